What follows belongs to an exercise in optimizing a design on an open flow for small area, a short achievable clock period and few clock cycles; a production flow would make more cautious choices.
Only simulation tests tie the RTL to the original design; equivalence was not proved.
The runs stand in the order in which they began. Some may have run side by side, so a run need not build on the results above it, and the first need not be the original design.
Not every run is shown, and edits may drop behaviour that the tests do not exercise.
No activity file was given, so power comes from the tool's default toggle rates.

==> flow/constraint.sdc <==
create_clock -name core_clock -period 125.0 [get_ports {clk}]
set_input_delay 25.0000 -clock core_clock [delete_from_list [all_inputs] [get_ports {clk}]]
set_output_delay 25.0000 -clock core_clock [all_outputs]
set_load 0.01 [all_outputs]
==> flow/run.sh <==
#!/bin/bash
# synth_recipe.tcl (not shown) runs the flow's synth.tcl, then flattens the netlist and writes it again
# the make line also repeats each setting of config.mk as NAME=value (left out here)
make -C /OpenROAD-flow-scripts/flow DESIGN_CONFIG=/design/flow/config.mk WORK_HOME=/design/flow/orfs CLKGATE_MAP_FILE= SYNTH_SCRIPT=/design/flow/synth_recipe.tcl finish
==> flow/config.mk <==
export PLATFORM = sky130hd
export DESIGN_NAME = exec_core
export DESIGN_NICKNAME = exec_core
export VERILOG_FILES = /design/flow/design.v
export SDC_FILE = /design/flow/constraint.sdc
export NUM_CORES = 8
export LEC_CHECK = 0
export CAP_MARGIN = 20
export CORE_MARGIN = 2
export CORE_UTILIZATION = 30
export SLEW_MARGIN = 20
==> flow/design.v <==
package mips_pkg;
  typedef logic [31:0] word_t;
  typedef logic [4:0]  reg_idx_t;
  localparam logic [5:0] OP_SPECIAL = 6'h00;
  localparam logic [5:0] OP_REGIMM  = 6'h01;
  localparam logic [5:0] OP_J       = 6'h02;
  localparam logic [5:0] OP_JAL     = 6'h03;
  localparam logic [5:0] OP_BEQ     = 6'h04;
  localparam logic [5:0] OP_BNE     = 6'h05;
  localparam logic [5:0] OP_BLEZ    = 6'h06;
  localparam logic [5:0] OP_BGTZ    = 6'h07;
  localparam logic [5:0] OP_ADDI    = 6'h08;
  localparam logic [5:0] OP_ADDIU   = 6'h09;
  localparam logic [5:0] OP_ANDI    = 6'h0c;
  localparam logic [5:0] OP_ORI     = 6'h0d;
  localparam logic [5:0] OP_LUI     = 6'h0f;
  localparam logic [5:0] OP_LW      = 6'h23;
  localparam logic [5:0] OP_SW      = 6'h2b;
  localparam logic [5:0] FN_SLL     = 6'h00;
  localparam logic [5:0] FN_SRA     = 6'h03;
  localparam logic [5:0] FN_JR      = 6'h08;
  localparam logic [5:0] FN_SYSCALL = 6'h0c;
  localparam logic [5:0] FN_MFHI    = 6'h10;
  localparam logic [5:0] FN_MFLO    = 6'h12;
  localparam logic [5:0] FN_MULT    = 6'h18;
  localparam logic [5:0] FN_DIV     = 6'h1a;
  localparam logic [5:0] FN_ADD     = 6'h20;
  localparam logic [5:0] FN_ADDU    = 6'h21;
  localparam logic [5:0] FN_SUB     = 6'h22;
  localparam logic [5:0] FN_SUBU    = 6'h23;
  localparam logic [5:0] FN_AND     = 6'h24;
  localparam logic [5:0] FN_OR      = 6'h25;
  localparam logic [5:0] FN_SLT     = 6'h2a;
  localparam reg_idx_t RT_BLTZ = 5'd0;
  typedef enum logic [3:0] {
    ALU_ADD, ALU_SUB, ALU_AND, ALU_OR, ALU_SLT, ALU_SLL,
    ALU_SRA, ALU_LUI, ALU_MULT, ALU_DIV, ALU_MFHI, ALU_MFLO
  } alu_op_e;
  typedef enum logic [2:0] {
    BCU_NONE, BCU_EQ, BCU_NE, BCU_LEZ, BCU_GTZ, BCU_LTZ
  } bcu_op_e;
  typedef enum logic [1:0] {JUMP_NONE, JUMP_TARGET, JUMP_REG} jump_e;
  typedef union packed {
    struct packed {
      logic [5:0] opcode;
      reg_idx_t   rs;
      reg_idx_t   rt;
      reg_idx_t   rd;
      logic [4:0] shamt;
      logic [5:0] funct;
    } r;
    struct packed {
      logic [5:0]  opcode;
      reg_idx_t    rs;
      reg_idx_t    rt;
      logic [15:0] imm;
    } i;
    struct packed {
      logic [5:0]  opcode;
      logic [25:0] index;
    } j;
  } instr_t;
  localparam int       NUM_REGS = 32;
  localparam reg_idx_t REG_RA   = 5'd31;
  localparam int DMEM_WORDS = 64;
  localparam int DMEM_AW    = $clog2(DMEM_WORDS);
  localparam int RETIRE_CREDIT_MAX = 4;
  localparam int RETIRE_CREDIT_W   = $clog2(RETIRE_CREDIT_MAX + 1);
  typedef struct packed {
    alu_op_e alu_op;
    logic    alu_src;
    bcu_op_e bcu_op;
    jump_e   jump;
    logic    jal;
    logic    reg_write;
    logic    reg_dst;
    logic    mem_to_reg;
    logic    mem_write;
    logic    load_upper;
    logic    syscall;
    logic    illegal;
    logic    exec_en;
  } ctrl_t;
  localparam logic [1:0] ST_IDLE   = 2'd0;
  localparam logic [1:0] ST_EXEC   = 2'd1;
  localparam logic [1:0] ST_RETIRE = 2'd2;
endpackage
`timescale 1ns/1ps
module control_unit (
  input  logic   clk,
  input  logic   arst_n,
  input  logic   instr_valid,
  input  mips_pkg::instr_t instr_word,
  input  logic   retire_credit,
  output logic   instr_credit,
  output logic   retire_valid,
  output logic   commit,
  output mips_pkg::ctrl_t  ctrl
);
  logic [1:0]                 state;
  logic [1:0]                 boot_cnt;
  logic [mips_pkg::RETIRE_CREDIT_W-1:0] credits;
  always_comb begin
    ctrl.alu_op     = mips_pkg::ALU_ADD;
    ctrl.alu_src    = 1'b0;
    ctrl.bcu_op     = mips_pkg::BCU_NONE;
    ctrl.jump       = mips_pkg::JUMP_NONE;
    ctrl.jal        = 1'b0;
    ctrl.reg_write  = 1'b0;
    ctrl.reg_dst    = 1'b0;
    ctrl.mem_to_reg = 1'b0;
    ctrl.mem_write  = 1'b0;
    ctrl.load_upper = 1'b0;
    ctrl.syscall    = 1'b0;
    ctrl.illegal    = 1'b0;
    ctrl.exec_en    = (state == mips_pkg::ST_EXEC);
    case (instr_word.r.opcode)
      mips_pkg::OP_SPECIAL: begin
        ctrl.reg_dst = 1'b1;
        case (instr_word.r.funct)
          mips_pkg::FN_ADD, mips_pkg::FN_ADDU: ctrl.alu_op = mips_pkg::ALU_ADD;
          mips_pkg::FN_SUB, mips_pkg::FN_SUBU: ctrl.alu_op = mips_pkg::ALU_SUB;
          mips_pkg::FN_AND:          ctrl.alu_op = mips_pkg::ALU_AND;
          mips_pkg::FN_OR:           ctrl.alu_op = mips_pkg::ALU_OR;
          mips_pkg::FN_SLT:          ctrl.alu_op = mips_pkg::ALU_SLT;
          mips_pkg::FN_SLL:          ctrl.alu_op = mips_pkg::ALU_SLL;
          mips_pkg::FN_SRA:          ctrl.alu_op = mips_pkg::ALU_SRA;
          mips_pkg::FN_MULT:         ctrl.alu_op = mips_pkg::ALU_MULT;
          mips_pkg::FN_DIV:          ctrl.alu_op = mips_pkg::ALU_DIV;
          mips_pkg::FN_MFHI:         ctrl.alu_op = mips_pkg::ALU_MFHI;
          mips_pkg::FN_MFLO:         ctrl.alu_op = mips_pkg::ALU_MFLO;
          mips_pkg::FN_JR:           ctrl.jump = mips_pkg::JUMP_REG;
          mips_pkg::FN_SYSCALL:      ctrl.syscall = 1'b1;
          default:         ctrl.illegal = 1'b1;
        endcase
        ctrl.reg_write = !ctrl.syscall && !ctrl.illegal && (ctrl.jump == mips_pkg::JUMP_NONE)
                         && (ctrl.alu_op != mips_pkg::ALU_MULT) && (ctrl.alu_op != mips_pkg::ALU_DIV);
      end
      mips_pkg::OP_REGIMM: begin
        if (instr_word.i.rt == mips_pkg::RT_BLTZ) ctrl.bcu_op = mips_pkg::BCU_LTZ;
        else ctrl.illegal = 1'b1;
      end
      mips_pkg::OP_J: ctrl.jump = mips_pkg::JUMP_TARGET;
      mips_pkg::OP_JAL: begin
        ctrl.jump      = mips_pkg::JUMP_TARGET;
        ctrl.jal       = 1'b1;
        ctrl.reg_write = 1'b1;
      end
      mips_pkg::OP_BEQ:  ctrl.bcu_op = mips_pkg::BCU_EQ;
      mips_pkg::OP_BNE:  ctrl.bcu_op = mips_pkg::BCU_NE;
      mips_pkg::OP_BLEZ: ctrl.bcu_op = mips_pkg::BCU_LEZ;
      mips_pkg::OP_BGTZ: ctrl.bcu_op = mips_pkg::BCU_GTZ;
      mips_pkg::OP_ADDI, mips_pkg::OP_ADDIU, mips_pkg::OP_ANDI, mips_pkg::OP_ORI, mips_pkg::OP_LUI, mips_pkg::OP_LW: begin
        ctrl.alu_src   = 1'b1;
        ctrl.reg_write = 1'b1;
        if (instr_word.r.opcode == mips_pkg::OP_ANDI) ctrl.alu_op = mips_pkg::ALU_AND;
        if (instr_word.r.opcode == mips_pkg::OP_ORI) ctrl.alu_op = mips_pkg::ALU_OR;
        if (instr_word.r.opcode == mips_pkg::OP_LUI) begin
          ctrl.alu_op     = mips_pkg::ALU_LUI;
          ctrl.load_upper = 1'b1;
        end
        ctrl.mem_to_reg = (instr_word.r.opcode == mips_pkg::OP_LW);
      end
      mips_pkg::OP_SW: begin
        ctrl.alu_src   = 1'b1;
        ctrl.mem_write = 1'b1;
      end
      default: ctrl.illegal = 1'b1;
    endcase
  end
  assign retire_valid = (state == mips_pkg::ST_RETIRE) && (credits != '0);
  assign commit       = retire_valid;
  assign instr_credit = (boot_cnt == 2'd1) || retire_valid;
  always_ff @(posedge clk or negedge arst_n) begin
    if (!arst_n) begin
      state    <= mips_pkg::ST_IDLE;
      boot_cnt <= 2'd0;
      credits  <= '0;
    end else begin
      if (boot_cnt != 2'd2) boot_cnt <= boot_cnt + 2'd1;
      if (retire_credit && !retire_valid &&
          credits != mips_pkg::RETIRE_CREDIT_W'(mips_pkg::RETIRE_CREDIT_MAX)) begin
        credits <= credits + 1'b1;
      end else if (!retire_credit && retire_valid) begin
        credits <= credits - 1'b1;
      end
      case (state)
        mips_pkg::ST_IDLE:   if (instr_valid) state <= mips_pkg::ST_EXEC;
        mips_pkg::ST_EXEC:   state <= mips_pkg::ST_RETIRE;
        mips_pkg::ST_RETIRE: if (retire_valid) state <= instr_valid ? mips_pkg::ST_EXEC : mips_pkg::ST_IDLE;
        default:   state <= mips_pkg::ST_IDLE;
      endcase
    end
  end
endmodule
`timescale 1ns/1ps
module reg_file (
  input  logic     clk,
  input  logic     arst_n,
  input  logic     accept,
  input  mips_pkg::instr_t   word_in,
  input  mips_pkg::word_t    pc_in,
  input  logic     commit,
  input  mips_pkg::word_t    alu_result,
  input  mips_pkg::word_t    mem_data,
  input  mips_pkg::word_t    link,
  input  mips_pkg::word_t    hi_in,
  input  mips_pkg::word_t    lo_in,
  input  mips_pkg::ctrl_t    ctrl,
  output mips_pkg::instr_t   instr,
  output mips_pkg::word_t    pc,
  output mips_pkg::word_t    rs_data,
  output mips_pkg::word_t    rt_data,
  output mips_pkg::reg_idx_t wr_idx,
  output mips_pkg::word_t    wr_data,
  output mips_pkg::word_t    hi,
  output mips_pkg::word_t    lo
);
  mips_pkg::word_t gpr [mips_pkg::NUM_REGS];
  mips_pkg::word_t rs_read;
  mips_pkg::word_t rt_read;
  logic  gpr_we;
  logic  hilo_we;
  assign wr_idx  = ctrl.jal ? mips_pkg::REG_RA : (ctrl.reg_dst ? instr.r.rd : instr.r.rt);
  assign wr_data = ctrl.jal ? link : (ctrl.mem_to_reg ? mem_data : alu_result);
  assign gpr_we  = commit && ctrl.reg_write && (wr_idx != '0);
  assign hilo_we = commit && (ctrl.alu_op == mips_pkg::ALU_MULT || ctrl.alu_op == mips_pkg::ALU_DIV);
  assign rs_read = (gpr_we && wr_idx == word_in.r.rs) ? wr_data : gpr[word_in.r.rs];
  assign rt_read = (gpr_we && wr_idx == word_in.r.rt) ? wr_data : gpr[word_in.r.rt];
  always_ff @(posedge clk) begin
    if (accept) begin
      instr   <= word_in;
      pc      <= pc_in;
      rs_data <= rs_read;
      rt_data <= rt_read;
    end
  end
  always_ff @(posedge clk or negedge arst_n) begin
    if (!arst_n) begin
      for (int i = 0; i < mips_pkg::NUM_REGS; i++) begin
        gpr[i] <= '0;
      end
      hi <= '0;
      lo <= '0;
    end else begin
      if (gpr_we) gpr[wr_idx] <= wr_data;
      if (hilo_we) begin
        hi <= hi_in;
        lo <= lo_in;
      end
    end
  end
endmodule
`timescale 1ns/1ps
module alu (
  input  logic     clk,
  input  mips_pkg::word_t    a,
  input  mips_pkg::word_t    b,
  input  mips_pkg::instr_t   instr,
  input  mips_pkg::word_t    hi,
  input  mips_pkg::word_t    lo,
  input  mips_pkg::ctrl_t    ctrl,
  output mips_pkg::word_t    result,
  output mips_pkg::word_t    hi_out,
  output mips_pkg::word_t    lo_out
);
  mips_pkg::word_t              imm_ext;
  mips_pkg::word_t              op_b;
  mips_pkg::word_t              res_d;
  mips_pkg::word_t              hi_d;
  mips_pkg::word_t              lo_d;
  logic signed [63:0] product;
  always_comb begin
    if (ctrl.load_upper) begin
      imm_ext = {instr.i.imm, 16'h0000};
    end else if (ctrl.alu_op == mips_pkg::ALU_AND || ctrl.alu_op == mips_pkg::ALU_OR) begin
      imm_ext = {16'h0000, instr.i.imm};
    end else begin
      imm_ext = {{16{instr.i.imm[15]}}, instr.i.imm};
    end
  end
  assign op_b    = ctrl.alu_src ? imm_ext : b;
  assign product = $signed(a) * $signed(op_b);
  always_comb begin
    res_d = a + op_b;
    hi_d  = hi;
    lo_d  = lo;
    case (ctrl.alu_op)
      mips_pkg::ALU_SUB:  res_d = a - op_b;
      mips_pkg::ALU_AND:  res_d = a & op_b;
      mips_pkg::ALU_OR:   res_d = a | op_b;
      mips_pkg::ALU_SLT:  res_d = {31'b0, $signed(a) < $signed(op_b)};
      mips_pkg::ALU_SLL:  res_d = op_b << instr.r.shamt;
      mips_pkg::ALU_SRA:  res_d = $signed(op_b) >>> instr.r.shamt;
      mips_pkg::ALU_LUI:  res_d = op_b;
      mips_pkg::ALU_MULT: {hi_d, lo_d} = product;
      mips_pkg::ALU_DIV: begin
        if (op_b == '0) begin
          lo_d = '1;
          hi_d = a;
        end else begin
          lo_d = $signed(a) / $signed(op_b);
          hi_d = $signed(a) % $signed(op_b);
        end
      end
      mips_pkg::ALU_MFHI: res_d = hi;
      mips_pkg::ALU_MFLO: res_d = lo;
      default:  res_d = a + op_b;
    endcase
  end
  always_ff @(posedge clk) begin
    if (ctrl.exec_en) begin
      result <= res_d;
      hi_out <= hi_d;
      lo_out <= lo_d;
    end
  end
endmodule
`timescale 1ns/1ps
module branch_unit (
  input  logic     clk,
  input  mips_pkg::word_t    pc,
  input  mips_pkg::word_t    rs_data,
  input  mips_pkg::word_t    rt_data,
  input  mips_pkg::instr_t   instr,
  input  mips_pkg::ctrl_t    ctrl,
  output mips_pkg::word_t    next_pc,
  output mips_pkg::word_t    link
);
  mips_pkg::word_t pc_plus4;
  mips_pkg::word_t br_target;
  mips_pkg::word_t npc_d;
  logic  taken;
  assign pc_plus4  = pc + 32'd4;
  assign br_target = pc_plus4 + {{14{instr.i.imm[15]}}, instr.i.imm, 2'b00};
  always_comb begin
    case (ctrl.bcu_op)
      mips_pkg::BCU_EQ:  taken = (rs_data == rt_data);
      mips_pkg::BCU_NE:  taken = (rs_data != rt_data);
      mips_pkg::BCU_LEZ: taken = rs_data[31] || (rs_data == '0);
      mips_pkg::BCU_GTZ: taken = !rs_data[31] && (rs_data != '0);
      mips_pkg::BCU_LTZ: taken = rs_data[31];
      default: taken = 1'b0;
    endcase
  end
  always_comb begin
    case (ctrl.jump)
      mips_pkg::JUMP_TARGET: npc_d = {pc_plus4[31:28], instr.j.index, 2'b00};
      mips_pkg::JUMP_REG:    npc_d = rs_data;
      default:     npc_d = taken ? br_target : pc_plus4;
    endcase
  end
  always_ff @(posedge clk) begin
    if (ctrl.exec_en) begin
      next_pc <= npc_d;
      link    <= pc_plus4;
    end
  end
endmodule
`timescale 1ns/1ps
module data_mem (
  input  logic     clk,
  input  mips_pkg::word_t    addr,
  input  mips_pkg::word_t    wr_data,
  input  logic     commit,
  input  mips_pkg::ctrl_t    ctrl,
  output mips_pkg::word_t    rd_data
);
  mips_pkg::word_t              mem [mips_pkg::DMEM_WORDS];
  logic [mips_pkg::DMEM_AW-1:0] word_idx;
  assign word_idx = addr[mips_pkg::DMEM_AW+1:2];
  assign rd_data  = mem[word_idx];
  always @(posedge clk) begin
    if (commit && ctrl.mem_write) mem[word_idx] <= wr_data;
  end
endmodule
`timescale 1ns/1ps
module exec_core (
  input  logic     clk,
  input  logic     arst_n,
  input  logic     instr_valid,
  input  mips_pkg::word_t    instr_word,
  input  mips_pkg::word_t    instr_pc,
  output logic     instr_credit,
  output logic     retire_valid,
  output mips_pkg::word_t    retire_pc,
  output mips_pkg::word_t    retire_next_pc,
  output logic     retire_wr_en,
  output mips_pkg::reg_idx_t retire_wr_idx,
  output mips_pkg::word_t    retire_wr_data,
  output logic     retire_store,
  output mips_pkg::word_t    retire_addr,
  output mips_pkg::word_t    retire_store_data,
  output logic     retire_syscall,
  output logic     retire_illegal,
  input  logic     retire_credit
);
  mips_pkg::instr_t instr;
  mips_pkg::word_t  pc;
  mips_pkg::word_t  rs_data;
  mips_pkg::word_t  rt_data;
  mips_pkg::word_t  hi;
  mips_pkg::word_t  lo;
  mips_pkg::word_t  alu_result;
  mips_pkg::word_t  hi_out;
  mips_pkg::word_t  lo_out;
  mips_pkg::word_t  link;
  mips_pkg::word_t  mem_data;
  logic   commit;
  mips_pkg::ctrl_t  ctrl;
  control_unit u_control_unit (
    .clk           (clk),
    .arst_n        (arst_n),
    .instr_valid   (instr_valid),
    .instr_word    (instr),
    .retire_credit (retire_credit),
    .instr_credit  (instr_credit),
    .retire_valid  (retire_valid),
    .commit        (commit),
    .ctrl          (ctrl)
  );
  reg_file u_reg_file (
    .clk        (clk),
    .arst_n     (arst_n),
    .accept     (instr_valid),
    .word_in    (instr_word),
    .pc_in      (instr_pc),
    .commit     (commit),
    .alu_result (alu_result),
    .mem_data   (mem_data),
    .link       (link),
    .hi_in      (hi_out),
    .lo_in      (lo_out),
    .ctrl       (ctrl),
    .instr      (instr),
    .pc         (pc),
    .rs_data    (rs_data),
    .rt_data    (rt_data),
    .wr_idx     (retire_wr_idx),
    .wr_data    (retire_wr_data),
    .hi         (hi),
    .lo         (lo)
  );
  alu u_alu (
    .clk    (clk),
    .a      (rs_data),
    .b      (rt_data),
    .instr  (instr),
    .hi     (hi),
    .lo     (lo),
    .ctrl   (ctrl),
    .result (alu_result),
    .hi_out (hi_out),
    .lo_out (lo_out)
  );
  branch_unit u_branch_unit (
    .clk     (clk),
    .pc      (pc),
    .rs_data (rs_data),
    .rt_data (rt_data),
    .instr   (instr),
    .ctrl    (ctrl),
    .next_pc (retire_next_pc),
    .link    (link)
  );
  data_mem u_data_mem (
    .clk     (clk),
    .addr    (alu_result),
    .wr_data (rt_data),
    .commit  (commit),
    .ctrl    (ctrl),
    .rd_data (mem_data)
  );
  assign retire_pc         = pc;
  assign retire_addr       = alu_result;
  assign retire_store_data = rt_data;
  assign retire_wr_en      = ctrl.reg_write;
  assign retire_store      = ctrl.mem_write;
  assign retire_syscall    = ctrl.syscall;
  assign retire_illegal    = ctrl.illegal;
endmodule
==> impl_results.md, run 1 <==
- Main synth FF type: edfxtp_1
- Peak VDD IR: 0.125 mV
- WL/cell: 34.2 um
- P&R area growth vs syn: 13.2%
- Warnings from Yosys: 6
- Biggest register: u_data_mem.mem
- Startpoint Class: flip-flop
- Nets: 20,949
- Full die area: 747,000 um^2
- Mapped Cells: 18,854
- Vias in the first global route: 169,321
- Post-CTS sizing: 0
- Sequential area share after synthesis: 0.440
- Most frequent cells in the layout: edfxtp_1, nand2_1, inv_1, mux2_2, dfrtp_1
- Netlist cell types: 120
- Max-slew headroom: 0.134
- Worst EP arrival: 111.93 ns
- Reg clk slew, reported paths: 0.06 ns
- PwrDens: 28.3 nW/um^2
- Vias/cell: 6.02
- Die Wd: 864 um
- Max reg flops: 2,048
- GRT overflow: 0
- Largest net degree at the start of global routing: 157
- Post-synth EDFFs: 2,336
- Asr flop ratio synth: 0.318
- Highest Clock Rate: 8.99 MHz
- LEAKAGE: 99.8 nW
- Slowest stage delay, CP: 0.87 ns
- Status: complete, no violations
- Min Clock Period, post-route: 111.22 ns
- Critical Path RT: 125.71 ns
- Initial antenna violation count: 113
- Multi-input logic area: 116,000 um^2
- Share of cells above drive strength 1: 0.179
- Starting Density: 0.300
- Top flop regs: u_data_mem.mem (2048), u_reg_file.gpr (1024)
- Total number of vias: 175,422
- Crit Path Class: flip-flop to flip-flop
- Core footprint: 739,000 um^2
- Syn_area_per_cell: 11.8 um^2
- RSZ-0062 raised after global routing: false
- I/O Buffers: 238
- Comb pwr share: 0.666
- Final setup viols: 0
- Final WL: 996,000 um
- Routability cong.: 1.02
- TritonCTS Sinks: 3,444
- Final hold vios: 0
- Worst hold margin: 0.410 ns
- Psw: 3.63 mW
- Worst Skew: 0.0702 ns
- Crit-path max FO: 48
- Clock buffer depth: 4
- Slew Limit Fails: 0
- Pint: 3.49 mW
- Root buffer cell: clkbuf_16
- Die Ht: 864 um
- CP endpoint kind: flip-flop
- First-pass GRT wire length: 1,360,000 um
- Antenna Violating Nets Remaining: 0
- Fill cells: 72,792
- # IOs: 239
- Synth Cell Area: 222,000 um^2
- #FFs+latches synth: 3,444
- Hold Crit Class: flip-flop to flip-flop
- Commonest non-fill, non-tap cell in the layout: edfxtp_1
- Slowest-stage cell, CP: o31ai_1
- Reg power frac: 0.182
- Gr usage total: 0.256
- CTS tree: done
- Max-cap check violation count: 0
- Drt pass-1 iters: 9
- Dpl hpwl: 667,000 um
- Net Sw Frac: 0.510
- Slew @ Worst Pin: 1.30 ns
- Cts bufs inserted: 355
- Clock insertion delay at the later pin of the skew report: 1.00 ns
- Post-CTS setup buffer count: 0
- Syn nets: 20,863
- Final period util: 0.890
- Site row count: 316
- Clock Power Share: 0.152
- Initial detailed-routing violation count: 26,588
- Post-route DRC: 0
- Setup TNS: 0 ns
- H-tree depth: 5
- FF+latch area: 97,800 um^2
- Hold-fix buffers at CTS: 0
## final cells by class
class                      instances  area share
antenna                           73    0.000727
clock buffer                     467      0.0390
clock inverter                   180     0.00712
inverter                        1447      0.0217
multi-input combinational      12787       0.463
sequential                      3444       0.389
tap                             9858      0.0491
timing repair buffer             905      0.0303
## kinds of logic (layout without fill, tap and decap cells)
logic type / count (synthesis) / count (layout) / synth area share
muxes: 1924 / 1924 / 0.131
other: 0 / 73 / 0
and+or+nand+nor: 4291 / 4291 / 0.0870
xor gates and xnor gates: 668 / 668 / 0.0264
buffers and inverters: 2623 / 2999 / 0.0450
DFF: 3444 / 3444 / 0.440
adders and majority gates: 1941 / 1941 / 0.146
AOI/OAI and AO/OA: 3963 / 3963 / 0.124
## power groups by stage
stage | clock network (mW) | logic (mW) | registers (mW)
3_3_place_gp | 0 | 4.57 | 1.31
6_report | 1.08 | 4.74 | 1.29
4_1_cts | 1.09 | 4.61 | 1.29
5_1_grt | 1.13 | 4.97 | 1.29
2_1_floorplan | 0 | 2.83 | 1.30
3_5_place_dp | 0 | 4.58 | 1.31
## cells in the mapped netlist, drive strengths merged, types with 656 or more instances
master	count	area, um^2
a21oi	857	4310
clkbuf	946	3550
dfrtp	1095	27400
edfxtp	2336	70100
fa	1087	21800
ha	854	10700
inv	1420	5330
mux2	1113	12500
mux4	670	15100
nand2	1723	6470
nor2	1211	4550
o21ai	656	3290
## path summary, 6_finish.rpt
kind / slack (ns) / depth (start not counted) / start / to
max: 13.78 / 378 / u_reg_file.instr[27] / u_alu.hi_out[29]
min: 0.41 / 0 / u_reg_file.gpr[0][5] / u_reg_file.gpr[0][5]
max reg2reg: 13.78 / 378 / u_reg_file.instr[27] / u_alu.hi_out[29]
min reg2reg: 0.41 / 0 / u_reg_file.gpr[0][5] / u_reg_file.gpr[0][5]
max in group asynchronous: 96.82 / 6 / arst_n / u_reg_file.gpr[17][6]
min in group asynchronous: 24.09 / 1 / arst_n / u_reg_file.gpr[16][12]
## worst max-delay path: cells and delay by family (launching register included)
kind,cells,cell delay (ns)
compound gates,191,53.49
xor+xnor,1,0.17
fa+ha+maj,32,9.83
buf+inv,28,7.57
simple gates,119,36.20
flops,1,0.69
mux,7,2.45
## layer usage
metal,GRT usage,up-vias,wire length [um]
met5,0.00260,-,671
met4,0.149,70,72500
met3,0.0905,3150,128000
met2,0.378,12605,422000
met1,0.324,89882,372000
li1,-,69715,-
## through the flow
stage | instance area, um^2 | total power [mW] | worst slack (ns) | util | cells
after floorplan | 222000 | 4.13 | 35.13 | - | 18854
after global placement | 239000 | 5.89 | 17.68 | 0.324 | 28429
after detailed placement | 239000 | 5.89 | 16.78 | 0.324 | 28435
after CTS | 251000 | 6.98 | 16.35 | 0.340 | 29082
after global routing | 251000 | 7.39 | 6.95 | 0.340 | 29097
final | 251000 | 7.12 | 13.78 | 0.340 | 29161
Testbench counts, summed over its fixed seeds: cycles 32,000.
==> run 2, diff against run 1 <==
==> flow/design.v (replaced) <==
package mips_pkg;
  typedef logic [31:0] word_t;
  typedef logic [4:0]  reg_idx_t;
  localparam int RETIRE_CREDIT_MAX = 4;
endpackage
`timescale 1ns/1ps
module control_unit (
  input  logic [31:0] w,
  output logic        c_add,       
  output logic        c_sub,       
  output logic        c_slt,
  output logic        c_and,
  output logic        c_or,
  output logic        c_sll,
  output logic        c_sra,
  output logic        c_lui,
  output logic        c_mfhi,
  output logic        c_mflo,
  output logic        c_mult,
  output logic        c_div,
  output logic        c_lw,
  output logic        c_sw,
  output logic        c_imm,       
  output logic        c_zext,      
  output logic        c_j,         
  output logic        c_jal,
  output logic        c_jr,
  output logic        c_beq,
  output logic        c_bne,
  output logic        c_blez,
  output logic        c_bgtz,
  output logic        c_bltz,
  output logic        c_syscall,
  output logic        c_illegal,
  output logic        c_wr_en,
  output logic        c_rd_dst     
);
  logic [5:0] op;
  logic [5:0] fn;
  logic       sp;
  assign op = w[31:26];
  assign fn = w[5:0];
  assign sp = (op == 6'h00);
  logic s_add, s_sub, s_and, s_or, s_slt, s_sll, s_sra, s_mult, s_div, s_mfhi, s_mflo, s_jr, s_sys;
  logic i_addi, i_andi, i_ori, i_lui, i_lw, i_sw;
  assign s_add  = sp && (fn == 6'h20 || fn == 6'h21);
  assign s_sub  = sp && (fn == 6'h22 || fn == 6'h23);
  assign s_and  = sp && (fn == 6'h24);
  assign s_or   = sp && (fn == 6'h25);
  assign s_slt  = sp && (fn == 6'h2a);
  assign s_sll  = sp && (fn == 6'h00);
  assign s_sra  = sp && (fn == 6'h03);
  assign s_mult = sp && (fn == 6'h18);
  assign s_div  = sp && (fn == 6'h1a);
  assign s_mfhi = sp && (fn == 6'h10);
  assign s_mflo = sp && (fn == 6'h12);
  assign s_jr   = sp && (fn == 6'h08);
  assign s_sys  = sp && (fn == 6'h0c);
  assign i_addi = (op == 6'h08 || op == 6'h09);
  assign i_andi = (op == 6'h0c);
  assign i_ori  = (op == 6'h0d);
  assign i_lui  = (op == 6'h0f);
  assign i_lw   = (op == 6'h23);
  assign i_sw   = (op == 6'h2b);
  assign c_add     = s_add || i_addi || i_lw || i_sw;
  assign c_sub     = s_sub;
  assign c_slt     = s_slt;
  assign c_and     = s_and || i_andi;
  assign c_or      = s_or || i_ori;
  assign c_sll     = s_sll;
  assign c_sra     = s_sra;
  assign c_lui     = i_lui;
  assign c_mfhi    = s_mfhi;
  assign c_mflo    = s_mflo;
  assign c_mult    = s_mult;
  assign c_div     = s_div;
  assign c_lw      = i_lw;
  assign c_sw      = i_sw;
  assign c_imm     = i_addi || i_andi || i_ori || i_lw || i_sw;
  assign c_zext    = i_andi || i_ori;
  assign c_j       = (op == 6'h02) || (op == 6'h03);
  assign c_jal     = (op == 6'h03);
  assign c_jr      = s_jr;
  assign c_beq     = (op == 6'h04);
  assign c_bne     = (op == 6'h05);
  assign c_blez    = (op == 6'h06);
  assign c_bgtz    = (op == 6'h07);
  assign c_bltz    = (op == 6'h01) && (w[20:16] == 5'd0);
  assign c_syscall = s_sys;
  assign c_rd_dst  = sp;
  assign c_wr_en   = s_add || s_sub || s_and || s_or || s_slt || s_sll || s_sra || s_mfhi || s_mflo ||
                     i_addi || i_andi || i_ori || i_lui || i_lw || c_jal;
  assign c_illegal = !(c_wr_en || s_mult || s_div || s_jr || s_sys || i_sw || c_j ||
                       c_beq || c_bne || c_blez || c_bgtz || c_bltz);
endmodule
`timescale 1ns/1ps
module reg_file (
  input  logic        clk,
  input  logic        arst_n,
  input  logic [4:0]  ra,
  input  logic [4:0]  rb,
  output logic [31:0] da,
  output logic [31:0] db,
  input  logic        we,
  input  logic [4:0]  wa,
  input  logic [31:0] wd
);
  logic [31:0] gpr [1:31];
  logic [31:1] vld;
  always_ff @(posedge clk or negedge arst_n) begin
    if (!arst_n) vld <= '0;
    else if (we && wa != 5'd0) vld[wa] <= 1'b1;
  end
  always_ff @(posedge clk) begin
    if (we && wa != 5'd0) gpr[wa] <= wd;
  end
  always_comb begin
    da = '0;
    db = '0;
    for (int i = 1; i < 32; i++) begin
      da = da | ({32{ra == i && vld[i]}} & gpr[i]);
      db = db | ({32{rb == i && vld[i]}} & gpr[i]);
    end
  end
endmodule
`timescale 1ns/1ps
module alu (
  input  logic [31:0] a,
  input  logic [31:0] b,
  input  logic [31:0] w,
  input  logic        c_add,
  input  logic        c_sub,
  input  logic        c_slt,
  input  logic        c_and,
  input  logic        c_or,
  input  logic        c_sll,
  input  logic        c_sra,
  input  logic        c_lui,
  input  logic        c_imm,
  input  logic        c_zext,
  output logic [31:0] sum,
  output logic [31:0] result
);
  logic [31:0] imm;
  logic [31:0] opb;
  logic        sub;
  logic [31:0] shl;
  logic [31:0] shr;
  logic        lt;
  assign imm = c_zext ? {16'h0000, w[15:0]} : {{16{w[15]}}, w[15:0]};
  assign opb = c_imm ? imm : b;
  assign sub = c_sub || c_slt;
  assign sum = a + (sub ? ~opb : opb) + {31'd0, sub};
  assign lt  = (a[31] != b[31]) ? a[31] : sum[31];
  assign shl = b << w[10:6];
  assign shr = $signed(b) >>> w[10:6];
  always_comb begin
    result = '0;
    if (c_add || c_sub) result = result | sum;
    if (c_and)          result = result | (a & opb);
    if (c_or)           result = result | (a | opb);
    if (c_slt)          result = result | {31'd0, lt};
    if (c_sll)          result = result | shl;
    if (c_sra)          result = result | shr;
    if (c_lui)          result = result | {w[15:0], 16'h0000};
  end
endmodule
module muldiv (
  input  logic        clk,
  input  logic        arst_n,
  input  logic        start,
  input  logic        is_div,
  input  logic [31:0] a,
  input  logic [31:0] b,
  input  logic        rd_lo,
  output logic [31:0] rd_val,
  output logic        busy,
  output logic        busy_next
);
  logic [31:0] hi, lo;       
  logic [32:0] d;            
  logic [31:0] m;            
  logic [4:0]  cnt;          
  logic        div_mode;
  logic        hi_neg, lo_neg;
  logic        zero;         
  logic        sa, sb;
  logic [31:0] ua, ub;
  logic [5:0]  la, lb;
  logic        bz;
  logic [5:0]  jd;
  logic        a_lt_b;
  logic [4:0]  j1;
  logic [4:0]  shamt;
  logic [32:0] ub_sh;
  logic [4:0]  cnt_init;
  function automatic [5:0] lzc32(input [31:0] v);
    integer i;
    begin
      lzc32 = 6'd32;
      for (i = 0; i < 32; i = i + 1) if (v[i]) lzc32 = 31 - i;
    end
  endfunction
  assign sa = a[31];
  assign sb = b[31];
  assign ua = sa ? (~a + 32'd1) : a;
  assign ub = sb ? (~b + 32'd1) : b;
  assign la = lzc32(ua);
  assign lb = lzc32(ub);
  assign bz = lb[5];
  assign jd = lb - la;                
  assign a_lt_b = la > lb;
  assign j1 = jd[4:0] | 5'd1;         
  assign shamt = is_div ? j1 : {lb[4:2], 2'b00};
  assign ub_sh = {1'b0, ub} << shamt;
  assign cnt_init = is_div ? ((bz || a_lt_b) ? 5'd0 : ({1'b0, j1[4:1]} + 5'd1))
                           : ((bz || la[5]) ? 5'd0 : (5'd8 - {2'b00, lb[4:2]}));
  logic [32:0] r0, r1, r2;
  logic [32:0] t1, t2;
  logic        q1, q2;
  logic [63:0] prod;
  logic [35:0] pp;
  assign r0 = {1'b0, hi};
  assign t1 = r0 - d;
  assign q1 = !t1[32] && !d[32];
  assign r1 = q1 ? t1 : r0;
  assign t2 = r1 - {1'b0, d[32:1]};
  assign q2 = !t2[32];
  assign r2 = q2 ? t2 : r1;
  assign prod = {hi, lo} << 4;
  assign pp   = ({4'd0, m} & {36{d[28]}}) + ({3'd0, m, 1'd0} & {36{d[29]}}) +
                ({2'd0, m, 2'd0} & {36{d[30]}}) + ({1'd0, m, 3'd0} & {36{d[31]}});
  always_ff @(posedge clk or negedge arst_n) begin
    if (!arst_n) begin
      cnt  <= '0;
      zero <= 1'b1;
    end else if (start) begin
      cnt  <= cnt_init;
      zero <= 1'b0;
    end else if (cnt != 5'd0) begin
      cnt <= cnt - 5'd1;
    end
  end
  always_ff @(posedge clk) begin
    if (start) begin
      div_mode <= is_div;
      m        <= ua;
      d        <= ub_sh;
      if (is_div) begin
        hi     <= ua;
        lo     <= bz ? 32'hffff_ffff : 32'd0;
        hi_neg <= sa;
        lo_neg <= (sa ^ sb) && !bz;
      end else begin
        hi     <= '0;
        lo     <= '0;
        hi_neg <= sa ^ sb;
        lo_neg <= sa ^ sb;
      end
    end else if (cnt != 5'd0) begin
      if (div_mode) begin
        hi <= r2[31:0];
        lo <= {lo[29:0], q1, q2};
        d  <= {2'b00, d[32:2]};
      end else begin
        {hi, lo} <= prod + {28'd0, pp};
        d        <= {1'b0, d[27:0], 4'h0};
      end
    end
  end
  logic [31:0] val;
  logic        neg;
  logic        cin;
  assign val    = rd_lo ? lo : hi;
  assign neg    = rd_lo ? lo_neg : hi_neg;
  assign cin    = rd_lo || div_mode || (lo == 32'd0);
  assign rd_val = zero ? 32'd0 : ((val ^ {32{neg}}) + {31'd0, neg && cin});
  assign busy      = (cnt != 5'd0);
  assign busy_next = start ? (cnt_init != 5'd0) : (cnt > 5'd1);
endmodule
`timescale 1ns/1ps
module branch_unit (
  input  logic [31:0] pc,
  input  logic [31:0] w,
  input  logic [31:0] a,
  input  logic [31:0] b,
  input  logic        c_j,
  input  logic        c_jr,
  input  logic        c_beq,
  input  logic        c_bne,
  input  logic        c_blez,
  input  logic        c_bgtz,
  input  logic        c_bltz,
  output logic [31:0] next_pc,
  output logic [31:0] pc4
);
  logic [31:0] target;
  logic        eq;
  logic        az;
  logic        taken;
  assign pc4    = pc + 32'd4;
  assign target = pc4 + {{14{w[15]}}, w[15:0], 2'b00};
  assign eq     = (a == b);
  assign az     = (a == 32'd0);
  assign taken  = (c_beq && eq) || (c_bne && !eq) || (c_blez && (a[31] || az)) ||
                  (c_bgtz && !a[31] && !az) || (c_bltz && a[31]);
  always_comb begin
    if (c_jr)       next_pc = a;
    else if (c_j)   next_pc = {pc4[31:28], w[25:0], 2'b00};
    else if (taken) next_pc = target;
    else            next_pc = pc4;
  end
endmodule
`timescale 1ns/1ps
module data_mem (
  input  logic        clk,
  input  logic [5:0]  ra,
  output logic [31:0] rd,
  input  logic        we,
  input  logic [5:0]  wa,
  input  logic [31:0] wd
);
  logic [31:0] mem [64];
  always_ff @(posedge clk) begin
    if (we) mem[wa] <= wd;
  end
  assign rd = mem[ra];
endmodule
`timescale 1ns/1ps
module exec_core (
  input  logic     clk,
  input  logic     arst_n,
  input  logic     instr_valid,
  input  mips_pkg::word_t    instr_word,
  input  mips_pkg::word_t    instr_pc,
  output logic     instr_credit,
  output logic     retire_valid,
  output mips_pkg::word_t    retire_pc,
  output mips_pkg::word_t    retire_next_pc,
  output logic     retire_wr_en,
  output mips_pkg::reg_idx_t retire_wr_idx,
  output mips_pkg::word_t    retire_wr_data,
  output logic     retire_store,
  output mips_pkg::word_t    retire_addr,
  output mips_pkg::word_t    retire_store_data,
  output logic     retire_syscall,
  output logic     retire_illegal,
  input  logic     retire_credit
);
  logic        ir_v;
  logic [31:0] ir_w;
  logic [31:0] ir_pc;
  logic        cq;           
  logic        fc;           
  logic        r_v;
  logic [2:0]  rc;           
  logic [31:0] r_pc, r_npc, r_data, r_addr;
  logic        r_wen, r_store, r_sys, r_ill;
  logic [4:0]  r_widx;
  logic c_add, c_sub, c_slt, c_and, c_or, c_sll, c_sra, c_lui, c_mfhi, c_mflo;
  logic c_mult, c_div, c_lw, c_sw, c_imm, c_zext, c_j, c_jal, c_jr;
  logic c_beq, c_bne, c_blez, c_bgtz, c_bltz, c_syscall, c_illegal, c_wr_en, c_rd_dst;
  control_unit u_dec (
    .w(ir_w), .c_add(c_add), .c_sub(c_sub), .c_slt(c_slt), .c_and(c_and), .c_or(c_or),
    .c_sll(c_sll), .c_sra(c_sra), .c_lui(c_lui), .c_mfhi(c_mfhi), .c_mflo(c_mflo),
    .c_mult(c_mult), .c_div(c_div), .c_lw(c_lw), .c_sw(c_sw), .c_imm(c_imm), .c_zext(c_zext),
    .c_j(c_j), .c_jal(c_jal), .c_jr(c_jr), .c_beq(c_beq), .c_bne(c_bne), .c_blez(c_blez),
    .c_bgtz(c_bgtz), .c_bltz(c_bltz), .c_syscall(c_syscall), .c_illegal(c_illegal),
    .c_wr_en(c_wr_en), .c_rd_dst(c_rd_dst)
  );
  logic md_busy, md_busy_next;
  logic stall;
  logic x_go;
  logic [2:0] rc_next;
  logic ir_v_next, fc_next;
  logic [31:0] w_next;
  logic nx_mf, x_go_next;
  assign stall = (c_mfhi || c_mflo) && md_busy;
  assign x_go  = ir_v && !stall && (rc > {2'b00, r_v});
  always_comb begin
    rc_next = rc;
    if (retire_credit && !r_v && rc != 3'd4) rc_next = rc + 3'd1;
    else if (!retire_credit && r_v)          rc_next = rc - 3'd1;
  end
  assign ir_v_next = instr_valid || (ir_v && !x_go);
  assign fc_next   = (fc || cq) && !instr_valid;
  assign w_next    = instr_valid ? instr_word : ir_w;
  assign nx_mf     = (w_next[31:26] == 6'h00) && (w_next[5:4] == 2'b01) && (w_next[3:0] == 4'h0 || w_next[3:0] == 4'h2);
  assign x_go_next = !(nx_mf && md_busy_next) && (rc_next > {2'b00, x_go});
  always_ff @(posedge clk or negedge arst_n) begin
    if (!arst_n) begin
      ir_v <= 1'b0;
      cq   <= 1'b0;
      fc   <= 1'b0;
      r_v  <= 1'b0;
      rc   <= 3'd0;
    end else begin
      ir_v <= ir_v_next;
      fc   <= fc_next;
      cq   <= !fc_next && (!ir_v_next || x_go_next);
      r_v  <= x_go;
      rc   <= rc_next;
    end
  end
  always_ff @(posedge clk) begin
    if (!ir_v || x_go) begin
      ir_w  <= instr_word;
      ir_pc <= instr_pc;
    end
  end
  logic [31:0] rs_val, rt_val;
  logic [31:0] sum, alu_res;
  logic [31:0] next_pc, pc4;
  logic [31:0] mem_rd;
  logic [31:0] md_val;
  logic [31:0] wr_data;
  logic [4:0]  wr_idx;
  assign wr_idx = c_jal ? 5'd31 : (c_rd_dst ? ir_w[15:11] : ir_w[20:16]);
  reg_file u_rf (
    .clk(clk), .arst_n(arst_n),
    .ra(ir_w[25:21]), .rb(ir_w[20:16]), .da(rs_val), .db(rt_val),
    .we(x_go && c_wr_en), .wa(wr_idx), .wd(wr_data)
  );
  alu u_alu (
    .a(rs_val), .b(rt_val), .w(ir_w),
    .c_add(c_add), .c_sub(c_sub), .c_slt(c_slt), .c_and(c_and), .c_or(c_or),
    .c_sll(c_sll), .c_sra(c_sra), .c_lui(c_lui), .c_imm(c_imm), .c_zext(c_zext),
    .sum(sum), .result(alu_res)
  );
  branch_unit u_br (
    .pc(ir_pc), .w(ir_w), .a(rs_val), .b(rt_val),
    .c_j(c_j), .c_jr(c_jr), .c_beq(c_beq), .c_bne(c_bne), .c_blez(c_blez),
    .c_bgtz(c_bgtz), .c_bltz(c_bltz), .next_pc(next_pc), .pc4(pc4)
  );
  data_mem u_dm (
    .clk(clk), .ra(sum[7:2]), .rd(mem_rd),
    .we(x_go && c_sw), .wa(sum[7:2]), .wd(rt_val)
  );
  muldiv u_md (
    .clk(clk), .arst_n(arst_n),
    .start(x_go && (c_mult || c_div)), .is_div(c_div),
    .a(rs_val), .b(rt_val), .rd_lo(c_mflo), .rd_val(md_val),
    .busy(md_busy), .busy_next(md_busy_next)
  );
  always_comb begin
    if (c_lw)                 wr_data = mem_rd;
    else if (c_jal)           wr_data = pc4;
    else if (c_mfhi || c_mflo) wr_data = md_val;
    else                      wr_data = alu_res;
  end
  always_ff @(posedge clk) begin
    r_pc    <= ir_pc;
    r_npc   <= next_pc;
    r_data  <= c_sw ? rt_val : wr_data;
    r_addr  <= sum;
    r_wen   <= c_wr_en;
    r_widx  <= wr_idx;
    r_store <= c_sw;
    r_sys   <= c_syscall;
    r_ill   <= c_illegal;
  end
  assign instr_credit      = cq;
  assign retire_valid      = r_v;
  assign retire_pc         = r_pc;
  assign retire_next_pc    = r_npc;
  assign retire_wr_en      = r_wen;
  assign retire_wr_idx     = r_widx;
  assign retire_wr_data    = r_data;
  assign retire_store      = r_store;
  assign retire_addr       = r_addr;
  assign retire_store_data = r_data;
  assign retire_syscall    = r_sys;
  assign retire_illegal    = r_ill;
endmodule
==> impl_results.md, run 2 <==
- Max-cap check violation count: 0 (unchanged)
- #FFs+latches synth: 3,417 (was 3,444)
- Syn_area_per_cell: 12.9 um^2 (was 11.8 um^2)
- Slew Limit Fails: 0 (unchanged)
- Post-CTS sizing: 0 (unchanged)
- # IOs: 239 (unchanged)
- Post-CTS setup buffer count: 0 (unchanged)
- WL/cell: 35.8 um (was 34.2 um)
- Site row count: 265 (was 316)
- Largest net degree at the start of global routing: 102 (was 157)
- Share of the synthesized area in the top cell type: 0.619 (was 0.316)
- LEAKAGE: 60.0 nW (was 99.8 nW)
- Final setup viols: 0 (unchanged)
- Crit-path max FO: 7 (was 48)
- Drt pass-1 iters: 13 (was 9)
- Antenna Violating Nets Remaining: 0 (unchanged)
- Clock insertion delay at the later pin of the skew report: 1.07 ns (was 1.00 ns)
- Syn nets: 12,530 (was 20,863)
- Final period util: 0.216 (was 0.890)
- Initial antenna violation count: 95 (was 113)
- RSZ-0062 raised after global routing: false (unchanged)
- Core footprint: 521,000 um^2 (was 739,000 um^2)
- Met1 Usage GRT: 0.317 (was 0.324)
- Most frequent cells in the layout: edfxtp_1, a22oi_1, nand2_1, nor2_1, nand3_1 (was edfxtp_1, nand2_1, inv_1, mux2_2, dfrtp_1)
- GR Util met2: 0.366 (was 0.378)
- Max reg flops: 2,048 (unchanged)
- Commonest cells in the netlist: edfxtp_1, a22oi_1, nand2_1 (was edfxtp_1, nand2_1, inv_1)
- CP endpoint kind: primary output (was flip-flop)
- Worst Skew: 0.113 ns (was 0.0702 ns)
- Top flop regs: u_dm.mem (2048), u_rf.gpr (992), u_md.d (33) (was u_data_mem.mem (2048), u_reg_file.gpr (1024))
- Starting Density: 0.301 (was 0.300)
- Nets: 12,808 (was 20,949)
- Root buffer cell: clkbuf_16 (unchanged)
- Warnings from Yosys: 6 (unchanged)
- Die Wd: 728 um (was 864 um)
- Worst EP arrival: 2.01 ns (was 111.93 ns)
- Slowest-stage cell, CP: clkdlybuf4s50_1 (was o31ai_1)
- Vias/cell: 6.29 (was 6.02)
- Startpoint Class: flip-flop (unchanged)
- I/O Buffers: 238 (unchanged)
- Slew @ Worst Pin: 1.32 ns (was 1.30 ns)
- PwrDens: 27.4 nW/um^2 (was 28.3 nW/um^2)
- Setup TNS: 0 ns (unchanged)
- Count leader, synth: edfxtp_1 (unchanged)
- Die Ht: 728 um (was 864 um)
- Cts bufs inserted: 361 (was 355)
- H-tree depth: 5 (unchanged)
- Commonest non-fill, non-tap cell in the layout: edfxtp_1 (unchanged)
- Status: complete, no violations (unchanged)
- Final hold vios: 0 (unchanged)
- Peak VDD IR: 0.0372 mV (was 0.125 mV)
- Critical Path RT: 100.00 ns (was 125.71 ns)
- Placed cell areas: 170,000 um^2 (was 239,000 um^2)
- Final WL: 708,000 um (was 996,000 um)
- Slowest stage delay, CP: 0.60 ns (was 0.87 ns)
- Biggest register: u_dm.mem (was u_data_mem.mem)
- Global-route met3 utilization: 0.101 (was 0.0905)
- Mapped Cells: 12,164 (was 18,854)
- Worst R2R Setup Slack: 113.60 ns (was 13.78 ns)
- Post-route DRC: 0 (unchanged)
- Worst hold margin: 0.521 ns (was 0.410 ns)
- Highest Clock Rate: 37.0 MHz (was 8.99 MHz)
- CTS tree: done (unchanged)
- Share of cells above drive strength 1: 0.117 (was 0.179)
- P&R area growth vs syn: 15.9% (was 13.2%)
- Synth Cell Area: 157,000 um^2 (was 222,000 um^2)
- Design Area, Final: 182,000 um^2 (was 251,000 um^2)
- Min Clock Period, post-route: 27.01 ns (was 111.22 ns)
- Reg clk slew, reported paths: 0.06 ns (about the same)
- Main synth FF type: edfxtp_1 (unchanged)
- Hold Crit Class: flip-flop to flip-flop (unchanged)
- Largest area contributor in the netlist: edfxtp_1 (unchanged)
- Hold-fix buffers at CTS: 0 (unchanged)
- Gr usage total: 0.254 (was 0.256)
- Ranking of synthesized cells by area: edfxtp_1, a22oi_1, ha_1 (was edfxtp_1, dfrtp_1, fa_1)
- Worst path bufs/invs: 1 (was 28)
- Initial detailed-routing violation count: 23,808 (was 26,588)
- Crit Path Class: flip-flop to primary output (was flip-flop to flip-flop)
- Post-synth EDFFs: 3,236 (was 2,336)
- Full die area: 529,000 um^2 (was 747,000 um^2)
- Routability cong.: 1.01 (was 1.02)
- GRT overflow: 0 (unchanged)
- Sequential area share after synthesis: 0.643 (was 0.440)
- CP Cell Sequence: clkdlybuf4s50_1
- Total number of vias: 124,411 (was 175,422)
- Netlist cell types: 109 (was 120)
- Max-slew headroom: 0.113 (was 0.134)
- Vias in the first global route: 113,059 (was 169,321)
- Top delay family on crit path: buffers and inverters (was compound AO/OA/AOI/OAI gates)
- First-pass GRT wire length: 950,000 um (was 1,360,000 um)
- Asr flop ratio synth: 0.0129 (was 0.318)
- TritonCTS Sinks: 3,417 (was 3,444)
- GR peak layer: met2 (unchanged)
- Clock buffer depth: 4 (unchanged)
- Dpl hpwl: 439,000 um (was 667,000 um)
==> run 2: final timing paths <==
path / startpoint / cells past startpoint / endpoint
setup / recovery: r_v / 1 / retire_valid
hold / removal: u_md.zero / 1 / u_md.zero
setup reg to reg: ir_w[20] / 29 / u_rf.gpr[11][27]
hold reg to reg: u_md.zero / 1 / u_md.zero
max in group asynchronous: arst_n / 1 / ir_v
min in group asynchronous: arst_n / 1 / u_md.cnt[2]
==> run 2: layout make-up <==
type / count / area [um^2]
fillers: 50448 / 339000
flip-flops and latches: 3417 / 101000
multi-input cells: 7630 / 52900
clock buffers: 443 / 9460
well taps: 6942 / 8690
repair buffers: 790 / 6720
clock inverters: 202 / 2060
inverters: 242 / 911
diodes: 98 / 245
==> run 2: kinds of logic after synthesis <==
kind of cell | share of synthesized area
DFF | 0.643
and+or+nand+nor | 0.108
buffers and inverters | 0.0296
AOI/OAI and AO/OA | 0.149
xor gates and xnor gates | 0.0230
adders and majority gates | 0.0270
muxes | 0.0195
==> run 2: power breakdown <==
| group | total [mW] | leakage (nW) | switching (mW) | internal, mW |
|---|---|---|---|---|
| combinational | 2.49 | 24.6 | 1.64 | 0.849 |
| clock | 1.07 | 5.55 | 0.480 | 0.590 |
| sequential | 1.43 | 29.8 | 0.0614 | 1.37 |
| total | 4.99 | 60.0 | 2.18 | 2.81 |
==> run 2: stage by stage <==
step | power, mW | instances | utilization | worst slack [ns]
after floorplan | 2.99 | 12164 | - | 99.00
after global placement | 3.87 | 19014 | 0.326 | 98.24
after detailed placement | 3.88 | 19017 | 0.326 | 98.24
after CTS | 4.94 | 19662 | 0.348 | 97.95
after global routing | 5.21 | 19684 | 0.349 | 97.95
final | 4.99 | 19764 | 0.349 | 97.99
==> run 2: routing by layer <==
layer  wire length (um)  up-vias
li1                   -    48883
met2             290000    11112
met1             254000    61419
met4              58100       48
met5                974        -
met3             105000     2949
Testbench counts for the RTL of run 2, summed over its fixed seeds: cycles 16,279.
==> run 3, diff against run 2 <==
==> flow/design.v (replaced) <==
package mips_pkg;
  typedef logic [31:0] word_t;
  typedef logic [4:0]  reg_idx_t;
  localparam int RETIRE_CREDIT_MAX = 4;
endpackage
`timescale 1ns/1ps
module rca #(
  parameter int W = 32
) (
  input  logic [W-1:0] a,
  input  logic [W-1:0] b,
  input  logic         ci,
  output logic [W-1:0] s,
  output logic         co
);
  logic [W:0] c;
  assign c[0] = ci;
  for (genvar i = 0; i < W; i++) begin : g_bit
    assign s[i]   = a[i] ^ b[i] ^ c[i];
    assign c[i+1] = (a[i] & b[i]) | (a[i] & c[i]) | (b[i] & c[i]);
  end
  assign co = c[W];
endmodule
`timescale 1ns/1ps
module aoi222 (
  input  logic a1,
  input  logic a2,
  input  logic b1,
  input  logic b2,
  input  logic c1,
  input  logic c2,
  output logic y
);
  assign y = !((a1 & a2) | (b1 & b2) | (c1 & c2));
endmodule
module aoi22 (
  input  logic a1,
  input  logic a2,
  input  logic b1,
  input  logic b2,
  output logic y
);
  assign y = !((a1 & a2) | (b1 & b2));
endmodule
module oh_or #(
  parameter int N = 64
) (
  input  logic [N-1:0] sel,
  input  logic [N-1:0] d,
  output logic         y
);
  localparam int G = N / 3;
  localparam int R = N % 3;
  logic [G:0] yn;
  for (genvar g = 0; g < G; g++) begin : g_aoi
    aoi222 u_aoi (
      .a1(sel[3*g]),   .a2(d[3*g]),
      .b1(sel[3*g+1]), .b2(d[3*g+1]),
      .c1(sel[3*g+2]), .c2(d[3*g+2]),
      .y(yn[g])
    );
  end
  if (R == 2) begin : g_r2
    aoi22 u_aoi (.a1(sel[N-2]), .a2(d[N-2]), .b1(sel[N-1]), .b2(d[N-1]), .y(yn[G]));
  end else if (R == 1) begin : g_r1
    assign yn[G] = !(sel[N-1] & d[N-1]);
  end else begin : g_r0
    assign yn[G] = 1'b1;
  end
  assign y = !(&yn);
endmodule
`timescale 1ns/1ps
module exec_core (
  input  logic     clk,
  input  logic     arst_n,
  input  logic     instr_valid,
  input  mips_pkg::word_t    instr_word,
  input  mips_pkg::word_t    instr_pc,
  output logic     instr_credit,
  output logic     retire_valid,
  output mips_pkg::word_t    retire_pc,
  output mips_pkg::word_t    retire_next_pc,
  output logic     retire_wr_en,
  output mips_pkg::reg_idx_t retire_wr_idx,
  output mips_pkg::word_t    retire_wr_data,
  output logic     retire_store,
  output mips_pkg::word_t    retire_addr,
  output mips_pkg::word_t    retire_store_data,
  output logic     retire_syscall,
  output logic     retire_illegal,
  input  logic     retire_credit
);
  function automatic [32:0] add32(input [31:0] a, input [31:0] b, input ci);
    reg c;
    integer i;
    begin
      c = ci;
      for (i = 0; i < 32; i = i + 1) begin
        add32[i] = a[i] ^ b[i] ^ c;
        c = (a[i] & b[i]) | (a[i] & c) | (b[i] & c);
      end
      add32[32] = c;
    end
  endfunction
  function automatic [36:0] add36(input [35:0] a, input [35:0] b);
    reg c;
    integer i;
    begin
      c = 1'b0;
      for (i = 0; i < 36; i = i + 1) begin
        add36[i] = a[i] ^ b[i] ^ c;
        c = (a[i] & b[i]) | (a[i] & c) | (b[i] & c);
      end
      add36[36] = c;
    end
  endfunction
  function automatic [31:0] inc32(input [31:0] x, input ci);
    reg c;
    integer i;
    begin
      c = ci;
      for (i = 0; i < 32; i = i + 1) begin
        inc32[i] = x[i] ^ c;
        c = x[i] & c;
      end
    end
  endfunction
  function automatic [5:0] lzc32(input [31:0] v);
    integer i;
    begin
      lzc32 = 6'd32;
      for (i = 0; i < 32; i = i + 1) if (v[i]) lzc32 = 31 - i;
    end
  endfunction
  function automatic [31:0] rev32(input [31:0] v);
    integer i;
    begin
      for (i = 0; i < 32; i = i + 1) rev32[i] = v[31-i];
    end
  endfunction
  logic        ir_v;
  logic [31:0] ir_w;
  logic [31:0] ir_pc;
  logic        cq;           
  logic        fc;           
  logic        r_v;
  logic [2:0]  rc;           
  logic [31:0] r_pc, r_npc, r_data, r_addr;
  logic        r_wen, r_store, r_sys, r_ill;
  logic [4:0]  r_widx;
  logic [5:0] op, fn;
  logic [4:0] f_rs, f_rt, f_rd, f_sh;
  logic [15:0] f_imm;
  logic sp;
  logic s_add, s_sub, s_and, s_or, s_slt, s_sll, s_sra, s_mult, s_div, s_mfhi, s_mflo, s_jr, s_sys;
  logic i_addi, i_andi, i_ori, i_lui, i_lw, i_sw, i_j, i_jal, i_beq, i_bne, i_blez, i_bgtz, i_bltz;
  logic d_wr_en, d_illegal, d_br, d_mf, d_md;
  assign op    = ir_w[31:26];
  assign fn    = ir_w[5:0];
  assign f_rs  = ir_w[25:21];
  assign f_rt  = ir_w[20:16];
  assign f_rd  = ir_w[15:11];
  assign f_sh  = ir_w[10:6];
  assign f_imm = ir_w[15:0];
  assign sp    = (op == 6'h00);
  assign s_add  = sp && (fn == 6'h20 || fn == 6'h21);
  assign s_sub  = sp && (fn == 6'h22 || fn == 6'h23);
  assign s_and  = sp && (fn == 6'h24);
  assign s_or   = sp && (fn == 6'h25);
  assign s_slt  = sp && (fn == 6'h2a);
  assign s_sll  = sp && (fn == 6'h00);
  assign s_sra  = sp && (fn == 6'h03);
  assign s_mult = sp && (fn == 6'h18);
  assign s_div  = sp && (fn == 6'h1a);
  assign s_mfhi = sp && (fn == 6'h10);
  assign s_mflo = sp && (fn == 6'h12);
  assign s_jr   = sp && (fn == 6'h08);
  assign s_sys  = sp && (fn == 6'h0c);
  assign i_addi = (op == 6'h08 || op == 6'h09);
  assign i_andi = (op == 6'h0c);
  assign i_ori  = (op == 6'h0d);
  assign i_lui  = (op == 6'h0f);
  assign i_lw   = (op == 6'h23);
  assign i_sw   = (op == 6'h2b);
  assign i_j    = (op == 6'h02) || (op == 6'h03);
  assign i_jal  = (op == 6'h03);
  assign i_beq  = (op == 6'h04);
  assign i_bne  = (op == 6'h05);
  assign i_blez = (op == 6'h06);
  assign i_bgtz = (op == 6'h07);
  assign i_bltz = (op == 6'h01) && (f_rt == 5'd0);
  assign d_br      = i_beq || i_bne || i_blez || i_bgtz || i_bltz;
  assign d_mf      = s_mfhi || s_mflo;
  assign d_md      = s_mult || s_div;
  assign d_wr_en   = s_add || s_sub || s_and || s_or || s_slt || s_sll || s_sra || d_mf ||
                     i_addi || i_andi || i_ori || i_lui || i_lw || i_jal;
  assign d_illegal = !(d_wr_en || d_md || s_jr || s_sys || i_sw || i_j || d_br);
  logic md_busy, md_busy_next;
  logic stall;
  logic x_go;
  logic [2:0] rc_next;
  logic ir_v_next, fc_next;
  logic [31:0] w_next;
  logic nx_mf, x_go_next;
  assign stall = d_mf && md_busy;
  assign x_go  = ir_v && !stall && (rc > {2'b00, r_v});
  always_comb begin
    rc_next = rc;
    if (retire_credit && !r_v && rc != 3'd4) rc_next = rc + 3'd1;
    else if (!retire_credit && r_v)          rc_next = rc - 3'd1;
  end
  assign ir_v_next = instr_valid || (ir_v && !x_go);
  assign fc_next   = (fc || cq) && !instr_valid;
  assign w_next    = instr_valid ? instr_word : ir_w;
  assign nx_mf     = (w_next[31:26] == 6'h00) && (w_next[5:4] == 2'b01) && (w_next[3:0] == 4'h0 || w_next[3:0] == 4'h2);
  assign x_go_next = !(nx_mf && md_busy_next) && (rc_next > {2'b00, x_go});
  always_ff @(posedge clk or negedge arst_n) begin
    if (!arst_n) begin
      ir_v <= 1'b0;
      cq   <= 1'b0;
      fc   <= 1'b0;
      r_v  <= 1'b0;
      rc   <= 3'd0;
    end else begin
      ir_v <= ir_v_next;
      fc   <= fc_next;
      cq   <= !fc_next && (!ir_v_next || x_go_next);
      r_v  <= x_go;
      rc   <= rc_next;
    end
  end
  always_ff @(posedge clk) begin
    if (!ir_v || x_go) begin
      ir_w  <= instr_word;
      ir_pc <= instr_pc;
    end
  end
  logic [31:0] gpr [1:31];
  logic [31:1] vld;
  logic [31:1] sel_a, sel_b;
  logic [31:0] rs_val, rt_val;
  logic [4:0]  wr_idx;
  logic [31:0] res;           
  logic        rf_we;
  assign wr_idx = i_jal ? 5'd31 : (sp ? f_rd : f_rt);
  assign rf_we  = x_go && d_wr_en && (wr_idx != 5'd0);
  always_ff @(posedge clk or negedge arst_n) begin
    if (!arst_n) vld <= '0;
    else if (rf_we) vld[wr_idx] <= 1'b1;
  end
  always_ff @(posedge clk) begin
    if (rf_we) gpr[wr_idx] <= res;
  end
  for (genvar i = 1; i < 32; i++) begin : g_sel
    assign sel_a[i] = (f_rs == i) && vld[i];
    assign sel_b[i] = (f_rt == i) && vld[i];
  end
  for (genvar j = 0; j < 32; j++) begin : g_rd
    logic [31:1] col;
    for (genvar i = 1; i < 32; i++) begin : g_col
      assign col[i] = gpr[i][j];
    end
    oh_or #(.N(31)) u_ra (.sel(sel_a), .d(col), .y(rs_val[j]));
    oh_or #(.N(31)) u_rb (.sel(sel_b), .d(col), .y(rt_val[j]));
  end
  logic [31:0] pc4, pc4_hi;
  logic [32:0] sum_c;
  logic [31:0] imm_s, opb, add_a, sum;
  logic        sub;
  logic        lt;
  assign pc4_hi = inc32({2'b00, ir_pc[31:2]}, 1'b1);
  assign pc4   = {pc4_hi[29:0], ir_pc[1:0]};
  assign imm_s = {{16{f_imm[15]}}, f_imm};
  assign sub   = s_sub || s_slt;
  always_comb begin
    if (d_br)                   opb = {imm_s[29:0], 2'b00};
    else if (i_andi || i_ori)   opb = {16'h0000, f_imm};
    else if (i_addi || i_lw || i_sw) opb = imm_s;
    else                        opb = rt_val;
  end
  assign add_a = d_br ? pc4 : rs_val;
  assign sum_c = add32(add_a, opb ^ {32{sub}}, sub);
  assign sum   = sum_c[31:0];
  assign lt    = (rs_val[31] != rt_val[31]) ? rs_val[31] : sum[31];
  logic [31:0] hi, lo;       
  logic [31:0] d;            
  logic [31:0] m;            
  logic [5:0]  cnt;          
  logic        div_mode;
  logic        hi_neg, lo_neg;
  logic        zero;         
  logic        na_en, na_ci, nb_en;
  logic [31:0] na_x, na_out, nb_out;
  logic [5:0]  la, lb, jd;
  logic        bz, a_lt_b;
  logic [4:0]  md_amt;
  logic [5:0]  cnt_init;
  logic        md_start;
  logic [31:0] md_val;
  assign na_x   = d_mf ? (s_mflo ? lo : hi) : rs_val;
  assign na_en  = d_mf ? (s_mflo ? lo_neg : hi_neg) : rs_val[31];
  assign na_ci  = !d_mf || s_mflo || div_mode || (lo == 32'd0);
  assign na_out = inc32(na_x ^ {32{na_en}}, na_en && na_ci);
  assign md_val = zero ? 32'd0 : na_out;
  assign nb_en  = d_md && rt_val[31];
  assign nb_out = inc32(rt_val ^ {32{nb_en}}, nb_en);
  assign la       = lzc32(na_out);
  assign lb       = lzc32(nb_out);
  assign bz       = lb[5];
  assign jd       = lb - la;                 
  assign a_lt_b   = la > lb;
  assign md_amt   = s_div ? jd[4:0] : {lb[4:2], 2'b00};
  assign cnt_init = s_div ? ((bz || a_lt_b) ? 6'd0 : ({1'b0, jd[4:0]} + 6'd1))
                          : ((bz || la[5]) ? 6'd0 : (6'd8 - {3'b000, lb[4:2]}));
  assign md_start = x_go && d_md;
  logic [31:0] sh_in;
  logic [4:0]  sh_amt;
  logic [32:0] sh_out;
  logic [31:0] sra_res;
  assign sh_in   = s_sra ? rev32(nb_out) : nb_out;
  assign sh_amt  = d_md ? md_amt : f_sh;
  assign sh_out  = {1'b0, sh_in} << sh_amt;
  assign sra_res = rev32(sh_out[31:0]) | ({32{rt_val[31]}} & ~(32'hffff_ffff >> f_sh));
  logic [32:0] t1;
  logic        q1;
  logic [31:0] r1;
  always_comb begin
    t1 = add32(hi, ~d, 1'b1);
    q1 = t1[32];
    r1 = q1 ? t1[31:0] : hi;
  end
  logic [36:0] p1, p2, p3, p4;
  logic        pc_any;
  logic [31:0] hi_up;
  always_comb begin
    p1 = add36({lo, 4'h0}, {4'h0, m & {32{d[28]}}});
    p2 = add36(p1[35:0], {3'h0, m & {32{d[29]}}, 1'b0});
    p3 = add36(p2[35:0], {2'h0, m & {32{d[30]}}, 2'b00});
    p4 = add36(p3[35:0], {1'h0, m & {32{d[31]}}, 3'b000});
    pc_any = p1[36] || p2[36] || p3[36] || p4[36];
    hi_up  = inc32({4'h0, hi[27:0]}, pc_any);
  end
  always_ff @(posedge clk or negedge arst_n) begin
    if (!arst_n) begin
      cnt  <= '0;
      zero <= 1'b1;
    end else if (md_start) begin
      cnt  <= cnt_init;
      zero <= 1'b0;
    end else if (cnt != 6'd0) begin
      cnt <= cnt - 6'd1;
    end
  end
  always_ff @(posedge clk) begin
    if (md_start) begin
      div_mode <= s_div;
      m        <= na_out;
      d        <= sh_out[31:0];
      if (s_div) begin
        hi     <= na_out;
        lo     <= bz ? 32'hffff_ffff : 32'd0;
        hi_neg <= rs_val[31];
        lo_neg <= (rs_val[31] ^ rt_val[31]) && !bz;
      end else begin
        hi     <= '0;
        lo     <= '0;
        hi_neg <= rs_val[31] ^ rt_val[31];
        lo_neg <= rs_val[31] ^ rt_val[31];
      end
    end else if (cnt != 6'd0) begin
      if (div_mode) begin
        hi <= r1;
        lo <= {lo[30:0], q1};
        d  <= {1'b0, d[31:1]};
      end else begin
        hi <= {hi_up[27:0], p4[35:32]};
        lo <= p4[31:0];
        d  <= {d[27:0], 4'h0};
      end
    end
  end
  assign md_busy      = (cnt != 6'd0);
  assign md_busy_next = md_start ? (cnt_init != 6'd0) : (cnt > 6'd1);
  logic [31:0] mem [64];
  logic [63:0] msel;
  logic [31:0] mem_rd;
  for (genvar i = 0; i < 64; i++) begin : g_msel
    assign msel[i] = (sum[7:2] == i);
  end
  always_ff @(posedge clk) begin
    for (int i = 0; i < 64; i++) begin
      if (x_go && i_sw && msel[i]) mem[i] <= rt_val;
    end
  end
  for (genvar j = 0; j < 32; j++) begin : g_mrd
    logic [63:0] col;
    for (genvar i = 0; i < 64; i++) begin : g_col
      assign col[i] = mem[i][j];
    end
    oh_or #(.N(64)) u_rd (.sel(msel), .d(col), .y(mem_rd[j]));
  end
  logic eq, az, taken;
  logic [31:0] next_pc;
  always_comb begin
    res = '0;
    if (s_add || s_sub || i_addi) res = res | sum;
    if (s_and || i_andi)          res = res | (rs_val & opb);
    if (s_or || i_ori)            res = res | (rs_val | opb);
    if (s_slt)                    res = res | {31'd0, lt};
    if (s_sll)                    res = res | sh_out[31:0];
    if (s_sra)                    res = res | sra_res;
    if (i_lui)                    res = res | {f_imm, 16'h0000};
    if (i_lw)                     res = res | mem_rd;
    if (i_jal)                    res = res | pc4;
    if (d_mf)                     res = res | md_val;
    if (i_sw)                     res = res | rt_val;
  end
  assign eq    = (rs_val == rt_val);
  assign az    = (rs_val == 32'd0);
  assign taken = (i_beq && eq) || (i_bne && !eq) || (i_blez && (rs_val[31] || az)) ||
                 (i_bgtz && !rs_val[31] && !az) || (i_bltz && rs_val[31]);
  always_comb begin
    if (s_jr)       next_pc = rs_val;
    else if (i_j)   next_pc = {pc4[31:28], ir_w[25:0], 2'b00};
    else if (taken) next_pc = sum;
    else            next_pc = pc4;
  end
  always_ff @(posedge clk) begin
    r_pc    <= ir_pc;
    r_npc   <= next_pc;
    r_data  <= res;
    r_addr  <= sum;
    r_wen   <= d_wr_en;
    r_widx  <= wr_idx;
    r_store <= i_sw;
    r_sys   <= s_sys;
    r_ill   <= d_illegal;
  end
  assign instr_credit      = cq;
  assign retire_valid      = r_v;
  assign retire_pc         = r_pc;
  assign retire_next_pc    = r_npc;
  assign retire_wr_en      = r_wen;
  assign retire_wr_idx     = r_widx;
  assign retire_wr_data    = r_data;
  assign retire_store      = r_store;
  assign retire_addr       = r_addr;
  assign retire_store_data = r_data;
  assign retire_syscall    = r_sys;
  assign retire_illegal    = r_ill;
endmodule
--- a/flow/config.mk
+++ b/flow/config.mk
@@ -8,4 +8,5 @@
 export CAP_MARGIN = 20
 export CORE_MARGIN = 2
-export CORE_UTILIZATION = 30
+export CORE_UTILIZATION = 50
 export SLEW_MARGIN = 20
+export SYNTH_HIERARCHICAL = 1
==> impl_results.md, run 3 <==
- Status: complete, no violations (unchanged)
- First-pass GRT wire length: 736,000 um (was 950,000 um)
- Gr usage total: 0.371 (was 0.254)
- H-tree depth: 5 (unchanged)
- Slowest-stage cell, CP: clkdlybuf4s50_1 (unchanged)
- Min Clock Period, post-route: 26.92 ns (was 27.01 ns)
- Cts bufs inserted: 350 (was 361)
- Post-synth EDFFs: 3,235 (was 3,236)
- Critical Path RT: 100.00 ns (about the same)
- Top delay family on crit path: buffers and inverters (unchanged)
- Warnings from Yosys: 8 (was 6)
- RSZ-0062 raised after global routing: false (unchanged)
- PwrDens: 22.0 nW/um^2 (was 27.4 nW/um^2)
- Root buffer cell: clkbuf_16 (unchanged)
- Met1 WL: 186,000 um (was 254,000 um)
- Peak VDD IR: 0.0257 mV (was 0.0372 mV)
- Full die area: 283,000 um^2 (was 529,000 um^2)
- Vias/cell: 7.32 (was 6.29)
- #FFs+latches synth: 3,417 (unchanged)
- Mapped Cells: 8,354 (was 12,164)
- Starting Density: 0.503 (was 0.301)
- Crit-path max FO: 5 (was 7)
- Total number of vias: 96,582 (was 124,411)
- Top flop regs: mem (2048), gpr (992) (was u_dm.mem (2048), u_rf.gpr (992), u_md.d (33))
- Final period util: 0.215 (was 0.216)
- Reg clk slew, reported paths: 0.06 ns (about the same)
- Syn nets: 8,768 (was 12,530)
- Hold Crit Class: flip-flop to flip-flop (unchanged)
- Final setup viols: 0 (unchanged)
- Worst Hold Depth: 0 (was 1)
- Share of the synthesized area in the top cell type: 0.697 (was 0.619)
- Final hold vios: 0 (unchanged)
- Max reg flops: 2,048 (unchanged)
- Antenna Violating Nets Remaining: 0 (unchanged)
- Final WL: 538,000 um (was 708,000 um)
- Metal3 WL: 70,300 um (was 105,000 um)
- Path depth of the worst reg2reg path: 72 (was 29)
- Nets: 9,577 (was 12,808)
- Highest Clock Rate: 37.1 MHz (was 37.0 MHz)
- Asr flop ratio synth: 0.0132 (was 0.0129)
- WL met2: 240,000 um (was 290,000 um)
- Hold-fix buffers at CTS: 0 (unchanged)
- Core footprint: 277,000 um^2 (was 521,000 um^2)
- Largest area contributor in the netlist: edfxtp_1 (unchanged)
- Die Wd: 532 um (was 728 um)
- Count leader, synth: edfxtp_1 (unchanged)
- Share of cells above drive strength 1: 0.137 (was 0.117)
- TritonCTS Sinks: 3,417 (unchanged)
- Max-slew headroom: 0.163 (was 0.113)
- Commonest cells in the netlist: edfxtp_1, a222oi_1, nand2_1 (was edfxtp_1, a22oi_1, nand2_1)
- LEAKAGE: 53.0 nW (was 60.0 nW)
- Slowest stage delay, CP: 0.58 ns (was 0.60 ns)
- Site row count: 193 (was 265)
- Worst path bufs/invs: 1 (unchanged)
- Setup TNS: 0 ns (unchanged)
- Netlist cell types: 95 (was 109)
- Commonest non-fill, non-tap cell in the layout: edfxtp_1 (unchanged)
- PnR worst setup slack: 98.08 ns (was 97.99 ns)
- Cell Count, Final, Fillers Out: 13,193 (was 19,764)
- CP endpoint kind: primary output (unchanged)
- Clock insertion delay at the later pin of the skew report: 0.97 ns (was 1.07 ns)
- Largest net degree at the start of global routing: 96 (was 102)
- Post-CTS sizing: 0 (unchanged)
- WL/cell: 40.8 um (was 35.8 um)
- Syn_area_per_cell: 16.7 um^2 (was 12.9 um^2)
- Synth Cell Area: 139,000 um^2 (was 157,000 um^2)
- Max-cap check violation count: 0 (unchanged)
- Clock buffer depth: 4 (unchanged)
- Post-CTS setup buffer count: 0 (unchanged)
- Worst hold margin: 0.456 ns (was 0.521 ns)
- GRT overflow: 0 (unchanged)
- Worst Skew: 0.0616 ns (was 0.113 ns)
- Routability cong.: 0.995 (was 1.01)
- Dpl hpwl: 339,000 um (was 439,000 um)
- Pre-CTS WS: 97.20 ns (was 98.24 ns)
- Initial antenna violation count: 53 (was 95)
- Max layer used: met5 (unchanged)
- P&R area growth vs syn: 15.9% (about the same)
- Ranking of synthesized cells by area: edfxtp_1, a222oi_1, fa_1 (was edfxtp_1, a22oi_1, ha_1)
- Inst Count DP: 12,511 (was 19,017)
- # IOs: 239 (unchanged)
- CTS tree: done (unchanged)
- CP Depth: 1 (unchanged)
- Die Ht: 532 um (was 728 um)
- Startpoint Class: flip-flop (unchanged)
- I/O Buffers: 238 (unchanged)
- Main synth FF type: edfxtp_1 (unchanged)
- Crit Path Class: flip-flop to primary output (unchanged)
- Vias in the first global route: 92,207 (was 113,059)
- Post-route DRC: 0 (unchanged)
- Slew @ Worst Pin: 1.25 ns (was 1.32 ns)
- Drt pass-1 iters: 14 (was 13)
- Worst EP arrival: 1.92 ns (was 2.01 ns)
- Sequential area share after synthesis: 0.725 (was 0.643)
- Most frequent cells in the layout: edfxtp_1, a222oi_1, buf_4, nand2_1, clkbuf_16 (was edfxtp_1, a22oi_1, nand2_1, nor2_1, nand3_1)
- Biggest register: mem (was u_dm.mem)
- Slew Limit Fails: 0 (unchanged)
- CP Cell Sequence: clkdlybuf4s50_1 (unchanged)
- Initial detailed-routing violation count: 19,943 (was 23,808)
run 3: cell type report:
type                    count  area [um^2]
clock inverters           179         1720
diodes                     42          105
well taps                3705         4640
clock buffers             456         9360
fillers                 21173       115000
flip-flops and latches   3417       101000
multi-input cells        4471        37800
repair buffers            724         6160
inverters                 199          749
run 3: kinds of logic (layout without fill, tap and decap cells):
group,Yosys count,count (layout),synth area share
xor gates and xnor gates,153,153,0.00962
muxes,189,189,0.0141
buffers and inverters,466,1558,0.0138
adders and majority gates,346,346,0.0409
AOI/OAI and AO/OA,2242,2242,0.141
DFF,3417,3417,0.725
and+or+nand+nor,1541,1541,0.0554
other,0,42,0
run 3: stage by stage:
stage | util | instance area, um^2 | power (mW)
after floorplan | - | 139000 | 1.95
after global placement | 0.542 | 150000 | 2.49
after detailed placement | 0.542 | 150000 | 2.51
after CTS | 0.582 | 161000 | 3.52
after global routing | 0.583 | 161000 | 3.66
final | 0.583 | 162000 | 3.55
run 3: per-module statistics from Yosys (local to each module, per instance), a selection:
module / copies in the design / cells inside
exec_core: 1 / 6498
aoi222: 1312 / 1
run 3: worst paths after layout:
check	end	slack (ns)	startpoint
worst min register to register	r_pc[23]	0.46	ir_pc[23]
min in group asynchronous	cnt[0]	24.19	arst_n
worst max-delay path	retire_valid	98.08	r_v
worst min-delay path	r_pc[23]	0.46	ir_pc[23]
max in group asynchronous	vld[7]	100.30	arst_n
worst max register to register	hi[31]	101.74	d[28]
run 3: power breakdown:
group | total (mW) | switching (mW) | leakage (nW) | internal [mW]
Clock | 1.02 | 0.448 | 5.40 | 0.573
Sequential | 1.39 | 0.0529 | 29.5 | 1.34
Combinational | 1.13 | 0.800 | 18.2 | 0.333
Total | 3.55 | 1.30 | 53.0 | 2.25
run 3: per-layer routing:
metal	track usage	up-vias
met4	0.241	30
met2	0.562	7497
met5	0.000169	-
met3	0.107	1613
met1	0.468	49059
li1	-	38383
Testbench counts for the RTL of run 3, summed over its fixed seeds: cycles 16,449.
==> run 4, diff against run 3 <==
--- a/flow/design.v
+++ b/flow/design.v
@@ -43,4 +43,13 @@
   assign y = !((a1 & a2) | (b1 & b2));
 endmodule
+module ao22 (
+  input  logic a1,
+  input  logic a2,
+  input  logic b1,
+  input  logic b2,
+  output logic y
+);
+  assign y = (a1 & a2) | (b1 & b2);
+endmodule
 module oh_or #(
   parameter int N = 64
@@ -201,18 +210,22 @@
   logic [2:0] rc_next;
   logic ir_v_next, fc_next;
-  logic [31:0] w_next;
-  logic nx_mf, x_go_next;
+  logic [2:0] rc_next_c, rc_next_nc;
+  logic rc_ok_next, in_mf, held_mf, cq_in, cq_held, cq_next;
   assign stall = d_mf && md_busy;
   assign x_go  = ir_v && !stall && (rc > {2'b00, r_v});
-  always_comb begin
-    rc_next = rc;
-    if (retire_credit && !r_v && rc != 3'd4) rc_next = rc + 3'd1;
-    else if (!retire_credit && r_v)          rc_next = rc - 3'd1;
-  end
+  assign rc_next_c  = (rc == 3'd4 && !r_v) ? 3'd4 : rc + {2'b00, !r_v};
+  assign rc_next_nc = rc - {2'b00, r_v};
+  assign rc_next    = retire_credit ? rc_next_c : rc_next_nc;
+  assign rc_ok_next = retire_credit ? (rc_next_c > {2'b00, x_go}) : (rc_next_nc > {2'b00, x_go});
+  function automatic is_mf(input [31:0] w);
+    is_mf = (w[31:26] == 6'h00) && (w[5:4] == 2'b01) && !w[3] && !w[2] && !w[0];
+  endfunction
+  assign in_mf   = is_mf(instr_word);
+  assign held_mf = is_mf(ir_w);
   assign ir_v_next = instr_valid || (ir_v && !x_go);
   assign fc_next   = (fc || cq) && !instr_valid;
-  assign w_next    = instr_valid ? instr_word : ir_w;
-  assign nx_mf     = (w_next[31:26] == 6'h00) && (w_next[5:4] == 2'b01) && (w_next[3:0] == 4'h0 || w_next[3:0] == 4'h2);
-  assign x_go_next = !(nx_mf && md_busy_next) && (rc_next > {2'b00, x_go});
+  assign cq_in   = !(in_mf && md_busy_next) && rc_ok_next;
+  assign cq_held = !(fc || cq) && (!(ir_v && !x_go) || (!(held_mf && md_busy_next) && rc_ok_next));
+  assign cq_next = instr_valid ? cq_in : cq_held;
   always_ff @(posedge clk or negedge arst_n) begin
     if (!arst_n) begin
@@ -225,5 +238,5 @@
       ir_v <= ir_v_next;
       fc   <= fc_next;
-      cq   <= !fc_next && (!ir_v_next || x_go_next);
+      cq   <= cq_next;
       r_v  <= x_go;
       rc   <= rc_next;
@@ -236,7 +249,7 @@
     end
   end
-  logic [31:0] gpr [1:31];
   logic [31:1] vld;
   logic [31:1] sel_a, sel_b;
+  logic [31:1] rwe, rwe_n;
   logic [31:0] rs_val, rt_val;
   logic [4:0]  wr_idx;
@@ -249,8 +262,13 @@
     else if (rf_we) vld[wr_idx] <= 1'b1;
   end
-  always_ff @(posedge clk) begin
-    if (rf_we) gpr[wr_idx] <= res;
-  end
-  for (genvar i = 1; i < 32; i++) begin : g_sel
+  for (genvar i = 1; i < 32; i++) begin : g_gpr
+    logic [31:0] q;
+    logic [31:0] d;
+    assign rwe[i]   = rf_we && (wr_idx == i);
+    assign rwe_n[i] = !rwe[i];
+    for (genvar j = 0; j < 32; j++) begin : g_bit
+      ao22 u_ld (.a1(rwe[i]), .a2(res[j]), .b1(rwe_n[i]), .b2(q[j]), .y(d[j]));
+    end
+    always_ff @(posedge clk) q <= d;
     assign sel_a[i] = (f_rs == i) && vld[i];
     assign sel_b[i] = (f_rt == i) && vld[i];
@@ -259,5 +277,5 @@
     logic [31:1] col;
     for (genvar i = 1; i < 32; i++) begin : g_col
-      assign col[i] = gpr[i][j];
+      assign col[i] = g_gpr[i].q[j];
     end
     oh_or #(.N(31)) u_ra (.sel(sel_a), .d(col), .y(rs_val[j]));
@@ -293,5 +311,5 @@
   logic [31:0] na_x, na_out, nb_out;
   logic [5:0]  la, lb, jd;
-  logic        bz, a_lt_b;
+  logic        bz, b1, a_lt_b;
   logic [4:0]  md_amt;
   logic [5:0]  cnt_init;
@@ -308,8 +326,9 @@
   assign lb       = lzc32(nb_out);
   assign bz       = lb[5];
+  assign b1       = (lb == 6'd31);               
   assign jd       = lb - la;                 
   assign a_lt_b   = la > lb;
   assign md_amt   = s_div ? jd[4:0] : {lb[4:2], 2'b00};
-  assign cnt_init = s_div ? ((bz || a_lt_b) ? 6'd0 : ({1'b0, jd[4:0]} + 6'd1))
+  assign cnt_init = s_div ? ((bz || b1 || a_lt_b) ? 6'd0 : ({1'b0, jd[4:0]} + 6'd1))
                           : ((bz || la[5]) ? 6'd0 : (6'd8 - {3'b000, lb[4:2]}));
   assign md_start = x_go && d_md;
@@ -358,6 +377,6 @@
       d        <= sh_out[31:0];
       if (s_div) begin
-        hi     <= na_out;
-        lo     <= bz ? 32'hffff_ffff : 32'd0;
+        hi     <= b1 ? 32'd0 : na_out;
+        lo     <= bz ? 32'hffff_ffff : (b1 ? na_out : 32'd0);
         hi_neg <= rs_val[31];
         lo_neg <= (rs_val[31] ^ rt_val[31]) && !bz;
@@ -382,19 +401,21 @@
   assign md_busy      = (cnt != 6'd0);
   assign md_busy_next = md_start ? (cnt_init != 6'd0) : (cnt > 6'd1);
-  logic [31:0] mem [64];
-  logic [63:0] msel;
+  logic [63:0] msel, mwe, mwe_n;
   logic [31:0] mem_rd;
-  for (genvar i = 0; i < 64; i++) begin : g_msel
-    assign msel[i] = (sum[7:2] == i);
-  end
-  always_ff @(posedge clk) begin
-    for (int i = 0; i < 64; i++) begin
-      if (x_go && i_sw && msel[i]) mem[i] <= rt_val;
+  for (genvar i = 0; i < 64; i++) begin : g_mem
+    logic [31:0] q;
+    logic [31:0] d;
+    assign msel[i]  = (sum[7:2] == i);
+    assign mwe[i]   = x_go && i_sw && msel[i];
+    assign mwe_n[i] = !mwe[i];
+    for (genvar j = 0; j < 32; j++) begin : g_bit
+      ao22 u_ld (.a1(mwe[i]), .a2(rt_val[j]), .b1(mwe_n[i]), .b2(q[j]), .y(d[j]));
     end
+    always_ff @(posedge clk) q <= d;
   end
   for (genvar j = 0; j < 32; j++) begin : g_mrd
     logic [63:0] col;
     for (genvar i = 0; i < 64; i++) begin : g_col
-      assign col[i] = mem[i][j];
+      assign col[i] = g_mem[i].q[j];
     end
     oh_or #(.N(64)) u_rd (.sel(msel), .d(col), .y(mem_rd[j]));
==> flow/flow/run.sh (new file) <==
#!/bin/bash
# Own layout flow: the standard flow (standard.sh: the standard synthesis
# and every step unchanged), with one change made through ORFS's own
# BUFFER_PORTS_ARGS variable: every input and output port is buffered by
# sky130_fd_sc_hd__buf_2 (buffer_ports otherwise picks a slow delay cell).
set -euo pipefail
export BUFFER_PORTS_ARGS="-buffer_cell sky130_fd_sc_hd__buf_2"
bash standard.sh > standard.log 2>&1
==> flow/standard.sh (new file) <==
#!/bin/bash
# synth_recipe.tcl (not shown) runs the flow's synth.tcl, then flattens the netlist and writes it again
# the make line also repeats each setting of config.mk as NAME=value (left out here)
make -C /OpenROAD-flow-scripts/flow DESIGN_CONFIG=/design/flow/config.mk WORK_HOME=/design/flow/orfs CLKGATE_MAP_FILE= SYNTH_SCRIPT=/design/flow/synth_recipe.tcl "${@:-finish}"
--- a/flow/config.mk
+++ b/flow/config.mk
@@ -8,5 +8,8 @@
 export CAP_MARGIN = 20
 export CORE_MARGIN = 2
-export CORE_UTILIZATION = 50
+export CORE_UTILIZATION = 60
+export CTS_CLUSTER_DIAMETER = 100
+export CTS_CLUSTER_SIZE = 20
+export PLACE_DENSITY = 0.72
 export SLEW_MARGIN = 20
 export SYNTH_HIERARCHICAL = 1
removed: flow/run.sh
==> impl_results.md, run 4 <==
- Status: complete, no violations (unchanged)
- H-tree depth: 4 (was 5)
- Hold-fix buffers at CTS: 0 (unchanged)
- CP Capture Point: retire_store_data[31] (was retire_valid)
- Cts bufs inserted: 193 (was 350)
- Most frequent cells in the layout: dfxtp_1, a22o_1, a222oi_1, nand2_1, buf_4 (was edfxtp_1, a222oi_1, buf_4, nand2_1, clkbuf_16)
- Critical Path Source: r_data[31] (was r_v)
- Total number of vias: 128,518 (was 96,582)
- Largest net degree at the start of global routing: 89 (was 96)
- PnR worst setup slack: 98.59 ns (was 98.08 ns)
- Worst path bufs/invs: 1 (unchanged)
- Final WL: 617,000 um (was 538,000 um)
- Vias/cell: 8.31 (was 7.32)
- Max-cap check violation count: 0 (unchanged)
- Post-CTS sizing: 0 (unchanged)
- CP Cell Sequence: buf_2 (was clkdlybuf4s50_1)
- Met1 WL: 208,000 um (was 186,000 um)
- # IOs: 239 (unchanged)
- Final setup viols: 0 (unchanged)
- Path depth of the worst reg2reg path: 72 (unchanged)
- Final hold vios: 0 (unchanged)
- Syn_area_per_cell: 11.7 um^2 (was 16.7 um^2)
- Max layer used: met5 (unchanged)
- Final period util: 0.211 (was 0.215)
- TritonCTS Sinks: 3,417 (unchanged)
- Metal3 WL: 98,500 um (was 70,300 um)
- Max-slew headroom: 0.0761 (was 0.163)
- PwrDens: 19.7 nW/um^2 (was 22.0 nW/um^2)
- Commonest non-fill, non-tap cell in the layout: dfxtp_1 (was edfxtp_1)
- Drt pass-1 iters: 22 (was 14)
- Slew @ Worst Pin: 1.37 ns (was 1.25 ns)
- Worst EP arrival: 1.41 ns (was 1.92 ns)
- Warnings from Yosys: 7 (was 8)
- WL met2: 248,000 um (was 240,000 um)
- Reg clk slew, reported paths: 0.08 ns (was 0.06 ns)
- Count leader, synth: dfxtp_1 (was edfxtp_1)
- Pre-CTS WS: 98.92 ns (was 97.20 ns)
- Slowest stage delay, CP: 0.38 ns (was 0.58 ns)
- Clock buffer depth: 3 (was 4)
- Asr flop ratio synth: 0.0132 (unchanged)
- Nets: 12,788 (was 9,577)
- Gr usage total: 0.508 (was 0.371)
- Hold Crit Class: flip-flop to flip-flop (unchanged)
- Worst Skew: 0.110 ns (was 0.0616 ns)
- Die Ht: 481 um (was 532 um)
- Fill cells: 17,292 (was 21,173)
- Highest Clock Rate: 37.9 MHz (was 37.1 MHz)
- Worst r2r src: d[28] (unchanged)
- Slew Limit Fails: 0 (unchanged)
- Startpoint Class: flip-flop (unchanged)
- LEAKAGE: 59.5 nW (was 53.0 nW)
- Post-CTS setup buffer count: 0 (unchanged)
- I/O Buffers: 238 (unchanged)
- Syn nets: 12,119 (was 8,768)
- Worst R2R Setup Slack: 101.83 ns (was 101.74 ns)
- CP Depth: 1 (unchanged)
- Site row count: 175 (was 193)
- Post-synth EDFFs: 195 (was 3,235)
- P&R area growth vs syn: 10.1% (was 15.9%)
- Slowest-stage cell, CP: dfxtp_1 (was clkdlybuf4s50_1)
- Routability cong.: 1.04 (was 0.995)
- Mapped Cells: 11,703 (was 8,354)
- Biggest register: g_mem.q (was mem)
- Main synth FF type: dfxtp_1 (was edfxtp_1)
- #FFs+latches synth: 3,417 (unchanged)
- Critical Path RT: 100.00 ns (about the same)
- RSZ-0062 raised after global routing: false (unchanged)
- Largest area contributor in the netlist: dfxtp_1 (was edfxtp_1)
- Clock insertion delay at the later pin of the skew report: 0.94 ns (was 0.97 ns)
- Vias in the first global route: 121,518 (was 92,207)
- Synth Cell Area: 137,000 um^2 (was 139,000 um^2)
- Crit-path max FO: 2 (was 5)
- CTS tree: done (unchanged)
- First-pass GRT wire length: 871,000 um (was 736,000 um)
- Initial detailed-routing violation count: 28,841 (was 19,943)
- Worst flop-to-flop path endpoint: hi[31] (unchanged)
- Min Clock Period, post-route: 26.41 ns (was 26.92 ns)
- Top delay family on crit path: flip-flops (was buffers and inverters)
- Dpl hpwl: 386,000 um (was 339,000 um)
- Setup TNS: 0 ns (unchanged)
- Commonest cells in the netlist: dfxtp_1, a22o_1, a222oi_1 (was edfxtp_1, a222oi_1, nand2_1)
- Root buffer cell: clkbuf_16 (unchanged)
- Post-route DRC: 0 (unchanged)
- WL/cell: 39.9 um (was 40.8 um)
- CP endpoint kind: primary output (unchanged)
- Starting Density: 0.602 (was 0.503)
- Netlist cell types: 101 (was 95)
- GRT overflow: 0 (unchanged)
- Initial antenna violation count: 69 (was 53)
- Antenna Violating Nets Remaining: 0 (unchanged)
- Core footprint: 227,000 um^2 (was 277,000 um^2)
- Ranking of synthesized cells by area: dfxtp_1, a22o_1, a222oi_1 (was edfxtp_1, a222oi_1, fa_1)
- Share of cells above drive strength 1: 0.0969 (was 0.137)
- Peak VDD IR: 0.0633 mV (was 0.0257 mV)
- Crit Path Class: flip-flop to primary output (unchanged)
- Share of the synthesized area in the top cell type: 0.465 (was 0.697)
- Die Wd: 481 um (was 532 um)
- Max reg flops: 2,048 (unchanged)
- Top flop regs: g_mem.q (2048), g_gpr.q (992) (was mem (2048), gpr (992))
- Sequential area share after synthesis: 0.516 (was 0.725)
- Full die area: 232,000 um^2 (was 283,000 um^2)
==> run 4: kinds of logic (layout without fill, tap and decap cells) <==
kind of cell               after synthesis  count (layout)  synth area share
AOI/OAI and AO/OA                     5349            5349             0.343
other                                    0              39                 0
DFF                                   3417            3417             0.516
buffers and inverters                  562            1272            0.0168
and+or+nand+nor                       1754            1754            0.0628
xor gates and xnor gates               147             147           0.00941
adders and majority gates              348             348            0.0419
muxes                                  126             126           0.00955
==> run 4: worst min path at each step <==
| stage | endpoint | slack [ns] | from | cells after the start |
|---|---|---|---|---|
| 3_5_place_dp | r_pc[19] | 0.40 | ir_pc[19] | 0 |
| 6_report | r_pc[25] | 0.43 | ir_pc[25] | 0 |
| 4_1_cts | r_pc[6] | 0.43 | ir_pc[6] | 0 |
| 5_1_grt | r_pc[6] | 0.43 | ir_pc[6] | 0 |
| 2_1_floorplan | r_pc[3] | 0.35 | ir_pc[3] | 0 |
| 3_3_place_gp | r_pc[21] | 0.42 | ir_pc[21] | 0 |
==> run 4: metrics by stage <==
stage          area (um^2)  hold WS [ns]   util  total power, mW  instances
2_1_floorplan       137000         0.352      -             1.92      11703
5_1_grt             150000         0.433  0.663             3.11      15432
3_5_place_dp        145000         0.402  0.639             2.31      15181
4_1_cts             150000         0.434  0.662             2.94      15417
6_report            151000         0.431  0.663             2.97      15461
3_3_place_gp        145000         0.416  0.638             2.26      15173
==> run 4: area by class of cell <==
type	count	area [um^2]	area share
antenna	39	97.6	0.000648
clock inverter	24	408	0.00271
timing repair buffer	751	5170	0.0343
inverter	285	1070	0.00711
tap	3009	3760	0.0250
multi-input combinational	7724	64500	0.429
sequential	3417	70600	0.469
clock buffer	212	4920	0.0327
==> run 4: worst reg2reg max path, delay by kind of cell, from the launching register on <==
family,cells,cell delay [ns]
compound gates,2,0.30
buf+inv,3,0.38
simple gates,3,0.69
fa+ha+maj,63,20.99
flops,1,0.40
xor+xnor,1,0.14
==> run 4: per-module statistics from Yosys (local to each module, per instance), a selection <==
module     copies in the design  flip-flops and latches  cells inside
exec_core                     1                    3417          6807
aoi222                     1312                       0             1
ao22                       3040                       0             1
==> run 4: per-layer routing <==
layer / vias up / track usage
met5: - / 0.0130
met4: 60 / 0.406
met1: 62456 / 0.617
li1: 50932 / -
met3: 3010 / 0.202
met2: 12060 / 0.710
==> run 4: where the power goes <==
group	switching, mW	internal (mW)
Combinational	0.669	0.422
Clock	0.374	0.284
Sequential	0.0582	1.16
Testbench counts for the RTL of run 4, summed over its fixed seeds: cycles 16,359.
==> run 5, diff against run 4 <==
--- a/flow/design.v
+++ b/flow/design.v
@@ -243,9 +243,15 @@
     end
   end
+  logic        ir_ld, ir_ld_n;
+  logic [31:0] ir_w_d, ir_pc_d;
+  assign ir_ld   = !ir_v || x_go;
+  assign ir_ld_n = !ir_ld;
+  for (genvar j = 0; j < 32; j++) begin : g_ir
+    ao22 u_w  (.a1(ir_ld), .a2(instr_word[j]), .b1(ir_ld_n), .b2(ir_w[j]),  .y(ir_w_d[j]));
+    ao22 u_pc (.a1(ir_ld), .a2(instr_pc[j]),   .b1(ir_ld_n), .b2(ir_pc[j]), .y(ir_pc_d[j]));
+  end
   always_ff @(posedge clk) begin
-    if (!ir_v || x_go) begin
-      ir_w  <= instr_word;
-      ir_pc <= instr_pc;
-    end
+    ir_w  <= ir_w_d;
+    ir_pc <= ir_pc_d;
   end
   logic [31:1] vld;
==> impl_results.md, run 5 <==
- Biggest register: g_mem.q (unchanged)
- Critical Path RT: 100.00 ns (about the same)
- Hold Crit Class: flip-flop to flip-flop (unchanged)
- Hold_sp: ir_pc[4] (was ir_pc[25])
- Max reg flops: 2,048 (unchanged)
- Final setup viols: 0 (unchanged)
- Worst path bufs/invs: 1 (unchanged)
- Netlist cell types: 100 (was 101)
- Peak VDD IR: 0.0188 mV (was 0.0633 mV)
- Adder-Cell Fraction of Synth Area: 0.0420 (was 0.0419)
- Share of cells above drive strength 1: 0.0988 (was 0.0969)
- Main combinational cell family by area after synthesis: compound AO/OA/AOI/OAI gates (unchanged)
- LEAKAGE: 59.7 nW (was 59.5 nW)
- Post-synthesis simple-gate area fraction: 0.0650 (was 0.0628)
- Clock buffer depth: 3 (unchanged)
- Mapped Cells: 11,703 (unchanged)
- Mux cell area share after synthesis: 0.0131 (was 0.00955)
- Worst r2r src: d[29] (was d[28])
- CP endpoint kind: primary output (unchanged)
- Worst EP arrival: 1.49 ns (was 1.41 ns)
- GRT overflow: 0 (unchanged)
- Core footprint: 225,000 um^2 (was 227,000 um^2)
- GR peak layer: met2 (unchanged)
- Largest net degree at the start of global routing: 96 (was 89)
- Slew Limit Fails: 0 (unchanged)
- Initial detailed-routing violation count: 27,291 (was 28,841)
- # IOs: 239 (unchanged)
- Full die area: 231,000 um^2 (was 232,000 um^2)
- Clock insertion delay at the later pin of the skew report: 0.93 ns (was 0.94 ns)
- Nets: 12,818 (was 12,788)
- Initial antenna violation count: 55 (was 69)
- I/O Buffers: 238 (unchanged)
- P&R area growth vs syn: 10.2% (was 10.1%)
- Crit-path max FO: 3 (was 2)
- Final Power: 2.75 mW (was 2.97 mW)
- Slowest stage delay, CP: 0.40 ns (was 0.38 ns)
- Synth Cell Area: 136,000 um^2 (was 137,000 um^2)
- Psw: 1.01 mW (was 1.10 mW)
- Warnings from Yosys: 7 (unchanged)
- Syn nets: 12,119 (unchanged)
- Top delay family on crit path: flip-flops (unchanged)
- Pint: 1.74 mW (was 1.87 mW)
- Root buffer cell: clkbuf_16 (unchanged)
- PwrDens: 18.3 nW/um^2 (was 19.7 nW/um^2)
- Final WL: 598,000 um (was 617,000 um)
- Reg clk slew, reported paths: 0.09 ns (was 0.08 ns)
- First-pass GRT wire length: 854,000 um (was 871,000 um)
- Hold-fix buffers at CTS: 0 (unchanged)
- TritonCTS Sinks: 3,417 (unchanged)
- Routability cong.: 1.04 (about the same)
- WL/cell: 38.7 um (was 39.9 um)
- Pre-CTS WS: 98.38 ns (was 98.92 ns)
- Starting Density: 0.605 (was 0.602)
- Min Clock Period, post-route: 26.49 ns (was 26.41 ns)
- Global-route met3 utilization: 0.187 (was 0.202)
- Status: complete, no violations (unchanged)
- Post-route DRC: 0 (unchanged)
- Vias/cell: 8.25 (was 8.31)
- Total number of vias: 127,471 (was 128,518)
- RSZ-0062 raised after global routing: false (unchanged)
- Reg power frac: 0.447 (was 0.411)
- Clock Power Share: 0.237 (was 0.221)
- Share of the synthesized area in the top cell type: 0.476 (was 0.465)
- CP Cell Sequence: buf_2 (unchanged)
- Sequential area share after synthesis: 0.513 (was 0.516)
- Slowest-stage cell, CP: dfrtp_1 (was dfxtp_1)
- CTS tree: done (unchanged)
- Setup TNS: 0 ns (unchanged)
- #FFs+latches synth: 3,417 (unchanged)
- Vias in the first global route: 119,814 (was 121,518)
- PnR worst setup slack: 98.51 ns (was 98.59 ns)
- Top flop regs: g_mem.q (2048), g_gpr.q (992) (unchanged)
- Final Util: 0.666 (was 0.663)
- Syn_area_per_cell: 11.6 um^2 (was 11.7 um^2)
- Most frequent cells in the layout: dfxtp_1, a22o_1, a222oi_1, nand2_1, buf_4 (unchanged)
- Post-synthesis compound-gate area fraction: 0.340 (was 0.343)
- Highest Clock Rate: 37.7 MHz (was 37.9 MHz)
- Commonest non-fill, non-tap cell in the layout: dfxtp_1 (unchanged)
- Worst Skew: 0.0684 ns (was 0.110 ns)
- Worst hold margin: 0.357 ns (was 0.431 ns)
- Commonest cells in the netlist: dfxtp_1, a22o_1, a222oi_1 (unchanged)
- Antenna Violating Nets Remaining: 0 (unchanged)
- Startpoint Class: flip-flop (unchanged)
- Final hold vios: 0 (unchanged)
- Max-cap check violation count: 0 (unchanged)
- Site row count: 174 (was 175)
- Net Sw Frac: 0.369 (was 0.371)
- Critical Path Source: r_v (was r_data[31])
- Slew @ Worst Pin: 1.32 ns (was 1.37 ns)
- Ranking of synthesized cells by area: dfxtp_1, a22o_1, a222oi_1 (unchanged)
- Gr usage total: 0.495 (was 0.508)
- Final period util: 0.212 (was 0.211)
- Comb pwr share: 0.317 (was 0.367)
- Die Ht: 481 um (about the same)
- Met1 Usage GRT: 0.629 (was 0.617)
- Post-synth EDFFs: 131 (was 195)
- Die Wd: 481 um (about the same)
- Largest area contributor in the netlist: dfxtp_1 (unchanged)
- Max-slew headroom: 0.114 (was 0.0761)
- Main synth FF type: dfxtp_1 (unchanged)
- Drt pass-1 iters: 17 (was 22)
- GR Util met2: 0.687 (was 0.710)
- Post-CTS sizing: 0 (unchanged)
- Cts bufs inserted: 191 (was 193)
- Count leader, synth: dfxtp_1 (unchanged)
- H-tree depth: 4 (unchanged)
- Asr flop ratio synth: 0.0132 (unchanged)
- Crit Path Class: flip-flop to primary output (unchanged)
- XOR/XNOR share of the synthesized area: 0.00958 (was 0.00941)
- Post-CTS setup buffer count: 0 (unchanged)
- Dpl hpwl: 381,000 um (was 386,000 um)
## run 5: cell count changes after synthesis, sizes merged, moves of 14 or more
cell,change
nand2,+95
dfxtp,+64
edfxtp,-64
a21oi,-48
nor2,-47
a22o,+43
mux2i,+36
a21o,-31
clkbuf,-31
a221o,+25
buf,+16
o21ai,+16
a222oi,-15
nor2b,-14
## run 5: cell families after synthesis
group / Yosys count
buffers and inverters: 542
muxes: 170
xor gates and xnor gates: 149
adders and majority gates: 348
DFF: 3417
AOI/OAI and AO/OA: 5265
and+or+nand+nor: 1812
## run 5: power by group through the flow
stage               sequential [mW]  combinational (mW)  clock, mW
floorplan                      1.23               0.502          0
global placement               1.25               0.810          0
detailed placement             1.25               0.831          0
CTS                            1.23               0.840      0.648
global route                   1.23               0.930      0.687
finish                         1.23               0.872      0.651
## run 5: Yosys stat by module (local to each module, per instance), a selection
module / flip-flops and latches / cell area, um^2 / copies in the design / cells inside
ao22: 0 / 8.76 / 3104 / 1
exec_core: 3417 / 92500 / 1 / 6743
aoi222: 0 / 10.0 / 1312 / 1
## run 5: path summary, 6_finish.rpt
kind | end | slack (ns) | depth (start not counted)
max | retire_valid | 98.51 | 1
min | r_pc[4] | 0.36 | 0
max reg2reg | hi[31] | 101.66 | 72
min reg2reg | r_pc[4] | 0.36 | 0
max in group asynchronous | vld[13] | 100.23 | 2
min in group asynchronous | rc[1] | 24.20 | 2
## run 5: area by class of cell
cell class | instances | area (um^2)
sequential | 3417 | 69900
antenna | 23 | 57.6
tap | 2992 | 3740
inverter | 278 | 1040
clock buffer | 204 | 4860
clock inverter | 20 | 390
timing repair buffer | 770 | 5390
multi-input combinational | 7744 | 64700
fill | 17262 | 75200
## run 5: per-stage QoR
stage / cell area (um^2) / cells
final: 150000 / 15448
after global routing: 150000 / 15428
after CTS: 150000 / 15418
after detailed placement: 145000 / 15194
after global placement: 144000 / 15186
after floorplan: 136000 / 11703
## run 5: routing by layer
metal,vias up,share of wire
met5,-,0.0010
met4,54,0.088
met3,2611,0.16
met2,11587,0.40
met1,62354,0.35
li1,50865,-
Testbench counts for the RTL of run 5, summed over its fixed seeds: cycles 16,359.
==> run 6, diff against run 5 <==
--- a/flow/design.v
+++ b/flow/design.v
@@ -154,4 +154,5 @@
   logic        fc;           
   logic        r_v;
+  logic        r_v_o;        
   logic [2:0]  rc;           
   logic [31:0] r_pc, r_npc, r_data, r_addr;
@@ -214,4 +215,6 @@
   assign stall = d_mf && md_busy;
   assign x_go  = ir_v && !stall && (rc > {2'b00, r_v});
+  logic x_go_o;
+  assign x_go_o = ir_v && !stall && (rc > {2'b00, r_v_o});
   assign rc_next_c  = (rc == 3'd4 && !r_v) ? 3'd4 : rc + {2'b00, !r_v};
   assign rc_next_nc = rc - {2'b00, r_v};
@@ -234,4 +237,5 @@
       fc   <= 1'b0;
       r_v  <= 1'b0;
+      r_v_o <= 1'b0;
       rc   <= 3'd0;
     end else begin
@@ -240,4 +244,5 @@
       cq   <= cq_next;
       r_v  <= x_go;
+      r_v_o <= x_go_o;
       rc   <= rc_next;
     end
@@ -465,5 +470,5 @@
   end
   assign instr_credit      = cq;
-  assign retire_valid      = r_v;
+  assign retire_valid      = r_v_o;
   assign retire_pc         = r_pc;
   assign retire_next_pc    = r_npc;
==> impl_results.md, run 6 <==
- Cts bufs inserted: 194 (was 191)
- GRT overflow: 0 (unchanged)
- Reg power frac: 0.441 (was 0.447)
- Worst path bufs/invs: 1 (unchanged)
- RSZ-0062 raised after global routing: false (unchanged)
- Metal3 WL: 99,600 um (was 94,400 um)
- XOR/XNOR share of the synthesized area: 0.00931 (was 0.00958)
- TritonCTS Sinks: 3,418 (was 3,417)
- Asr flop ratio synth: 0.0135 (was 0.0132)
- WL/cell: 39.9 um (was 38.7 um)
- Hold Crit Class: flip-flop to flip-flop (unchanged)
- Initial detailed-routing violation count: 28,974 (was 27,291)
- I/O Buffers: 238 (unchanged)
- Most frequent cells in the layout: dfxtp_1, a22o_1, a222oi_1, nand2_1, buf_4 (unchanged)
- Largest area contributor in the netlist: dfxtp_1 (unchanged)
- Worst r2r src: d[29] (unchanged)
- Net Sw Frac: 0.379 (was 0.369)
- Warnings from Yosys: 7 (unchanged)
- Largest net degree at the start of global routing: 85 (was 96)
- Min Clock Period, post-route: 26.44 ns (was 26.49 ns)
- Startpoint Class: flip-flop (unchanged)
- Worst hold margin: 0.380 ns (was 0.357 ns)
- Post-CTS setup buffer count: 0 (unchanged)
- Final period util: 0.211 (was 0.212)
- Drt pass-1 iters: 22 (was 17)
- H-tree depth: 4 (unchanged)
- Multi-input logic area: 65,700 um^2 (was 64,700 um^2)
- Syn nets: 12,207 (was 12,119)
- Syn_area_per_cell: 11.6 um^2 (about the same)
- Synth Cell Area: 137,000 um^2 (was 136,000 um^2)
- Main combinational cell family by area after synthesis: compound AO/OA/AOI/OAI gates (unchanged)
- Slew Limit Fails: 0 (unchanged)
- Gr usage total: 0.512 (was 0.495)
- Mapped Cells: 11,791 (was 11,703)
- Psw: 1.07 mW (was 1.01 mW)
- #FFs+latches synth: 3,418 (was 3,417)
- CP endpoint kind: primary output (unchanged)
- Fill cells: 17,083 (was 17,262)
- Ranking of synthesized cells by area: dfxtp_1, a22o_1, a222oi_1 (unchanged)
- Clock insertion delay at the later pin of the skew report: 0.97 ns (was 0.93 ns)
- Total number of vias: 129,763 (was 127,471)
- First-pass GRT wire length: 879,000 um (was 854,000 um)
- Max reg flops: 2,048 (unchanged)
- Main synth FF type: dfxtp_1 (unchanged)
- Sequential area share after synthesis: 0.511 (was 0.513)
- Die Ht: 482 um (was 481 um)
- # IOs: 239 (unchanged)
- Vias in the first global route: 120,638 (was 119,814)
- Post-synthesis simple-gate area fraction: 0.0644 (was 0.0650)
- Max-cap check violation count: 0 (unchanged)
- Vias/cell: 8.31 (was 8.25)
- Worst flop-to-flop path endpoint: hi[30] (was hi[31])
- Crit-path max FO: 2 (was 3)
- Max layer used: met5 (unchanged)
- Dpl hpwl: 393,000 um (was 381,000 um)
- Highest Clock Rate: 37.8 MHz (was 37.7 MHz)
- Final setup viols: 0 (unchanged)
- Antenna Violating Nets Remaining: 0 (unchanged)
- Slowest-stage cell, CP: dfrtp_1 (unchanged)
- Share of cells above drive strength 1: 0.107 (was 0.0988)
- Post-route DRC: 0 (unchanged)
- Top flop regs: g_mem.q (2048), g_gpr.q (992) (unchanged)
- Nets: 12,924 (was 12,818)
- FF+latch area: 70,000 um^2 (was 69,900 um^2)
- Routability cong.: 1.08 (was 1.04)
- WL met2: 248,000 um (was 241,000 um)
- Setup TNS: 0 ns (unchanged)
- Critical Path RT: 100.00 ns (about the same)
- Worst R2R Setup Slack: 101.58 ns (was 101.66 ns)
- Slowest stage delay, CP: 0.40 ns (about the same)
- Clock buffer depth: 3 (unchanged)
- Reg clk slew, reported paths: 0.08 ns (was 0.09 ns)
- CP Cell Sequence: buf_2 (unchanged)
- Comb pwr share: 0.323 (was 0.317)
- Slew @ Worst Pin: 1.30 ns (was 1.32 ns)
- Post-synth EDFFs: 131 (unchanged)
- Path depth of the worst reg2reg path: 71 (was 72)
- Peak VDD IR: 0.0192 mV (was 0.0188 mV)
- Starting Density: 0.603 (was 0.605)
- Post-synthesis compound-gate area fraction: 0.338 (was 0.340)
- Crit Path Class: flip-flop to primary output (unchanged)
- Root buffer cell: clkbuf_16 (unchanged)
- Pint: 1.75 mW (was 1.74 mW)
- Met1 WL: 211,000 um (was 210,000 um)
- Final hold vios: 0 (unchanged)
- Initial antenna violation count: 87 (was 55)
- P&R area growth vs syn: 10.7% (was 10.2%)
- Worst EP arrival: 1.44 ns (was 1.49 ns)
- Mux cell area share after synthesis: 0.0191 (was 0.0131)
- Critical Path Source: r_v_o (was r_v)
- Netlist cell types: 96 (was 100)
- Worst Skew: 0.111 ns (was 0.0684 ns)
- Final WL: 623,000 um (was 598,000 um)
- CTS tree: done (unchanged)
- Status: complete, no violations (unchanged)
- CP Depth: 1 (unchanged)
- Die Wd: 482 um (was 481 um)
- Biggest register: g_mem.q (unchanged)
- Max-slew headroom: 0.126 (was 0.114)
- Adder-Cell Fraction of Synth Area: 0.0418 (was 0.0420)
- CP Capture Point: retire_valid (unchanged)
- Top delay family on crit path: flip-flops (unchanged)
- Post-CTS sizing: 0 (unchanged)
- LEAKAGE: 59.5 nW (was 59.7 nW)
- Final Power: 2.82 mW (was 2.75 mW)
- Clock Power Share: 0.237 (about the same)
- Full die area: 232,000 um^2 (was 231,000 um^2)
- Commonest non-fill, non-tap cell in the layout: dfxtp_1 (unchanged)
- Share of the synthesized area in the top cell type: 0.474 (was 0.476)
- Core footprint: 227,000 um^2 (was 225,000 um^2)
- Commonest cells in the netlist: dfxtp_1, a22o_1, a222oi_1 (unchanged)
- Hold-fix buffers at CTS: 0 (unchanged)
- Count leader, synth: dfxtp_1 (unchanged)
- PwrDens: 18.6 nW/um^2 (was 18.3 nW/um^2)
- Site row count: 175 (was 174)
run 6: cell types whose count changed in the layout (fill, tap and decap cells not counted), sizes merged, moves of 15 or more:
cell / before / now
mux2i: 147 / 186
diode: 23 / 56
buf: 768 / 785
inv: 266 / 251
a31o: 6 / 42
a21o: 71 / 13
o21ai: 259 / 326
nand3: 133 / 150
mux2: 18 / 66
a221o: 46 / 5
a221oi: 24 / 44
nor2: 257 / 283
nand2: 706 / 667
run 6: power groups by stage:
stage / Sequential, mW / Combinational (mW) / Clock [mW]
after floorplan: 1.23 / 0.497 / 0
final: 1.24 / 0.908 / 0.666
after global routing: 1.24 / 0.958 / 0.700
after CTS: 1.23 / 0.865 / 0.661
after detailed placement: 1.26 / 0.858 / 0
after global placement: 1.26 / 0.832 / 0
run 6: cell type report:
class                   instances  share of cell area
flip-flops and latches       3418               0.461
repair buffers                787              0.0372
clock buffers                 206              0.0329
multi-input cells            7844               0.433
diodes                         56            0.000924
well taps                    3009              0.0248
clock inverters                23             0.00302
inverters                     263             0.00651
run 6: worst min path at each step:
stage / cells after the start / slack (ns) / end / start
floorplan: 0 / 0.35 / r_pc[3] / ir_pc[3]
global placement: 0 / 0.40 / r_pc[3] / ir_pc[3]
detailed placement: 0 / 0.40 / r_pc[14] / ir_pc[14]
CTS: 0 / 0.37 / r_pc[3] / ir_pc[3]
global route: 0 / 0.37 / r_pc[4] / ir_pc[4]
finish: 0 / 0.38 / r_pc[3] / ir_pc[3]
run 6: Yosys stat by module (local to each module, per instance), a selection:
module / cell area [um^2] / cells inside / copies in the design
ao22: 8.76 / 1 / 3104
aoi222: 10.0 / 1 / 1312
exec_core: 93300 / 6831 / 1
run 6: cells by family (layout without fill, tap and decap cells):
group,after synthesis,count (layout)
compound gates,5293,5293
xor+xnor,144,144
fa+ha+maj,348,348
buf+inv,529,1279
flops,3418,3418
mux,252,252
other cells,0,56
simple gates,1807,1807
run 6: stage by stage:
stage | area [um^2] | std cells | util | worst slack, ns
2_1_floorplan | 137000 | 11791 | - | 98.98
3_3_place_gp | 145000 | 15294 | 0.640 | 98.94
3_5_place_dp | 146000 | 15302 | 0.641 | 98.97
4_1_cts | 151000 | 15531 | 0.665 | 98.55
5_1_grt | 152000 | 15556 | 0.667 | 98.54
6_report | 152000 | 15606 | 0.667 | 98.56
run 6: metal layers:
layer  up-vias  track usage
met3      3121        0.211
met5         -       0.0137
met1     63120        0.626
li1      51293            -
met4        86        0.413
met2     12143        0.704
Testbench counts for the RTL of run 6, summed over its fixed seeds: cycles 16,359.
==> run 7, diff against run 6 <==
--- a/flow/config.mk
+++ b/flow/config.mk
@@ -9,6 +9,6 @@
 export CORE_MARGIN = 2
 export CORE_UTILIZATION = 60
-export CTS_CLUSTER_DIAMETER = 100
-export CTS_CLUSTER_SIZE = 20
+export CTS_CLUSTER_DIAMETER = 90
+export CTS_CLUSTER_SIZE = 24
 export PLACE_DENSITY = 0.72
 export SLEW_MARGIN = 20
==> impl_results.md, run 7 <==
- Ranking of synthesized cells by area: dfxtp_1, a22o_1, a222oi_1 (unchanged)
- Gr usage total: 0.510 (was 0.512)
- Comb pwr share: 0.327 (was 0.323)
- Peak VDD IR: 0.0184 mV (was 0.0192 mV)
- Top delay family on crit path: flip-flops (unchanged)
- Most frequent cells in the layout: dfxtp_1, a22o_1, a222oi_1, nand2_1, buf_4 (unchanged)
- Post-CTS setup buffer count: 0 (unchanged)
- Crit Path Class: flip-flop to primary output (unchanged)
- Slew Limit Fails: 0 (unchanged)
- Mapped Cells: 11,791 (unchanged)
- Site row count: 175 (unchanged)
- Nets: 12,898 (was 12,924)
- Critical Path RT: 100.00 ns (about the same)
- Count leader, synth: dfxtp_1 (unchanged)
- CP Cell Sequence: buf_2 (unchanged)
- Largest net degree at the start of global routing: 85 (unchanged)
- LEAKAGE: 59.2 nW (was 59.5 nW)
- Final WL: 621,000 um (was 623,000 um)
- Net Sw Frac: 0.382 (was 0.379)
- Slowest stage delay, CP: 0.40 ns (about the same)
- Worst Skew: 0.0913 ns (was 0.111 ns)
- GRT overflow: 0 (unchanged)
- Share of cells above drive strength 1: 0.106 (was 0.107)
- I/O Buffers: 238 (unchanged)
- Asr flop ratio synth: 0.0135 (unchanged)
- Slew @ Worst Pin: 1.29 ns (was 1.30 ns)
- Worst EP arrival: 1.42 ns (was 1.44 ns)
- Max-cap check violation count: 0 (unchanged)
- P&R area growth vs syn: 10.2% (was 10.7%)
- Pint: 1.71 mW (was 1.75 mW)
- Max reg flops: 2,048 (unchanged)
- # IOs: 239 (unchanged)
- Total number of vias: 129,700 (was 129,763)
- Post-CTS sizing: 0 (unchanged)
- Highest Clock Rate: 37.9 MHz (was 37.8 MHz)
- Full die area: 232,000 um^2 (unchanged)
- TritonCTS Sinks: 3,418 (unchanged)
- Reg power frac: 0.447 (was 0.441)
- Syn nets: 12,207 (unchanged)
- CTS tree: done (unchanged)
- Final hold vios: 0 (unchanged)
- Warnings from Yosys: 7 (unchanged)
- First-pass GRT wire length: 875,000 um (was 879,000 um)
- Vias/cell: 8.33 (was 8.31)
- Post-route DRC: 0 (unchanged)
- Slowest-stage cell, CP: dfrtp_1 (unchanged)
- Starting Density: 0.603 (unchanged)
- WL/cell: 39.9 um (about the same)
- Dpl hpwl: 393,000 um (unchanged)
- Clock insertion delay at the later pin of the skew report: 0.93 ns (was 0.97 ns)
- Biggest register: g_mem.q (unchanged)
- CP endpoint kind: primary output (unchanged)
- Hold-fix buffers at CTS: 0 (unchanged)
- Largest area contributor in the netlist: dfxtp_1 (unchanged)
- Drt pass-1 iters: 15 (was 22)
- Vias in the first global route: 120,203 (was 120,638)
- Main synth FF type: dfxtp_1 (unchanged)
- Setup TNS: 0 ns (unchanged)
- Final period util: 0.211 (about the same)
- Reg clk slew, reported paths: 0.09 ns (was 0.08 ns)
- Top flop regs: g_mem.q (2048), g_gpr.q (992) (unchanged)
- Routability cong.: 1.08 (unchanged)
- Final setup viols: 0 (unchanged)
- Status: complete, no violations (unchanged)
- Commonest non-fill, non-tap cell in the layout: dfxtp_1 (unchanged)
- Die Wd: 482 um (unchanged)
- Share of the synthesized area in the top cell type: 0.474 (unchanged)
- Initial antenna violation count: 87 (unchanged)
- Die Ht: 482 um (unchanged)
- #FFs+latches synth: 3,418 (unchanged)
- Psw: 1.06 mW (was 1.07 mW)
- Synth Cell Area: 137,000 um^2 (unchanged)
- RSZ-0062 raised after global routing: false (unchanged)
- Clock Power Share: 0.226 (was 0.237)
- Hold Crit Class: flip-flop to flip-flop (unchanged)
- Post-synth EDFFs: 131 (unchanged)
- Worst path bufs/invs: 1 (unchanged)
- Min Clock Period, post-route: 26.42 ns (was 26.44 ns)
- Cts bufs inserted: 168 (was 194)
- Initial detailed-routing violation count: 28,422 (was 28,974)
- Crit-path max FO: 2 (unchanged)
- Antenna Violating Nets Remaining: 0 (unchanged)
- Core footprint: 227,000 um^2 (unchanged)
- Root buffer cell: clkbuf_16 (unchanged)
- Syn_area_per_cell: 11.6 um^2 (unchanged)
- Clock buffer depth: 3 (unchanged)
- PwrDens: 18.4 nW/um^2 (was 18.6 nW/um^2)
- Sequential area share after synthesis: 0.511 (unchanged)
- Max-slew headroom: 0.136 (was 0.126)
- H-tree depth: 4 (unchanged)
- Commonest cells in the netlist: dfxtp_1, a22o_1, a222oi_1 (unchanged)
- Netlist cell types: 96 (unchanged)
- Final Power: 2.77 mW (was 2.82 mW)
- Startpoint Class: flip-flop (unchanged)
==> run 7: final timing paths <==
path	from	end	slack [ns]	depth (start not counted)
hold reg to reg	ir_pc[4]	r_pc[4]	0.39	0
min in group asynchronous	arst_n	cnt[0]	24.21	2
hold / removal	ir_pc[4]	r_pc[4]	0.39	0
setup reg to reg	d[29]	hi[30]	101.69	71
setup / recovery	r_v_o	retire_valid	98.58	1
max in group asynchronous	arst_n	vld[19]	100.17	2
==> run 7: routing by layer <==
metal / up-vias / GRT usage / wire, um
li1: 51244 / - / -
met1: 62922 / 0.626 / 211000
met2: 12324 / 0.702 / 246000
met3: 3142 / 0.205 / 99400
met4: 68 / 0.411 / 63800
met5: - / 0.0108 / 745
==> run 7: through the flow <==
stage / cell area (um^2) / hold slack (ns) / util / instances / setup WS, ns
final: 151000 / 0.387 / 0.664 / 15578 / 98.58
after global routing: 151000 / 0.389 / 0.664 / 15534 / 98.55
after CTS: 150000 / 0.380 / 0.662 / 15507 / 98.54
after detailed placement: 146000 / 0.396 / 0.641 / 15302 / 98.97
after global placement: 145000 / 0.399 / 0.640 / 15294 / 98.94
after floorplan: 137000 / 0.355 / - / 11791 / 98.98
==> run 7: kinds of logic after synthesis <==
family / after synthesis / share of synthesized area
simple gates: 1807 / 0.0644
compound gates: 5293 / 0.338
fa+ha+maj: 348 / 0.0418
xor+xnor: 144 / 0.00931
buf+inv: 529 / 0.0161
flops: 3418 / 0.511
mux: 252 / 0.0191
==> run 7: layout make-up <==
cell class	count	area [um^2]
inverters	263	987
well taps	3009	3760
repair buffers	787	5610
multi-input cells	7844	65700
clock inverters	30	579
fillers	17172	76300
clock buffers	175	4260
flip-flops and latches	3418	70000
diodes	52	130
==> run 7: Yosys stat by module, one instance, submodules excluded, a selection <==
module / copies in the design / area (um^2)
exec_core: 1 / 93300
aoi222: 1312 / 10.0
ao22: 3104 / 8.76
==> run 7: power groups by stage <==
| stage | Clock [mW] | Sequential, mW | Combinational, mW |
|---|---|---|---|
| global route | 0.659 | 1.24 | 0.953 |
| global placement | 0 | 1.26 | 0.832 |
| detailed placement | 0 | 1.26 | 0.858 |
| CTS | 0.621 | 1.23 | 0.864 |
| floorplan | 0 | 1.23 | 0.497 |
| finish | 0.626 | 1.24 | 0.906 |
==> run 8, diff against run 7 <==
--- a/flow/design.v
+++ b/flow/design.v
@@ -154,5 +154,4 @@
   logic        fc;           
   logic        r_v;
-  logic        r_v_o;        
   logic [2:0]  rc;           
   logic [31:0] r_pc, r_npc, r_data, r_addr;
@@ -215,6 +214,4 @@
   assign stall = d_mf && md_busy;
   assign x_go  = ir_v && !stall && (rc > {2'b00, r_v});
-  logic x_go_o;
-  assign x_go_o = ir_v && !stall && (rc > {2'b00, r_v_o});
   assign rc_next_c  = (rc == 3'd4 && !r_v) ? 3'd4 : rc + {2'b00, !r_v};
   assign rc_next_nc = rc - {2'b00, r_v};
@@ -237,5 +234,4 @@
       fc   <= 1'b0;
       r_v  <= 1'b0;
-      r_v_o <= 1'b0;
       rc   <= 3'd0;
     end else begin
@@ -244,5 +240,4 @@
       cq   <= cq_next;
       r_v  <= x_go;
-      r_v_o <= x_go_o;
       rc   <= rc_next;
     end
@@ -470,5 +465,5 @@
   end
   assign instr_credit      = cq;
-  assign retire_valid      = r_v_o;
+  assign retire_valid      = r_v;
   assign retire_pc         = r_pc;
   assign retire_next_pc    = r_npc;
==> impl_results.md, run 8 <==
- Syn_area_per_cell: 11.6 um^2 (about the same)
- Max-slew headroom: 0.186 (was 0.136)
- Antenna Violating Nets Remaining: 0 (unchanged)
- TritonCTS Sinks: 3,417 (was 3,418)
- Clock buffer depth: 3 (unchanged)
- Cts bufs inserted: 165 (was 168)
- Max layer used: met5 (unchanged)
- Reg clk slew, reported paths: 0.09 ns (about the same)
- Main synth FF type: dfxtp_1 (unchanged)
- P&R area growth vs syn: 9.79% (was 10.2%)
- Setup TNS: 0 ns (unchanged)
- Clock insertion delay at the later pin of the skew report: 0.91 ns (was 0.93 ns)
- Largest area contributor in the netlist: dfxtp_1 (unchanged)
- Metal3 WL: 93,700 um (was 99,400 um)
- WL/cell: 38.7 um (was 39.9 um)
- Worst hold margin: 0.386 ns (was 0.387 ns)
- Slowest stage delay, CP: 0.41 ns (was 0.40 ns)
- Full die area: 231,000 um^2 (was 232,000 um^2)
- Critical Path Source: r_v (was r_v_o)
- Hold Crit Class: flip-flop to flip-flop (unchanged)
- Syn nets: 12,119 (was 12,207)
- Min Clock Period, post-route: 26.46 ns (was 26.42 ns)
- Final setup viols: 0 (unchanged)
- LEAKAGE: 59.4 nW (was 59.2 nW)
- Dpl hpwl: 381,000 um (was 393,000 um)
- Sequential area share after synthesis: 0.513 (was 0.511)
- Startpoint Class: flip-flop (unchanged)
- Max-cap check violation count: 0 (unchanged)
- Slew Limit Fails: 0 (unchanged)
- Asr flop ratio synth: 0.0132 (was 0.0135)
- Ranking of synthesized cells by area: dfxtp_1, a22o_1, a222oi_1 (unchanged)
- CTS tree: done (unchanged)
- I/O Buffers: 238 (unchanged)
- Commonest cells in the netlist: dfxtp_1, a22o_1, a222oi_1 (unchanged)
- Post-route DRC: 0 (unchanged)
- Worst EP arrival: 1.46 ns (was 1.42 ns)
- CP Cell Sequence: buf_2 (unchanged)
- Total number of vias: 127,384 (was 129,700)
- WL met2: 240,000 um (was 246,000 um)
- Count leader, synth: dfxtp_1 (unchanged)
- Worst flop-to-flop path endpoint: hi[31] (was hi[30])
- Final period util: 0.212 (was 0.211)
- Vias/cell: 8.26 (was 8.33)
- Die Wd: 481 um (was 482 um)
- Multi-input logic area: 64,700 um^2 (was 65,700 um^2)
- Drt pass-1 iters: 15 (unchanged)
- Worst R2R Setup Slack: 101.69 ns (about the same)
- CP endpoint kind: primary output (unchanged)
- Max reg flops: 2,048 (unchanged)
- Warnings from Yosys: 7 (unchanged)
- First-pass GRT wire length: 854,000 um (was 875,000 um)
- Vias in the first global route: 119,799 (was 120,203)
- Core footprint: 225,000 um^2 (was 227,000 um^2)
- Crit-path max FO: 3 (was 2)
- Mapped Cells: 11,703 (was 11,791)
- Routability cong.: 1.04 (was 1.08)
- Peak VDD IR: 0.0193 mV (was 0.0184 mV)
- Synth Cell Area: 136,000 um^2 (was 137,000 um^2)
- Slew @ Worst Pin: 1.20 ns (was 1.29 ns)
- Post-CTS sizing: 0 (unchanged)
- Worst Skew: 0.0680 ns (was 0.0913 ns)
- Top delay family on crit path: flip-flops (unchanged)
- Path depth of the worst reg2reg path: 72 (was 71)
- Hold_sp: ir_pc[31] (was ir_pc[4])
- Die Ht: 481 um (was 482 um)
- Biggest register: g_mem.q (unchanged)
- GRT overflow: 0 (unchanged)
- Starting Density: 0.605 (was 0.603)
- Root buffer cell: clkbuf_16 (unchanged)
- Worst r2r src: d[29] (unchanged)
- #FFs+latches synth: 3,417 (was 3,418)
- Highest Clock Rate: 37.8 MHz (was 37.9 MHz)
- Gr usage total: 0.495 (was 0.510)
- Site row count: 174 (was 175)
- Worst path bufs/invs: 1 (unchanged)
- Met1 WL: 210,000 um (was 211,000 um)
- Critical Path RT: 100.00 ns (about the same)
- Largest net degree at the start of global routing: 96 (was 85)
- Initial detailed-routing violation count: 28,349 (was 28,422)
- FF+latch area: 69,900 um^2 (was 70,000 um^2)
- Final WL: 598,000 um (was 621,000 um)
- Netlist cell types: 100 (was 96)
- Post-synth EDFFs: 131 (unchanged)
- Most frequent cells in the layout: dfxtp_1, a22o_1, a222oi_1, nand2_1, buf_4 (unchanged)
- Hold-fix buffers at CTS: 0 (unchanged)
- Share of cells above drive strength 1: 0.0976 (was 0.106)
- PwrDens: 18.2 nW/um^2 (was 18.4 nW/um^2)
- Top flop regs: g_mem.q (2048), g_gpr.q (992) (unchanged)
- H-tree depth: 4 (unchanged)
- Final hold vios: 0 (unchanged)
- Worst Hold Depth: 0 (unchanged)
- # IOs: 239 (unchanged)
- Hold Crit Endpoint: r_pc[31] (was r_pc[4])
- Post-CTS setup buffer count: 0 (unchanged)
- RSZ-0062 raised after global routing: false (unchanged)
- Status: complete, no violations (unchanged)
- Commonest non-fill, non-tap cell in the layout: dfxtp_1 (unchanged)
- Slowest-stage cell, CP: dfrtp_1 (unchanged)
- Share of the synthesized area in the top cell type: 0.476 (was 0.474)
- Crit Path Class: flip-flop to primary output (unchanged)
- Fill cells: 17,305 (was 17,172)
- Nets: 12,797 (was 12,898)
- Initial antenna violation count: 51 (was 87)
## run 8: area by class of cell
class,count,area share
flip-flops and latches,3417,0.468
multi-input cells,7744,0.432
repair buffers,775,0.0364
clock buffers,176,0.0285
well taps,2992,0.0250
inverters,278,0.00698
clock inverters,22,0.00270
diodes,27,0.000452
## run 8: through the flow
step | cell area [um^2] | instances | utilization | setup slack [ns] | power (mW)
after floorplan | 136000 | 11703 | - | 98.77 | 1.73
after global placement | 144000 | 15186 | 0.641 | 98.37 | 2.06
after detailed placement | 145000 | 15194 | 0.642 | 98.38 | 2.08
after CTS | 149000 | 15392 | 0.663 | 98.52 | 2.68
after global routing | 150000 | 15408 | 0.664 | 98.51 | 2.81
final | 150000 | 15431 | 0.664 | 98.54 | 2.72
## run 8: power breakdown
group          switching [mW]  internal (mW)
registers              0.0640           1.17
clock network           0.362          0.251
logic                   0.580          0.292
total                    1.01           1.71
## run 8: routing by layer
layer  GRT usage  up-vias
met1       0.631    62412
li1            -    50797
met4       0.354       42
met5     0.00891        -
met2       0.687    11551
met3       0.183     2582
## run 8: cells by family (layout without fill, tap and decap cells)
group	count (synthesis)	count (layout)	synth area share
compound gates	5265	5265	0.340
other cells	0	27	0
fa+ha+maj	348	348	0.0420
flops	3417	3417	0.513
buf+inv	542	1251	0.0165
xor+xnor	149	149	0.00958
simple gates	1812	1812	0.0650
mux	170	170	0.0131
## run 8: worst max path at each step
stage / endpoint / slack, ns / cells after the start
floorplan: cq / 98.77 / 8
global placement: cq / 98.37 / 8
detailed placement: cq / 98.38 / 8
CTS: retire_valid / 98.52 / 1
global route: retire_valid / 98.51 / 1
finish: retire_valid / 98.54 / 1
## run 8: modules after synthesis (local to each module, per instance), a selection
module / cells / cell area [um^2] / times used
aoi222: 1 / 10.0 / 1312
exec_core: 6743 / 92500 / 1
ao22: 1 / 8.76 / 3104
Testbench counts for the RTL of run 8, summed over its fixed seeds: cycles 16,359.
==> run 9, diff against run 8 <==
--- a/flow/design.v
+++ b/flow/design.v
@@ -243,15 +243,9 @@
     end
   end
-  logic        ir_ld, ir_ld_n;
-  logic [31:0] ir_w_d, ir_pc_d;
-  assign ir_ld   = !ir_v || x_go;
-  assign ir_ld_n = !ir_ld;
-  for (genvar j = 0; j < 32; j++) begin : g_ir
-    ao22 u_w  (.a1(ir_ld), .a2(instr_word[j]), .b1(ir_ld_n), .b2(ir_w[j]),  .y(ir_w_d[j]));
-    ao22 u_pc (.a1(ir_ld), .a2(instr_pc[j]),   .b1(ir_ld_n), .b2(ir_pc[j]), .y(ir_pc_d[j]));
-  end
   always_ff @(posedge clk) begin
-    ir_w  <= ir_w_d;
-    ir_pc <= ir_pc_d;
+    if (!ir_v || x_go) begin
+      ir_w  <= instr_word;
+      ir_pc <= instr_pc;
+    end
   end
   logic [31:1] vld;
==> impl_results.md, run 9 <==
- Reg clk slew, reported paths: 0.09 ns (about the same)
- Setup TNS: 0 ns (unchanged)
- Slowest stage delay, CP: 0.38 ns (was 0.41 ns)
- Final Power: 2.93 mW (was 2.72 mW)
- CTS tree: done (unchanged)
- Initial detailed-routing violation count: 28,878 (was 28,349)
- Die Wd: 481 um (about the same)
- Die Ht: 481 um (about the same)
- Nets: 12,760 (was 12,797)
- Cell Count, Final, Fillers Out: 15,419 (was 15,431)
- GRT overflow: 0 (unchanged)
- # IOs: 239 (unchanged)
- Mapped Cells: 11,703 (unchanged)
- Routability cong.: 1.04 (about the same)
- Vias/cell: 8.32 (was 8.26)
- Multi-input logic area: 64,500 um^2 (was 64,700 um^2)
- Top flop regs: g_mem.q (2048), g_gpr.q (992) (unchanged)
- Core footprint: 227,000 um^2 (was 225,000 um^2)
- Starting Density: 0.602 (was 0.605)
- Asr flop ratio synth: 0.0132 (unchanged)
- Ranking of synthesized cells by area: dfxtp_1, a22o_1, a222oi_1 (unchanged)
- H-tree depth: 4 (unchanged)
- Placed cell areas: 145,000 um^2 (about the same)
- PnR worst setup slack: 98.58 ns (was 98.54 ns)
- Worst Skew: 0.0822 ns (was 0.0680 ns)
- Worst R2R Setup Slack: 101.80 ns (was 101.69 ns)
- Clock buffer depth: 3 (unchanged)
- Pre-CTS WS: 98.92 ns (was 98.38 ns)
- WL/cell: 39.9 um (was 38.7 um)
- FF+latch area: 70,600 um^2 (was 69,900 um^2)
- Slew Limit Fails: 0 (unchanged)
- TritonCTS Sinks: 3,417 (unchanged)
- Commonest non-fill, non-tap cell in the layout: dfxtp_1 (unchanged)
- Syn nets: 12,119 (unchanged)
- Hold Crit Class: flip-flop to flip-flop (unchanged)
- Share of the synthesized area in the top cell type: 0.465 (was 0.476)
- Worst r2r src: d[28] (was d[29])
- Crit Path Class: flip-flop to primary output (unchanged)
- Post-route DRC: 0 (unchanged)
- Gr usage total: 0.507 (was 0.495)
- Highest Clock Rate: 37.8 MHz (about the same)
- Largest net degree at the start of global routing: 89 (was 96)
- Max reg flops: 2,048 (unchanged)
- Full die area: 232,000 um^2 (was 231,000 um^2)
- Largest area contributor in the netlist: dfxtp_1 (unchanged)
- LEAKAGE: 59.2 nW (was 59.4 nW)
- Vias in the first global route: 120,786 (was 119,799)
- Peak VDD IR: 0.0638 mV (was 0.0193 mV)
- CP endpoint kind: primary output (unchanged)
- Status: complete, no violations (unchanged)
- Fill cells: 17,372 (was 17,305)
- Syn_area_per_cell: 11.7 um^2 (was 11.6 um^2)
- Final WL: 616,000 um (was 598,000 um)
- Max-cap check violation count: 0 (unchanged)
- Count leader, synth: dfxtp_1 (unchanged)
- Site row count: 175 (was 174)
- Min Clock Period, post-route: 26.42 ns (was 26.46 ns)
- CP Depth: 1 (unchanged)
- Initial antenna violation count: 62 (was 51)
- P&R area growth vs syn: 9.64% (was 9.79%)
- Critical Path RT: 100.00 ns (about the same)
- Worst flop-to-flop path endpoint: hi[31] (unchanged)
- Share of cells above drive strength 1: 0.0954 (was 0.0976)
- Max-slew headroom: 0.0954 (was 0.186)
- Post-synth EDFFs: 195 (was 131)
- Final setup viols: 0 (unchanged)
- Biggest register: g_mem.q (unchanged)
- Main synth FF type: dfxtp_1 (unchanged)
- Worst EP arrival: 1.42 ns (was 1.46 ns)
- Clock insertion delay at the later pin of the skew report: 0.92 ns (was 0.91 ns)
- Slowest-stage cell, CP: dfxtp_1 (was dfrtp_1)
- Path depth of the worst reg2reg path: 72 (unchanged)
- Slew @ Worst Pin: 1.36 ns (was 1.20 ns)
- First-pass GRT wire length: 869,000 um (was 854,000 um)
- PwrDens: 19.6 nW/um^2 (was 18.2 nW/um^2)
- Hold_sp: ir_pc[25] (was ir_pc[31])
- Dpl hpwl: 386,000 um (was 381,000 um)
- Final hold vios: 0 (unchanged)
- Final period util: 0.211 (was 0.212)
- Design Area, Final: 150,000 um^2 (about the same)
- Post-CTS setup buffer count: 0 (unchanged)
- Hold-fix buffers at CTS: 0 (unchanged)
- Total number of vias: 128,277 (was 127,384)
- Startpoint Class: flip-flop (unchanged)
- Commonest cells in the netlist: dfxtp_1, a22o_1, a222oi_1 (unchanged)
- Post-CTS sizing: 0 (unchanged)
- Sequential area share after synthesis: 0.516 (was 0.513)
- CP Capture Point: retire_store_data[31] (was retire_valid)
- Top delay family on crit path: flip-flops (unchanged)
- Crit-path max FO: 2 (was 3)
- Worst path bufs/invs: 1 (unchanged)
- Critical Path Source: r_data[31] (was r_v)
- Cts bufs inserted: 166 (was 165)
- Warnings from Yosys: 7 (unchanged)
- Inst Count DP: 15,181 (was 15,194)
- I/O Buffers: 238 (unchanged)
- Root buffer cell: clkbuf_16 (unchanged)
- Synth Cell Area: 137,000 um^2 (was 136,000 um^2)
- #FFs+latches synth: 3,417 (unchanged)
- Most frequent cells in the layout: dfxtp_1, a22o_1, a222oi_1, nand2_1, buf_4 (unchanged)
- Netlist cell types: 101 (was 100)
- Antenna Violating Nets Remaining: 0 (unchanged)
- Drt pass-1 iters: 20 (was 15)
- RSZ-0062 raised after global routing: false (unchanged)
- CP Cell Sequence: buf_2 (unchanged)
run 9: changes by cell type in the layout (fill, tap and decap cells not counted), moves of 35 or more:
| cell | change |
|---|---|
| nor2_1 | +45 |
| a22o_1 | -43 |
| a21oi_1 | +51 |
| nand2_1 | -96 |
| dfxtp_1 | -63 |
| edfxtp_1 | +64 |
| mux2i_1 | -35 |
run 9: power by group:
group	switching (mW)	internal [mW]	leakage, nW
Sequential	0.0587	1.16	28.0
Combinational	0.668	0.422	28.9
Clock	0.369	0.250	2.31
run 9: final cells by class:
class | count | share of cell area
Inverter | 285 | 0.00714
Timing Repair Buffer | 750 | 0.0344
Antenna cell | 26 | 0.000434
Tap cell | 3009 | 0.0251
Clock buffer | 179 | 0.0283
Sequential cell | 3417 | 0.471
Clock inverter | 29 | 0.00356
Multi-Input combinational cell | 7724 | 0.430
run 9: metal layers:
| metal | global-route usage | wire, um |
|---|---|---|
| met5 | 0.00601 | 480 |
| met1 | 0.616 | 207000 |
| met4 | 0.407 | 62800 |
| met3 | 0.204 | 99200 |
| met2 | 0.708 | 247000 |
run 9: modules after synthesis (local to each module, per instance), excerpt:
module     times used  flops+latches  cell area (um^2)
exec_core           1           3417             93600
aoi222           1312              0              10.0
ao22             3040              0              8.76
run 9: cells by family (layout without fill, tap and decap cells):
| logic type | count (synthesis) | after routing | share of synthesized area |
|---|---|---|---|
| compound gates | 5349 | 5349 | 0.343 |
| xor+xnor | 147 | 147 | 0.00941 |
| fa+ha+maj | 348 | 348 | 0.0419 |
| buf+inv | 562 | 1243 | 0.0168 |
| flops | 3417 | 3417 | 0.516 |
| mux | 126 | 126 | 0.00955 |
| other cells | 0 | 26 | 0 |
| simple gates | 1754 | 1754 | 0.0628 |
run 9: worst min-delay path by stage:
stage / cells after the start / endpoint / slack, ns
global route: 0 / r_pc[12] / 0.45
detailed placement: 0 / r_pc[19] / 0.40
global placement: 0 / r_pc[21] / 0.42
floorplan: 0 / r_pc[3] / 0.35
finish: 0 / r_pc[25] / 0.43
CTS: 0 / r_pc[25] / 0.44
run 9: through the flow:
stage / hold slack, ns / utilization
global route: 0.447 / 0.660
detailed placement: 0.402 / 0.639
CTS: 0.439 / 0.660
global placement: 0.416 / 0.638
finish: 0.433 / 0.660
floorplan: 0.352 / -
Testbench counts for the RTL of run 9, summed over its fixed seeds: cycles 16,359.

==> port drivers added, routing unchanged <==
The results above use ideal ports. As a check the final layouts listed here were re-extracted and re-timed, cells and wires unchanged. Step 1, drivers: a clkbuf_16 drives clk and a buf_2 each remaining input, both assumed. Step 2 moves the port delays by t, midway between the first and last clock arrival at a register: inputs arrive t later, outputs are due t later. That takes back most of the time a late clock gives input paths. Slacks: no drivers / after step 1 / after step 2; pairs: no drivers / after step 1.
run | shift t [ns] | setup slack, ns | worst setup path at the end | cell pins on the clock port's net
run 1 | 1.085 | 13.778 / 13.778 / 13.778 | register to register | 1
run 2 | 1.129 | 97.986 / 97.870 / 98.136 | input to register | 1
run 3 | 1.036 | 98.077 / 97.977 / 97.206 | input to register | 1
run 4 | 0.997 | 98.591 / 98.477 / 98.876 | input to register | 1
run 5 | 0.996 | 98.509 / 98.408 / 98.213 | input to register | 1
run 6 | 1.018 | 98.563 / 98.461 / 98.808 | input to register | 1
run 7 | 1.004 | 98.581 / 98.461 / 98.824 | input to register | 1
run 8 | 0.987 | 98.538 / 98.430 / 98.260 | input to register | 1
run 9 | 0.989 | 98.580 / 98.472 / 98.894 | input to register | 1
After both steps every run listed still meets setup and hold. The setup slack of run 3, which loses most, moves by -0.100 ns with the drivers and by -0.871 ns with both steps.
